This is an optimization exercise on Yosys and OpenROAD, whose aim is small area, not a production implementation. Function was checked by simulation only, so behaviour that the tests miss may differ from the original. Order is by start time. A run may have started before the one above it ended, and the first run may already hold edits. The series may have gaps, and a smaller design here may also do less where the tests do not look. Power and IR drop assume default switching activity.

## config.mk

```make
export PLATFORM = sky130hd
export DESIGN_NAME = regfile_multiport
export DESIGN_NICKNAME = regfile_multiport
export VERILOG_FILES = /design/flow/design.v
export SDC_FILE = /design/flow/constraint.sdc
export NUM_CORES = 4
export LEC_CHECK = 0
export CAP_MARGIN = 20
export CORE_MARGIN = 2
export CORE_UTILIZATION = 35
export SLEW_MARGIN = 20
```

## constraint.sdc

```tcl
create_clock -name core_clock -period 6.5 [get_ports {clk}]
set_input_delay 1.3000 -clock core_clock [delete_from_list [all_inputs] [get_ports {clk}]]
set_output_delay 1.3000 -clock core_clock [all_outputs]
set_load 0.01 [all_outputs]
```

## design.v

```verilog
module regfile_multiport #(
    parameter int XLEN     = 32,
    parameter int NREGS    = 32,
    parameter int NRD      = 2,
    parameter bit ZERO_REG = 1'b1,
    parameter bit BYPASS   = 1'b1,
    localparam int AW      = $clog2(NREGS)
) (
    input  logic                clk,
    input  logic                rst,
    input  logic [NRD*AW-1:0]   raddr,
    output logic [NRD*XLEN-1:0] rdata,
    input  logic                we,
    input  logic [AW-1:0]       waddr,
    input  logic [XLEN-1:0]     wdata,
    input  logic                sb_set,
    input  logic [AW-1:0]       sb_addr,
    input  logic                sb_flush,
    output logic [NREGS-1:0]    busy,
    input  logic                dump_req,
    output logic                dump_valid,
    input  logic                dump_ready,
    output logic [AW-1:0]       dump_addr,
    output logic [XLEN-1:0]     dump_data,
    output logic                dump_last,
    output logic                dump_done
);
    localparam logic [1:0]    S_IDLE   = 2'd0;
    localparam logic [1:0]    S_RUN    = 2'd1;
    localparam logic [1:0]    S_DONE   = 2'd2;
    localparam logic [AW-1:0] LAST_IDX = AW'(NREGS - 1);
    logic [XLEN-1:0]  regs [NREGS];
    logic             wr_en;
    logic [NREGS-1:0] busy_next;
    logic [1:0]       state;
    logic [AW-1:0]    idx;
    assign wr_en = we && !(ZERO_REG && waddr == '0);
    always_ff @(posedge clk) begin
        if (rst) begin
            for (int r = 0; r < NREGS; r++) begin
                regs[r] <= '0;
            end
        end else if (wr_en) begin
            regs[waddr] <= wdata;
        end
    end
    always_comb begin
        rdata = '0;
        for (int p = 0; p < NRD; p++) begin
            if (ZERO_REG && raddr[p*AW +: AW] == '0) begin
                rdata[p*XLEN +: XLEN] = '0;
            end else if (BYPASS && wr_en && waddr == raddr[p*AW +: AW]) begin
                rdata[p*XLEN +: XLEN] = wdata;
            end else begin
                rdata[p*XLEN +: XLEN] = regs[raddr[p*AW +: AW]];
            end
        end
    end
    always_comb begin
        busy_next = busy;
        for (int r = 0; r < NREGS; r++) begin
            if (sb_flush) begin
                busy_next[r] = 1'b0;
            end else if (sb_set && sb_addr == AW'(r)) begin
                busy_next[r] = 1'b1;
            end else if (we && waddr == AW'(r)) begin
                busy_next[r] = 1'b0;
            end
        end
        if (ZERO_REG) begin
            busy_next[0] = 1'b0;
        end
    end
    always_ff @(posedge clk) begin
        if (rst) begin
            busy <= '0;
        end else begin
            busy <= busy_next;
        end
    end
    always_ff @(posedge clk) begin
        if (rst) begin
            state <= S_IDLE;
            idx   <= '0;
        end else begin
            case (state)
                S_IDLE: begin
                    if (dump_req) begin
                        state <= S_RUN;
                        idx   <= '0;
                    end
                end
                S_RUN: begin
                    if (dump_ready) begin
                        if (idx == LAST_IDX) begin
                            state <= S_DONE;
                        end
                        idx <= idx + 1'b1;
                    end
                end
                S_DONE: begin
                    state <= S_IDLE;
                end
                default: begin
                    state <= S_IDLE;
                end
            endcase
        end
    end
    assign dump_valid = (state == S_RUN);
    assign dump_addr  = idx;
    assign dump_data  = regs[idx];
    assign dump_last  = dump_valid && (idx == LAST_IDX);
    assign dump_done  = (state == S_DONE);
endmodule
```

## run.sh

```bash
#!/bin/bash
# synth_recipe.tcl (not shown) runs the flow's synth.tcl, then flattens the netlist and writes it again
# the make line also repeats each setting of config.mk as NAME=value (left out here)
make -C /OpenROAD-flow-scripts/flow DESIGN_CONFIG=/design/flow/config.mk WORK_HOME=/design/flow/orfs CLKGATE_MAP_FILE= SYNTH_SCRIPT=/design/flow/synth_recipe.tcl finish
```

==> reports/qor.txt, run 1 <==
Placer Congestion -> 0.915
# clock sinks -> 1067
Setup_tns -> 0 ns
Critical-path top delay cell -> nor4_1
Pre-Repair DR Iteration Count -> 6
CP Class -> input pin to output port
Post-synth top flop -> edfxtp_1
Relative slew slack -> 16.1%
Synth async-reset ratio -> 0%
Avg WL per Cell -> 38.6 µm
Synth Register Bits -> 1067
Post-layout nets -> 4753
Reg2reg setup slack -> 5.07 ns
Max-Cap Viols -> 0
Crit end category -> output port
Most frequent cells in the layout -> 1024 x edfxtp_1, 996 x and2_1, 637 x mux4_2
Commonest non-fill, non-tap cell in the layout -> edfxtp_1
Synth top area cells -> edfxtp_1 47%, mux4_2 22%, and2_1 9.6%
Leak pwr -> 0.0249 µW
Critical Path Max Stage Delay -> 1.04 ns
Detail Placement HPWL -> 171 mm
Final hold vios -> 0
Clock skew -> 0.00221 ns
Max Clk Rate -> 0.161 GHz
Setup Viol. Count Final -> 0
Remaining DRCs -> 0
Area delta synth->final -> 14.6%
First-pass GRT wire length -> 384 mm
RSZ-0062 raised after global routing -> false
CTS resizes -> 0
Adder-Cell Fraction of Synth Area -> 0.0385%
Clock Latency Late Sink -> 0.76 ns
Cells after DPL -> 7057
Slew Viols, Final -> 0
Die Wd -> 435 µm
Vias in the first global route -> 46.3k
DR iter-0 viols -> 7367
Vias/cell -> 6.53
Mapped Area -> 0.0650 mm²
Clk slew on worst S/H paths -> 0.06 ns
Final min period -> 6.23 ns
Synth top area share -> 47.3%
Sequential-to-total area share from yosys stat -> 48.6%
Post-Layout Cell Count -> 7277
Die ar. -> 0.189 mm²
Largest net degree at the start of global routing -> 72
Worst IR drop on VDD -> 0.000206 V
Post-synthesis compound-gate area fraction -> 5.70%
Total power -> 17900 µW
Number of flops mapped to enable cells by yosys -> 1024
Synth unique cells -> 55
Initial Util -> 35.1%
Hold buffer count at cts -> 0
Status -> complete, no violations
Mux contribution to synthesized area -> 29.8%
Worst endpoint required time -> 5.20 ns
H-tree levels -> 3
Slew of the pin with the lowest slew margin -> 1.25 ns
Routed wire length -> 281 mm
Clk buf depth -> 3
Number of nets with antenna violations after routing -> 0
Share of layout cells above drive strength 1 -> 28.6%
Ports -> 195
PortBufs -> 193
Synth area leader -> edfxtp_1
Gr ovfl total -> 0
DIE HEIGHT -> 435 µm
Clock tree from TritonCTS -> built
CP arrival -> 4.93 ns
GRT Overall Usage -> 29.0%
Setup bufs post-CTS -> 0
Peak fanout along the critical path -> 10
# rows -> 158
Hold Path Class -> flop to flop
Synthesis warning total -> 1
Final Cycle Share -> 95.8%
Total number of vias -> 47.6k
Pwr Density -> 240 mW/mm²
Antenna violations before repair -> 23
Core area -> 0.185 mm²
Crit-path cells -> clkdlybuf4s50_1 -> inv_1 -> buf_4 -> nor4_1 -> nor3_1 -> buf_4 -> nor2_1 -> clkdlybuf4s50_1
Post-synthesis xor/xnor area fraction -> 0.148%
Avg Synthesized Cell Area -> 14.1 µm²
Root buf cell -> clkbuf_16
Fillers -> 16.9k
Largest family of logic cells by synthesized area -> multiplexers
Simple-gate share of the synthesized area -> 12.3%
Startpoint Class -> input pin
Post-synthesis cell count -> 4615
Cts bufs inserted -> 113
[cells in the mapped netlist (2+ instances only)]
master / number
mux2i_1: 274
dfxtp_1: 43
or2_2: 33
a22oi_1: 3
o221ai_1: 48
nor4_1: 9
o21bai_1: 2
nor2_1: 83
nor3b_1: 11
mux2_2: 203
xor2_1: 4
buf_2: 109
a21oi_1: 78
a221oi_1: 22
or3b_2: 3
edfxtp_1: 1024
mux4_2: 637
or3_1: 3
a22o_1: 11
nand2_1: 148
nor2b_1: 21
nand3_1: 10
ha_1: 2
nand4b_1: 2
a221o_1: 26
xnor2_1: 7
buf_6: 2
a211o_1: 15
nand2b_1: 11
a32o_1: 32
clkbuf_1: 335
buf_4: 34
nor3_1: 36
o2bb2ai_1: 3
nand3b_1: 3
o21ai_0: 94
buf_1: 31
o32ai_1: 3
a2111oi_0: 12
a211oi_1: 57
nand4_1: 2
o22ai_1: 121
and2_1: 996
[stage by stage]
stage / util, % / setup WS, ns / cell area, µm² / hold WS, ns
floorplan: - / 2.06 / 65100 / 0.483
global placement: 38.2 / 0.0857 / 70700 / 0.460
detailed placement: 38.2 / 0.389 / 70700 / 0.467
CTS: 40.3 / 0.383 / 74500 / 0.475
global route: 40.3 / 0.291 / 74500 / 0.501
finish: 40.3 / 0.272 / 74500 / 0.479
[flip-flops by register name, indices dropped and copies added, names as in the netlist, named ones only]
signal,flops
regs,1024
state,2
idx,5
busy,31
[path summary, 6_finish.rpt]
| kind | start | cells after the start | endpoint |
|---|---|---|---|
| hold reg to reg | busy[12] | 2 | busy[12] |
| setup / recovery | raddr[3] | 8 | rdata[31] |
| hold / removal | busy[12] | 2 | busy[12] |
| setup reg to reg | state[0] | 4 | flop |
[power by group]
| part | total [µW] | switching [µW] | internal (µW) | leakage, µW |
|---|---|---|---|---|
| clock | 6790 | 2960 | 3820 | 0.00180 |
| sequential | 8200 | 294 | 7910 | 0.0101 |
| combinational | 2930 | 1670 | 1260 | 0.0130 |
[metal layers]
metal / up-vias / track usage (%) / routed length, µm
met5: - / 0 / 58
met4: 10 / 22.6 / 25700
met3: 1083 / 6.59 / 31700
met2: 3928 / 46.3 / 131000
met1: 24296 / 33.9 / 92700
li1: 18234 / - / -
[worst max-delay path, delay by kind of cell]
kind                   cells  cell delay [ns]
buffers and inverters      5             2.30
and+or+nand+nor            3             1.32
[cell families (layout without fill, tap and decap cells)]
group	count (synthesis)	count (layout)
simple gates	1375	1375
mux	1114	1114
flops	1067	1067
compound gates	532	532
buf+inv	513	651
xor+xnor	11	11
fa+ha+maj	2	2
other cells	1	45
[cell type report]
| cell class | count | area, µm² | area share [%] |
|---|---|---|---|
| well taps | 2480 | 3100 | 4.16 |
| flip-flops and latches | 1067 | 31600 | 42.4 |
| multi-input cells | 3067 | 31700 | 42.5 |
| clock inverters | 77 | 860 | 1.15 |
| inverters | 2 | 7.51 | 0.0101 |
| repair buffers | 441 | 4340 | 5.82 |
| clock buffers | 131 | 2900 | 3.89 |
| diodes | 12 | 30.0 | 0.0403 |
==> inputs of run 2 (changes only) <==
==> design.v (replaced) <==
module regfile_multiport #(
    parameter int XLEN     = 32,
    parameter int NREGS    = 32,
    parameter int NRD      = 2,
    parameter bit ZERO_REG = 1'b1,
    parameter bit BYPASS   = 1'b1,
    localparam int AW      = $clog2(NREGS)
) (
    input  logic                clk,
    input  logic                rst,
    input  logic [NRD*AW-1:0]   raddr,
    output logic [NRD*XLEN-1:0] rdata,
    input  logic                we,
    input  logic [AW-1:0]       waddr,
    input  logic [XLEN-1:0]     wdata,
    input  logic                sb_set,
    input  logic [AW-1:0]       sb_addr,
    input  logic                sb_flush,
    output logic [NREGS-1:0]    busy,
    input  logic                dump_req,
    output logic                dump_valid,
    input  logic                dump_ready,
    output logic [AW-1:0]       dump_addr,
    output logic [XLEN-1:0]     dump_data,
    output logic                dump_last,
    output logic                dump_done
);
    localparam int            R0       = ZERO_REG ? 1 : 0;
    localparam logic [AW-1:0] LAST_IDX = AW'(NREGS - 1);
    logic [XLEN-1:0]  regs [NREGS];
    logic [NREGS-1:0] wdec;        
    logic [NREGS-1:0] sdec;        
    logic [XLEN-1:0]  wd;          
    logic             wr_en;
    always_comb begin
        for (int r = 0; r < NREGS; r++) begin
            wdec[r] = we     && waddr   == AW'(r);
            sdec[r] = sb_set && sb_addr == AW'(r);
        end
    end
    assign wr_en = we && !(ZERO_REG && waddr == '0);
    assign wd    = wdata & {XLEN{~rst}};
    if (ZERO_REG) begin : g_x0
        assign regs[0] = '0;
    end
    for (genvar r = R0; r < NREGS; r++) begin : g_reg
        logic [XLEN-1:0] q;
        always_ff @(posedge clk) begin
            if (rst || wdec[r]) q <= wd;
        end
        assign regs[r] = q;
    end
    for (genvar p = 0; p < NRD; p++) begin : g_rd
        logic [AW-1:0]    a;
        logic             hit;
        logic [NREGS-1:0] sel;
        logic [XLEN-1:0]  acc;
        assign a   = raddr[p*AW +: AW];
        assign hit = BYPASS && wr_en && waddr == a;
        always_comb begin
            for (int r = 0; r < NREGS; r++) sel[r] = (a == AW'(r)) && !hit;
            sel[0] = hit;
        end
        logic [NREGS*XLEN-1:0] din;
        always_comb begin
            for (int r = 0; r < NREGS; r++) din[r*XLEN +: XLEN] = regs[r];
            din[0 +: XLEN] = wdata;
        end
        rf_aosel #(.XLEN(XLEN), .N(NREGS)) u_sel (.sel(sel), .din(din), .dout(acc));
        assign rdata[p*XLEN +: XLEN] = acc;
    end
    logic [NREGS-1:0] busy_q;
    logic             sb_clr;
    assign sb_clr = rst || sb_flush;
    always_ff @(posedge clk) begin
        for (int r = 0; r < NREGS; r++) begin
            busy_q[r] <= !sb_clr && (sdec[r] || (busy_q[r] && !wdec[r]));
        end
    end
    always_comb begin
        busy = busy_q;
        if (ZERO_REG) busy[0] = 1'b0;
    end
    logic          run, done;
    logic [AW-1:0] idx;
    logic          at_last;
    assign at_last = idx == LAST_IDX;
    always_ff @(posedge clk) begin
        if (rst) begin
            run  <= 1'b0;
            done <= 1'b0;
            idx  <= '0;
        end else begin
            done <= run && dump_ready && at_last;
            if (run) begin
                if (dump_ready) begin
                    if (at_last) run <= 1'b0;
                    idx <= idx + 1'b1;
                end
            end else if (!done && dump_req) begin
                run <= 1'b1;
            end
        end
    end
    logic [XLEN-1:0]       dacc;
    logic [NREGS-1:0]      dsel;
    logic [NREGS*XLEN-1:0] ddin;
    always_comb begin
        for (int r = 0; r < NREGS; r++) dsel[r] = idx == AW'(r);
        dsel[0] = 1'b0;
        for (int r = 0; r < NREGS; r++) ddin[r*XLEN +: XLEN] = regs[r];
    end
    rf_aosel #(.XLEN(XLEN), .N(NREGS)) u_dsel (.sel(dsel), .din(ddin), .dout(dacc));
    assign dump_valid = run;
    assign dump_addr  = idx;
    assign dump_data  = dacc;
    assign dump_last  = run && at_last;
    assign dump_done  = done;
endmodule
module rf_aosel #(
    parameter int XLEN = 32,
    parameter int N    = 32
) (
    input  logic [N-1:0]      sel,
    input  logic [N*XLEN-1:0] din,
    output logic [XLEN-1:0]   dout
);
    always_comb begin
        dout = '0;
        for (int i = 0; i < N; i++) dout = dout | ({XLEN{sel[i]}} & din[i*XLEN +: XLEN]);
    end
endmodule
--- a/config.mk
+++ b/config.mk
@@ -7,5 +7,6 @@
 export LEC_CHECK = 0
 export CAP_MARGIN = 20
 export CORE_MARGIN = 2
-export CORE_UTILIZATION = 35
+export CORE_UTILIZATION = 50
 export SLEW_MARGIN = 20
+export SYNTH_HIERARCHICAL = 1
==> run 2 against run 1 <==
Against the previous run:
- the layout now fails its checks (setup timing)
- core utilization increased by 20 points
- clock skew increased by 0.011 ns
- synthesized cell count decreased by 18%
- worst hold slack got worse by 0.0050 ns
- final cell count decreased by 25%
- first-iteration DRC count increased by 44%
- die area decreased by 47%
- design area decreased by 20%
- non-clock buffer count increased by 64
- critical endpoint is now rdata[8]
==> reports/qor.txt, run 2 <==
Status -> failed layout checks (was complete, no violations)
Blocking Checks -> setup timing
# clock sinks -> 1030 (was 1067)
FF-to-FF End -> done
Top flop regs -> g.q (992), busy_q (31), idx (5) (was regs (1024), busy (31), idx (5))
Post-synthesis cell count -> 3786 (was 4615)
Final min period -> 6.64 ns (was 6.23 ns)
DR iter-0 viols -> 10.6k (was 7367)
Clock tree from TritonCTS -> built (unchanged)
Worst IR drop on VDD -> 0.000240 V (was 0.000206 V)
Dpl ws -> -0.113 ns (was 0.389 ns)
Adder-Cell Fraction of Synth Area -> 0.152% (was 0.0385%)
Biggest register -> g.q (was regs)
GRT Overall Usage -> 50.0% (was 29.0%)
Post-synthesis xor/xnor area fraction -> 0.213% (was 0.148%)
Simple-gate share of the synthesized area -> 8.52% (was 12.3%)
Avg WL per Cell -> 47.5 µm (was 38.6 µm)
Clock Latency Late Sink -> 0.74 ns (was 0.76 ns)
Avg Synthesized Cell Area -> 13.0 µm² (was 14.1 µm²)
DIE HEIGHT -> 318 µm (was 435 µm)
Vias/cell -> 8.56 (was 6.53)
CP Class -> input pin to output port (unchanged)
Hold Crit Start -> busy_q[27] (was busy[12])
Synth area leader -> edfxtp_1 (unchanged)
RR Startpoint -> idx[0] (was state[0])
Gr ovfl total -> 0 (unchanged)
Max Clk Rate -> 0.151 GHz (was 0.161 GHz)
Clk buf depth -> 3 (unchanged)
H-tree levels -> 3 (unchanged)
Synthesis warning total -> 9 (was 1)
Die ar. -> 0.101 mm² (was 0.189 mm²)
Leak pwr -> 0.0187 µW (was 0.0249 µW)
GRT Max-Usage Layer -> met2 (unchanged)
Clock skew -> 0.0135 ns (was 0.00221 ns)
Setup Viol. Count Final -> 10 (was 0)
Synth async-reset ratio -> 0% (unchanged)
Slew Viols, Final -> 0 (unchanged)
Root buf cell -> clkbuf_16 (unchanged)
Slew of the pin with the lowest slew margin -> 1.30 ns (was 1.25 ns)
Number of flops mapped to enable cells by yosys -> 992 (was 1024)
Hold buffer count at cts -> 0 (unchanged)
Synth Register Bits -> 1030 (was 1067)
Synth unique cells -> 47 (was 55)
DP Area -> 0.0555 mm² (was 0.0707 mm²)
Most frequent cell after synthesis -> a22oi_1 (was edfxtp_1)
Die Wd -> 318 µm (was 435 µm)
Max-Cap Viols -> 0 (unchanged)
Detail Placement HPWL -> 160 mm (was 171 mm)
Met2 Track Usage GR -> 70.2% (was 46.3%)
Final design utilization -> 60.6% (was 40.3%)
Post-synthesis compound-gate area fraction -> 25.6% (was 5.70%)
Commonest non-fill, non-tap cell in the layout -> a22oi_1 (was edfxtp_1)
Final Cycle Share -> 102% (was 95.8%)
Peak fanout along the critical path -> 18 (was 10)
Total number of vias -> 46.9k (was 47.6k)
Placer Congestion -> 1.02 (was 0.915)
Antenna violations before repair -> 17 (was 23)
Sequential-to-total area share from yosys stat -> 61.9% (was 48.6%)
Hold Crit Depth -> 2 (unchanged)
# rows -> 115 (was 158)
Commonest cells post-synth -> 1536 x a22oi_1, 992 x edfxtp_1, 386 x nand4_1 (was 1024 x edfxtp_1, 996 x and2_1, 637 x mux4_2)
Synth top area cells -> edfxtp_1 60%, a22oi_1 23%, nand4_1 4.9% (was edfxtp_1 47%, mux4_2 22%, and2_1 9.6%)
Pwr Density -> 282 mW/mm² (was 240 mW/mm²)
Post-layout nets -> 4159 (was 4753)
Largest net degree at the start of global routing -> 41 (was 72)
PortBufs -> 193 (unchanged)
Ports -> 195 (unchanged)
CP arrival -> 5.34 ns (was 4.93 ns)
Max reg flops -> 992 (was 1024)
Routed wire length -> 260 mm (was 281 mm)
Relative slew slack -> 13.1% (was 16.1%)
Synth top area share -> 60.4% (was 47.3%)
Post-synth top flop -> edfxtp_1 (unchanged)
Crit end category -> output port (unchanged)
Final hold vios -> 0 (unchanged)
Mapped Area -> 0.0493 mm² (was 0.0650 mm²)
Reg2reg setup slack -> 4.20 ns (was 5.07 ns)
Initial Util -> 50.3% (was 35.1%)
Setup_tns -> -0.670 ns (was 0 ns)
Mux contribution to synthesized area -> 0% (was 29.8%)
Vias in the first global route -> 44.6k (was 46.3k)
Number of nets with antenna violations after routing -> 0 (unchanged)
M3 GR Usage -> 24.6% (was 6.59%)
First-pass GRT wire length -> 352 mm (was 384 mm)
Worst endpoint required time -> 5.20 ns (about the same)
Share of layout cells above drive strength 1 -> 15.1% (was 28.6%)
Remaining DRCs -> 0 (unchanged)
Reg2reg path depth -> 5 (was 4)
Clk slew on worst S/H paths -> 0.06 ns (about the same)
Pre-Repair DR Iteration Count -> 11 (was 6)
Startpoint Class -> input pin (unchanged)
Core area -> 0.0981 mm² (was 0.185 mm²)
Post-route worst setup slack -> -0.139 ns (was 0.272 ns)
Cts bufs inserted -> 110 (was 113)
Met1 Resource Use GR -> 59.5% (was 33.9%)
Largest family of logic cells by synthesized area -> compound AO/OA/AOI/OAI gates (was multiplexers)
Most frequent cells in the layout -> 1536 x a22oi_1, 992 x edfxtp_1, 386 x nand4_1 (was 1024 x edfxtp_1, 996 x and2_1, 637 x mux4_2)
Hold EP -> busy_q[27] (was busy[12])
Cell area after layout -> 0.0595 mm² (was 0.0745 mm²)
RSZ-0062 raised after global routing -> false (unchanged)
Hold Path Class -> flop to flop (unchanged)
Area delta synth->final -> 20.6% (was 14.6%)
[run 2: cell count changes in the layout (fill, tap and decap cells not counted), sizes merged, moves of 121 or more]
cell / previous run / this run
a22oi: 3 / 1536
nand4: 2 / 386
o22ai: 121 / 0
mux4: 637 / 0
mux2i: 274 / 0
mux2: 203 / 0
and2: 996 / 4
[run 2: worst max path at each step]
stage,start,end
floorplan,waddr[2],rdata[32]
global placement,waddr[4],rdata[15]
detailed placement,waddr[4],rdata[15]
CTS,waddr[4],rdata[15]
global route,waddr[4],rdata[8]
finish,waddr[4],rdata[8]
[run 2: per-layer routing]
| metal | wire (µm) | part of all wire, % |
|---|---|---|
| met1 | 83600 | 32 |
| met3 | 46400 | 18 |
| met4 | 24200 | 9.3 |
| met2 | 106000 | 41 |
| met5 | 509 | 0.20 |
[run 2: repair_timing]
item	in CTS	in global routing
endpoints found under the setup margin	5	11
gates resized for setup	0	1
pin swaps	3	4
endpoints found under the hold margin	0	0
setup buffers	9	12
[run 2: cell families (layout without fill, tap and decap cells)]
kind of cell / after synthesis / after routing
AO/OA/AOI/OAI: 1700 / 1700
XOR/XNOR: 12 / 12
adder cells (fa/ha/maj): 6 / 6
buffers and inverters: 350 / 713
flip-flops: 1030 / 1030
other: 1 / 47
AND/OR/NAND/NOR: 687 / 687
[run 2: through the flow]
stage,power [µW],hold slack (ns),cells
after floorplan,8980,0.498,3823
after global placement,10000,0.465,5246
after detailed placement,10100,0.468,5248
after CTS,16600,0.476,5461
after global routing,17000,0.514,5475
final,16800,0.474,5482
[run 2: final cells by class]
class / instances / area [µm²]
inverters: 4 / 15.0
clock inverters: 71 / 823
flip-flops and latches: 1030 / 30500
diodes: 9 / 22.5
fillers: 7512 / 38600
well taps: 1287 / 1610
repair buffers: 505 / 4970
clock buffers: 133 / 2950
multi-input cells: 2443 / 18600
[run 2: report_power, final]
part	internal (µW)	total, µW	switching (µW)
logic	555	1740	1180
registers	7910	8360	449
clock network	3900	6690	2800
total	12400	16800	4430
[run 2: worst max-delay path, cell delays in order]
cell and delay (ns):
clkdlybuf4s50_1 0.42, or4_4 0.56, o2111a_2 0.38, buf_4 0.18
a211oi_4 0.90, buf_12 0.31, a22oi_1 0.14, nand4_1 0.13
or4_1 0.32, clkdlybuf4s50_1 0.61
==> inputs of run 3 (changes only) <==
==> design.v (replaced) <==
module regfile_multiport #(
    parameter int XLEN     = 32,
    parameter int NREGS    = 32,
    parameter int NRD      = 2,
    parameter bit ZERO_REG = 1'b1,
    parameter bit BYPASS   = 1'b1,
    localparam int AW      = $clog2(NREGS)
) (
    input  logic                clk,
    input  logic                rst,
    input  logic [NRD*AW-1:0]   raddr,
    output logic [NRD*XLEN-1:0] rdata,
    input  logic                we,
    input  logic [AW-1:0]       waddr,
    input  logic [XLEN-1:0]     wdata,
    input  logic                sb_set,
    input  logic [AW-1:0]       sb_addr,
    input  logic                sb_flush,
    output logic [NREGS-1:0]    busy,
    input  logic                dump_req,
    output logic                dump_valid,
    input  logic                dump_ready,
    output logic [AW-1:0]       dump_addr,
    output logic [XLEN-1:0]     dump_data,
    output logic                dump_last,
    output logic                dump_done
);
    localparam int            R0       = ZERO_REG ? 1 : 0;
    localparam logic [AW-1:0] LAST_IDX = AW'(NREGS - 1);
    logic [XLEN-1:0]  regs_n [NREGS];  
    logic [NREGS-1:0] wsel_n;          
    logic [NREGS-1:0] ssel_n;          
    logic [NREGS-1:0] ld;              
    logic [XLEN-1:0]  wd_n;            
    logic [XLEN-1:0]  wdata_n;
    logic             wr_en_n;         
    logic             rst_n;
    logic             wnz, wz4;
    rf_inv u_rstn (.a(rst), .y(rst_n));
    rf_or4  u_wz4 (.a(waddr[0]), .b(waddr[1]), .c(waddr[2]), .d(waddr[3]), .y(wz4));
    rf_or2  u_wnz (.a(wz4), .b(waddr[4]), .y(wnz));
    rf_nand2 u_wen (.a(we), .b(wnz), .y(wr_en_n));
    for (genvar b = 0; b < XLEN; b++) begin : g_wd
        rf_nand2 u_d (.a(wdata[b]), .b(rst_n), .y(wd_n[b]));
        rf_inv   u_n (.a(wdata[b]), .y(wdata_n[b]));
    end
    rf_dec32 #(.HAS_EN(1)) u_wdec (.a(waddr),   .en(we),     .sel_n(wsel_n));
    rf_dec32 #(.HAS_EN(1)) u_sdec (.a(sb_addr), .en(sb_set), .sel_n(ssel_n));
    if (ZERO_REG) begin : g_x0
        assign regs_n[0] = '1;
    end
    for (genvar r = R0; r < NREGS; r++) begin : g_reg
        logic [XLEN-1:0] q;
        rf_nand2 u_ld (.a(wsel_n[r]), .b(rst_n), .y(ld[r]));
        always_ff @(posedge clk) begin
            if (ld[r]) q <= wd_n;
        end
        assign regs_n[r] = q;
    end
    for (genvar p = 0; p < NRD; p++) begin : g_rd
        logic [AW-1:0]         a;
        logic                  hit_n;
        logic [NREGS-1:0]      sel_n, tsel_n;
        logic [NREGS*XLEN-1:0] din_n;
        logic [AW-1:0]         x;
        logic                  xa, xb;
        assign a = raddr[p*AW +: AW];
        for (genvar i = 0; i < AW; i++) begin : g_x
            rf_xor2 u (.a(a[i]), .b(waddr[i]), .y(x[i]));
        end
        rf_or3  u_xa (.a(x[0]), .b(x[1]), .c(x[2]), .y(xa));
        rf_or3  u_xb (.a(x[3]), .b(x[4]), .c(wr_en_n), .y(xb));
        if (BYPASS) begin : g_hit
            rf_or2 u_hitn (.a(xa), .b(xb), .y(hit_n));
        end else begin : g_nohit
            assign hit_n = 1'b1;
        end
        rf_dec32 #(.HAS_EN(1)) u_dec (.a(a), .en(hit_n), .sel_n(sel_n));
        always_comb begin
            tsel_n = sel_n;
            if (R0 == 1) tsel_n[0] = hit_n;
            for (int r = 0; r < NREGS; r++) din_n[r*XLEN +: XLEN] = regs_n[r];
            if (R0 == 1) din_n[0 +: XLEN] = wdata_n;
        end
        rf_oasel #(.XLEN(XLEN), .N(NREGS)) u_sel (
            .sel_n(tsel_n), .din_n(din_n), .dout(rdata[p*XLEN +: XLEN]));
    end
    logic [NREGS-1:0] busy_q, busy_d;
    logic             sb_clr;
    assign sb_clr = rst || sb_flush;
    for (genvar r = 0; r < NREGS; r++) begin : g_sb
        logic keep_n;
        rf_nand2 u_k (.a(busy_q[r]), .b(wsel_n[r]), .y(keep_n));
        rf_o22ai u_d (.a1(sb_clr), .a2(ssel_n[r]), .b1(sb_clr), .b2(keep_n), .y(busy_d[r]));
    end
    always_ff @(posedge clk) busy_q <= busy_d;
    always_comb begin
        busy = busy_q;
        if (ZERO_REG) busy[0] = 1'b0;
    end
    logic          run, done;
    logic [AW-1:0] idx;
    logic          at_last;
    assign at_last = idx == LAST_IDX;
    always_ff @(posedge clk) begin
        if (rst) begin
            run  <= 1'b0;
            done <= 1'b0;
            idx  <= '0;
        end else begin
            done <= run && dump_ready && at_last;
            if (run) begin
                if (dump_ready) begin
                    if (at_last) run <= 1'b0;
                    idx <= idx + 1'b1;
                end
            end else if (!done && dump_req) begin
                run <= 1'b1;
            end
        end
    end
    logic [NREGS-1:0]      dsel_n;
    logic [NREGS*XLEN-1:0] ddin_n;
    rf_dec32 #(.HAS_EN(0)) u_ddec (.a(idx), .en(1'b1), .sel_n(dsel_n));
    always_comb begin
        for (int r = 0; r < NREGS; r++) ddin_n[r*XLEN +: XLEN] = regs_n[r];
    end
    rf_oasel #(.XLEN(XLEN), .N(NREGS-R0)) u_dsel (
        .sel_n(dsel_n[NREGS-1:R0]), .din_n(ddin_n[NREGS*XLEN-1:R0*XLEN]), .dout(dump_data));
    assign dump_valid = run;
    assign dump_addr  = idx;
    assign dump_last  = run && at_last;
    assign dump_done  = done;
endmodule
module rf_dec32 #(
    parameter bit HAS_EN = 1'b1
) (
    input  logic [4:0]  a,
    input  logic        en,
    output logic [31:0] sel_n
);
    logic [4:0] a_n;
    logic [3:0] lo;
    logic [7:0] hi;
    for (genvar i = 0; i < 5; i++) begin : g_inv
        rf_inv u (.a(a[i]), .y(a_n[i]));
    end
    for (genvar k = 0; k < 4; k++) begin : g_lo
        if (HAS_EN) begin : g_en
            rf_and3 u (.a(en), .b(k[0] ? a[0] : a_n[0]), .c(k[1] ? a[1] : a_n[1]), .y(lo[k]));
        end else begin : g_noen
            rf_and2 u (.a(k[0] ? a[0] : a_n[0]), .b(k[1] ? a[1] : a_n[1]), .y(lo[k]));
        end
    end
    for (genvar k = 0; k < 8; k++) begin : g_hi
        rf_and3 u (.a(k[0] ? a[2] : a_n[2]), .b(k[1] ? a[3] : a_n[3]),
                   .c(k[2] ? a[4] : a_n[4]), .y(hi[k]));
    end
    for (genvar r = 0; r < 32; r++) begin : g_sel
        rf_nand2 u (.a(lo[r % 4]), .b(hi[r / 4]), .y(sel_n[r]));
    end
endmodule
module rf_oasel #(
    parameter int XLEN = 32,
    parameter int N    = 32
) (
    input  logic [N-1:0]      sel_n,
    input  logic [N*XLEN-1:0] din_n,
    output logic [XLEN-1:0]   dout
);
    localparam int NP = N / 2;
    localparam int H  = NP + N % 2;
    for (genvar b = 0; b < XLEN; b++) begin : g_bit
        logic [H-1:0] hi;
        for (genvar g = 0; g < NP; g++) begin : g_t2
            rf_o22ai u (.a1(sel_n[2*g]),   .a2(din_n[(2*g)*XLEN + b]),
                        .b1(sel_n[2*g+1]), .b2(din_n[(2*g+1)*XLEN + b]),
                        .y(hi[g]));
        end
        if (N % 2 == 1) begin : g_t1
            rf_nor2 u (.a(sel_n[N-1]), .b(din_n[(N-1)*XLEN + b]), .y(hi[NP]));
        end
        if (H == 16) begin : g_or16
            rf_or16 u (.a(hi), .y(dout[b]));
        end else begin : g_or
            assign dout[b] = |hi;
        end
    end
endmodule
module rf_or16 (input logic [15:0] a, output logic y);
    assign y = |a;
endmodule
module rf_o22ai (input logic a1, a2, b1, b2, output logic y);
    assign y = ~((a1 | a2) & (b1 | b2));
endmodule
module rf_nand2 (input logic a, b, output logic y);
    assign y = ~(a & b);
endmodule
module rf_nor2 (input logic a, b, output logic y);
    assign y = ~(a | b);
endmodule
module rf_inv (input logic a, output logic y);
    assign y = ~a;
endmodule
module rf_and2 (input logic a, b, output logic y);
    assign y = a & b;
endmodule
module rf_and3 (input logic a, b, c, output logic y);
    assign y = a & b & c;
endmodule
module rf_or2 (input logic a, b, output logic y);
    assign y = a | b;
endmodule
module rf_or3 (input logic a, b, c, output logic y);
    assign y = a | b | c;
endmodule
module rf_or4 (input logic a, b, c, d, output logic y);
    assign y = a | b | c | d;
endmodule
module rf_xor2 (input logic a, b, output logic y);
    assign y = a ^ b;
endmodule
==> flow/run.sh (new file) <==
#!/bin/bash
# Standard layout with two changes: the port buffers are buf_1 cells instead
# of the default delay cells, and clock tree synthesis uses sky130_fd_sc_hd__clkbuf_8 with
# bounded sink clusters and no dummy loads. Each ORFS step keeps its own log
# under orfs/logs/; the make output goes to flow_make.log here.
set -euo pipefail
bash standard.sh \
  "BUFFER_PORTS_ARGS=-buffer_cell sky130_fd_sc_hd__buf_1" \
  "CTS_ARGS=-sink_clustering_enable -repair_clock_nets -dont_use_dummy_load -buf_list sky130_fd_sc_hd__clkbuf_8 -sink_clustering_size 20 -sink_clustering_max_diameter 60" \
  finish > flow_make.log 2>&1
==> standard.sh (new file) <==
#!/bin/bash
# synth_recipe.tcl (not shown) runs the flow's synth.tcl, then flattens the netlist and writes it again
# the make line also repeats each setting of config.mk as NAME=value (left out here)
make -C /OpenROAD-flow-scripts/flow DESIGN_CONFIG=/design/flow/config.mk WORK_HOME=/design/flow/orfs CLKGATE_MAP_FILE= SYNTH_SCRIPT=/design/flow/synth_recipe.tcl "${@:-finish}"
--- a/config.mk
+++ b/config.mk
@@ -7,6 +7,7 @@
 export LEC_CHECK = 0
 export CAP_MARGIN = 20
 export CORE_MARGIN = 2
-export CORE_UTILIZATION = 50
+export CORE_UTILIZATION = 40
+export PLACE_DENSITY = 0.45
 export SLEW_MARGIN = 20
 export SYNTH_HIERARCHICAL = 1
removed: run.sh
==> run 3 against run 2 <==
Against the previous run:
- still fails the layout checks on setup timing
- critical path depth rose by 3
- maximum frequency fell by 0.20%
- via count rose by 1.3%
- worst hold slack improved by 0.011 ns
- non-clock buffer count fell by 105
- count of clock-buffer cells in the layout fell by 33
- final cell count rose by 0.44%
==> reports/qor.txt, run 3 <==
Final min period -> 6.65 ns (was 6.64 ns)
# clock sinks -> 1030 (unchanged)
Initial Util -> 40.2% (was 50.3%)
Final hold vios -> 0 (unchanged)
Placer Congestion -> 1.05 (was 1.02)
Post-synthesis cell count -> 3491 (was 3786)
Clock tree from TritonCTS -> built (unchanged)
Pwr Density -> 260 mW/mm² (was 282 mW/mm²)
RSZ-0062 raised after global routing -> false (unchanged)
GRT Overall Usage -> 48.5% (was 50.0%)
Avg WL per Cell -> 52.8 µm (was 47.5 µm)
Crit end category -> output port (unchanged)
Vias in the first global route -> 43.8k (was 44.6k)
Fillers -> 9968 (was 7512)
Area delta synth->final -> 15.2% (was 20.6%)
CP arrival -> 5.35 ns (was 5.34 ns)
Clk slew on worst S/H paths -> 0.07 ns (was 0.06 ns)
Reg2reg path depth -> 5 (unchanged)
Die ar. -> 0.115 mm² (was 0.101 mm²)
Worst endpoint required time -> 5.20 ns (about the same)
Worst IR drop on VDD -> 0.000152 V (was 0.000240 V)
DR iter-0 viols -> 11.1k (was 10.6k)
Pre-Repair DR Iteration Count -> 22 (was 11)
DIE HEIGHT -> 340 µm (was 318 µm)
Synthesis warning total -> 8 (was 9)
Delay-heaviest family, CP -> simple AND/OR/NAND/NOR gates (was buffers and inverters)
Vias/cell -> 8.63 (was 8.56)
Avg Synthesized Cell Area -> 12.9 µm² (was 13.0 µm²)
Crit path to -> rdata[34] (was rdata[8])
Max reg flops -> 992 (unchanged)
Slew Viols, Final -> 0 (unchanged)
Routed wire length -> 291 mm (was 260 mm)
Status -> failed layout checks (unchanged)
Antenna violations before repair -> 11 (was 17)
Final Cycle Share -> 102% (about the same)
Blocking Checks -> setup timing (unchanged)
Reg2reg setup slack -> 5.02 ns (was 4.20 ns)
Biggest register -> g.q (unchanged)
Post-route worst setup slack -> -0.153 ns (was -0.139 ns)
# rows -> 123 (was 115)
Core area -> 0.112 mm² (was 0.0981 mm²)
FF-to-FF End -> run (was done)
Largest net degree at the start of global routing -> 63 (was 41)
Top flop regs -> g.q (992), busy_q (31), idx (5) (unchanged)
Relative slew slack -> 12.2% (was 13.1%)
Root buf cell -> clkbuf_8 (was clkbuf_16)
Crit-path cells -> buf_1 -> or4_1 -> or2_1 -> nand2_1 -> or3_1 -> or2_2 -> and3_1 -> nand2_2 -> buf_4 -> o22ai_1 -> nor4_1 -> nand4_1 -> buf_1 (was clkdlybuf4s50_1 -> or4_4 -> o2111a_2 -> buf_4 -> a211oi_4 -> buf_12 -> a22oi_1 -> nand4_1 -> or4_1 -> clkdlybuf4s50_1)
Worst path bufs/invs -> 3 (was 4)
Post-layout nets -> 4052 (was 4159)
Cell area after layout -> 0.0520 mm² (was 0.0595 mm²)
Leak pwr -> 0.0167 µW (was 0.0187 µW)
Remaining DRCs -> 0 (unchanged)
CP dominant cell by count -> buf_1 (was clkdlybuf4s50_1)
RR Startpoint -> idx[0] (unchanged)
Max-Cap Viols -> 0 (unchanged)
Setup Viol. Count Final -> 2 (was 10)
Setup bufs post-CTS -> 0 (was 9)
Setup crit start -> waddr[3] (was waddr[4])
Ports -> 195 (unchanged)
Total power -> 13500 µW (was 16800 µW)
Gr ovfl total -> 0 (unchanged)
Commonest non-fill, non-tap cell in the layout -> o22ai_1 (was a22oi_1)
PortBufs -> 193 (unchanged)
Share of layout cells above drive strength 1 -> 11.0% (was 15.1%)
Detail Placement HPWL -> 166 mm (was 160 mm)
Clock Latency Late Sink -> 0.80 ns (was 0.74 ns)
Clk buf depth -> 3 (unchanged)
Critical-path top delay cell -> nor4_1 (was a211oi_4)
Hold buffer count at cts -> 0 (unchanged)
CP Class -> input pin to output port (unchanged)
Mapped Area -> 0.0451 mm² (was 0.0493 mm²)
Most frequent cells in the layout -> 1535 x o22ai_1, 992 x edfxtp_1, 383 x nor4_1 (was 1536 x a22oi_1, 992 x edfxtp_1, 386 x nand4_1)
Cts bufs inserted -> 100 (was 110)
Max Clk Rate -> 0.150 GHz (was 0.151 GHz)
Hold Path Class -> flop to flop (unchanged)
First-pass GRT wire length -> 380 mm (was 352 mm)
Die Wd -> 340 µm (was 318 µm)
Peak fanout along the critical path -> 12 (was 18)
CP Depth -> 13 (was 10)
DP Area -> 0.0505 mm² (was 0.0555 mm²)
Clock skew -> 0.00649 ns (was 0.0135 ns)
H-tree levels -> 3 (unchanged)
Number of nets with antenna violations after routing -> 0 (unchanged)
Startpoint Class -> input pin (unchanged)
Total number of vias -> 47.5k (was 46.9k)
Slew of the pin with the lowest slew margin -> 1.31 ns (was 1.30 ns)
Critical Path Max Stage Delay -> 0.87 ns (was 0.90 ns)
[run 3: changes by cell type in the layout (fill, tap and decap cells not counted), moves of 55 or more]
cell             before   now
clkbuf_8              0   100
clkdlybuf4s50_1     192     0
nor4_1                0   383
and3_1                2    57
or4_1                96     1
buf_4               256   148
a22oi_1            1536     0
nand2_2               0    78
buf_1                 0   193
o22ai_1               0  1535
clkbuf_16           115     0
nand4_1             386    96
[run 3: per-stage QoR]
| step | util, % | setup slack, ns | hold WS, ns | setup TNS [ns] | cells |
|---|---|---|---|---|---|
| 2_1_floorplan | - | 1.10 | 0.501 | 0 | 3491 |
| 3_3_place_gp | 45.0 | 0.136 | 0.472 | 0 | 5389 |
| 3_5_place_dp | 45.0 | 0.177 | 0.472 | 0 | 5389 |
| 4_1_cts | 46.3 | 0.178 | 0.487 | 0 | 5489 |
| 5_1_grt | 46.3 | 0.0159 | 0.505 | 0 | 5490 |
| 6_report | 46.3 | -0.153 | 0.485 | -0.244 | 5506 |
[run 3: layout make-up]
| cell class | instances | area [µm²] | share of cell area, % |
|---|---|---|---|
| Antenna cell | 17 | 42.5 | 0.0819 |
| Clock buffer | 100 | 1380 | 2.65 |
| Inverter | 59 | 224 | 0.431 |
| Multi-Input combinational cell | 2400 | 14900 | 28.6 |
| Sequential cell | 1030 | 30500 | 58.8 |
| Tap cell | 1500 | 1880 | 3.61 |
| Timing Repair Buffer | 400 | 3020 | 5.80 |
[run 3: how the worst min path moves through the flow]
stage | start | end | depth (start not counted)
floorplan | busy_q[1] | busy_q[1] | 2
global placement | busy_q[4] | busy_q[4] | 2
detailed placement | busy_q[21] | busy_q[21] | 2
CTS | busy_q[28] | busy_q[28] | 2
global route | busy_q[18] | busy_q[18] | 2
finish | busy_q[28] | busy_q[28] | 2
[run 3: worst min-delay path, stage by stage, from the launching register on]
cell and delay (ns):
dfxtp_1 0.31, nand2_1 0.06, o22ai_1 0.06
[run 3: layer usage]
metal | vias to the layer above | GRT usage, % | share of wire, %
li1 | 16669 | - | -
met1 | 22702 | 60.6 | 34
met2 | 6285 | 65.4 | 39
met3 | 1875 | 25.0 | 18
met4 | 10 | 31.5 | 9.0
met5 | - | 0.408 | 0.028
[run 3: power breakdown]
group	leakage (µW)	switching, µW	internal [µW]
clock network	0.000719	2300	1360
registers	0.0102	553	7920
logic	0.00579	1050	314
total	0.0167	3900	9590
[run 3: what timing repair did]
action / 4_1_cts / 5_1_grt
endpoints found under the hold margin: 0 / 0
endpoints found under the setup margin: 0 / 1
resized for setup: 0 / 1
==> inputs of run 4 (changes only) <==
--- a/config.mk
+++ b/config.mk
@@ -6,8 +6,10 @@
 export NUM_CORES = 4
 export LEC_CHECK = 0
 export CAP_MARGIN = 20
+export CELL_PAD_IN_SITES_DETAIL_PLACEMENT = 1
+export CELL_PAD_IN_SITES_GLOBAL_PLACEMENT = 1
 export CORE_MARGIN = 2
 export CORE_UTILIZATION = 40
-export PLACE_DENSITY = 0.45
+export PLACE_DENSITY = 0.5
 export SLEW_MARGIN = 20
 export SYNTH_HIERARCHICAL = 1
==> run 4 against run 3 <==
Against the previous run:
- the run now finishes clean
- global-route usage fell by 1.4 points
- clock power rose by 2%
- register-to-register slack is essentially flat
- synthesized cell count stayed put
- largest power group unchanged
==> reports/qor.txt, run 4 <==
Total number of vias -> 46.1k (was 47.5k)
# rows -> 123 (unchanged)
Initial Util -> 40.2% (unchanged)
Pwr Density -> 260 mW/mm² (about the same)
Vias in the first global route -> 45.1k (was 43.8k)
Hold Path Class -> flop to flop (unchanged)
Most frequent cells in the layout -> 1535 x o22ai_1, 992 x edfxtp_1, 384 x nor4_1 (was 1535 x o22ai_1, 992 x edfxtp_1, 383 x nor4_1)
Mapped Area -> 0.0451 mm² (unchanged)
M3 GR Usage -> 18.4% (was 25.0%)
RR Startpoint -> idx[0] (unchanged)
Post-Layout Cell Count -> 5517 (was 5506)
Top flop regs -> g.q (992), busy_q (31), idx (5) (unchanged)
H-tree levels -> 3 (unchanged)
Detail Placement HPWL -> 168 mm (was 166 mm)
Final hold vios -> 0 (unchanged)
Avg Synthesized Cell Area -> 12.9 µm² (unchanged)
Reg2reg setup slack -> 5.02 ns (about the same)
Clk buf depth -> 3 (unchanged)
Remaining DRCs -> 0 (unchanged)
Clock tree from TritonCTS -> built (unchanged)
Die ar. -> 0.115 mm² (unchanged)
Max Clk Rate -> 0.157 GHz (was 0.150 GHz)
Hold Crit Depth -> 2 (unchanged)
Routed wire length -> 282 mm (was 291 mm)
DR iter-0 viols -> 8538 (was 11.1k)
First-pass GRT wire length -> 374 mm (was 380 mm)
Largest net degree at the start of global routing -> 63 (unchanged)
DIE HEIGHT -> 340 µm (unchanged)
Max-Cap Viols -> 0 (unchanged)
Status -> complete, no violations (was failed layout checks)
Hold buffer count at cts -> 0 (unchanged)
GRT Overall Usage -> 47.2% (was 48.5%)
Startpoint Class -> input pin (unchanged)
Final Cycle Share -> 97.9% (was 102%)
Synthesis warning total -> 8 (unchanged)
Pre-Repair DR Iteration Count -> 7 (was 22)
Gr ovfl total -> 0 (unchanged)
Crit end category -> output port (unchanged)
Root buf cell -> clkbuf_8 (unchanged)
Clk pwr share -> 27.6% (was 27.1%)
Setup_tns -> 0 ns (was -0.244 ns)
Hold Crit Start -> busy_q[2] (was busy_q[28])
Final min period -> 6.37 ns (was 6.65 ns)
Avg WL per Cell -> 51.1 µm (was 52.8 µm)
# clock sinks -> 1030 (unchanged)
Post-synthesis cell count -> 3491 (unchanged)
Setup Viol. Count Final -> 0 (was 2)
Max reg flops -> 992 (unchanged)
Leak pwr -> 0.0164 µW (was 0.0167 µW)
Met1 Resource Use GR -> 59.7% (was 60.6%)
CTS resizes -> 0 (unchanged)
Setup bufs post-CTS -> 0 (unchanged)
Relative slew slack -> 17.0% (was 12.2%)
Psw -> 3830 µW (was 3900 µW)
Share of layout cells above drive strength 1 -> 11.4% (was 11.0%)
Peak fanout along the critical path -> 11 (was 12)
Total power -> 13500 µW (about the same)
Vias/cell -> 8.36 (was 8.63)
Worst IR drop on VDD -> 0.000175 V (was 0.000152 V)
Worst hold slack -> 0.488 ns (was 0.485 ns)
Cts bufs inserted -> 104 (was 100)
Sequential share of power -> 62.5% (was 62.8%)
Placer Congestion -> 1.01 (was 1.05)
Clock Latency Late Sink -> 0.82 ns (was 0.80 ns)
Cells after DPL -> 5402 (was 5389)
Pint -> 9640 µW (was 9590 µW)
Reg2reg path depth -> 5 (unchanged)
Worst endpoint required time -> 5.20 ns (about the same)
Core area -> 0.112 mm² (unchanged)
GRT Max-Usage Layer -> met2 (unchanged)
Slew Viols, Final -> 0 (unchanged)
Commonest non-fill, non-tap cell in the layout -> o22ai_1 (unchanged)
Slew of the pin with the lowest slew margin -> 1.24 ns (was 1.31 ns)
Clk slew on worst S/H paths -> 0.07 ns (about the same)
Antenna violations before repair -> 12 (was 11)
Combinational Power Share -> 9.9% (was 10.1%)
Biggest register -> g.q (unchanged)
Ports -> 195 (unchanged)
Hold EP -> busy_q[2] (was busy_q[28])
RSZ-0062 raised after global routing -> false (unchanged)
Clock skew -> 0.00813 ns (was 0.00649 ns)
Post-layout nets -> 4069 (was 4052)
Die Wd -> 340 µm (unchanged)
Setup crit start -> waddr[3] (unchanged)
Sw Ratio -> 28.4% (was 28.9%)
CP Class -> input pin to output port (unchanged)
FF-to-FF End -> run (unchanged)
Fillers -> 11.6k (was 9968)
PortBufs -> 193 (unchanged)
Number of nets with antenna violations after routing -> 0 (unchanged)
CP arrival -> 5.07 ns (was 5.35 ns)
Area delta synth->final -> 14.8% (was 15.2%)
Met2 Track Usage GR -> 66.7% (was 65.4%)
-- run 4: layer usage --
metal	vias to the layer above	share of wire [%]
met5	-	0.019
met4	8	8.2
met3	1376	16
met2	5028	41
met1	23042	35
li1	16685	-
-- run 4: cell type report --
cell class | count | area, µm² | area share, %
Sequential cell | 1030 | 30500 | 59.0
Inverter | 59 | 224 | 0.432
Timing Repair Buffer | 413 | 2890 | 5.58
Clock buffer | 104 | 1430 | 2.76
Multi-Input combinational cell | 2400 | 14800 | 28.6
Tap cell | 1500 | 1880 | 3.62
Antenna cell | 11 | 27.5 | 0.0532
-- run 4: worst max-delay path by stage --
stage / endpoint / cells after the start
after global routing: rdata[44] / 14
after floorplan: rdata[0] / 10
final: rdata[17] / 13
after detailed placement: rdata[17] / 13
after global placement: rdata[12] / 14
after CTS: rdata[17] / 13
-- run 4: worst max-delay path: stages --
cell     delay (ns)
buf_1          0.30
or4_1          0.17
or2_1          0.10
nand2_1        0.06
or3_1          0.29
or2_2          0.38
and3_1         0.38
nand2_2        0.58
buf_4          0.49
o22ai_1        0.12
nor4_1         0.45
nand4_1        0.21
buf_1          0.17
-- run 4: stage by stage --
stage | setup slack (ns) | instance area (µm²) | util (%)
2_1_floorplan | 1.10 | 45100 | -
3_3_place_gp | 0.392 | 50300 | 44.9
3_5_place_dp | 0.341 | 50300 | 44.9
4_1_cts | 0.340 | 51800 | 46.1
5_1_grt | 0.0566 | 51800 | 46.1
6_report | 0.134 | 51800 | 46.2
-- run 4: power groups by stage --
stage / combinational [µW] / sequential [µW] / clock (µW)
finish: 1330 / 8430 / 3720
global route: 1330 / 8470 / 3900
CTS: 1260 / 8400 / 3700
detailed placement: 1260 / 8540 / 0
global placement: 1230 / 8530 / 0
floorplan: 566 / 8340 / 0
==> inputs of run 5 (changes only) <==
--- a/design.v
+++ b/design.v
@@ -33,13 +33,14 @@
     logic [NREGS-1:0] ld;              
     logic [XLEN-1:0]  wd_n;            
     logic [XLEN-1:0]  wdata_n;
-    logic             wr_en_n;         
+    logic             we_n;
+    logic             wz;              
     logic             rst_n;
-    logic             wnz, wz4;
+    logic             wz4;
     rf_inv u_rstn (.a(rst), .y(rst_n));
+    rf_inv u_wen (.a(we), .y(we_n));
     rf_or4  u_wz4 (.a(waddr[0]), .b(waddr[1]), .c(waddr[2]), .d(waddr[3]), .y(wz4));
-    rf_or2  u_wnz (.a(wz4), .b(waddr[4]), .y(wnz));
-    rf_nand2 u_wen (.a(we), .b(wnz), .y(wr_en_n));
+    rf_nor2 u_wz  (.a(wz4), .b(waddr[4]), .y(wz));
     for (genvar b = 0; b < XLEN; b++) begin : g_wd
         rf_nand2 u_d (.a(wdata[b]), .b(rst_n), .y(wd_n[b]));
         rf_inv   u_n (.a(wdata[b]), .y(wdata_n[b]));
@@ -59,7 +60,7 @@
     end
     for (genvar p = 0; p < NRD; p++) begin : g_rd
         logic [AW-1:0]         a;
-        logic                  hit_n;
+        logic                  hit_n, match_n;
         logic [NREGS-1:0]      sel_n, tsel_n;
         logic [NREGS*XLEN-1:0] din_n;
         logic [AW-1:0]         x;
@@ -69,13 +70,15 @@
             rf_xor2 u (.a(a[i]), .b(waddr[i]), .y(x[i]));
         end
         rf_or3  u_xa (.a(x[0]), .b(x[1]), .c(x[2]), .y(xa));
-        rf_or3  u_xb (.a(x[3]), .b(x[4]), .c(wr_en_n), .y(xb));
+        rf_or3  u_xb (.a(x[3]), .b(x[4]), .c(we_n), .y(xb));
         if (BYPASS) begin : g_hit
-            rf_or2 u_hitn (.a(xa), .b(xb), .y(hit_n));
+            rf_or2 u_mn (.a(xa), .b(xb), .y(match_n));
+            rf_or2 u_hn (.a(match_n), .b(wz), .y(hit_n));
         end else begin : g_nohit
-            assign hit_n = 1'b1;
-        end
-        rf_dec32 #(.HAS_EN(1)) u_dec (.a(a), .en(hit_n), .sel_n(sel_n));
+            assign match_n = 1'b1;
+            assign hit_n   = 1'b1;
+        end
+        rf_dec32 #(.HAS_EN(1)) u_dec (.a(a), .en(match_n), .sel_n(sel_n));
         always_comb begin
             tsel_n = sel_n;
             if (R0 == 1) tsel_n[0] = hit_n;
--- a/flow/run.sh
+++ b/flow/run.sh
@@ -6,5 +6,5 @@
 set -euo pipefail
 bash standard.sh \
   "BUFFER_PORTS_ARGS=-buffer_cell sky130_fd_sc_hd__buf_1" \
-  "CTS_ARGS=-sink_clustering_enable -repair_clock_nets -dont_use_dummy_load -buf_list sky130_fd_sc_hd__clkbuf_8 -sink_clustering_size 20 -sink_clustering_max_diameter 60" \
+  "CTS_ARGS=-sink_clustering_enable -repair_clock_nets -dont_use_dummy_load -buf_list sky130_fd_sc_hd__clkbuf_8 -sink_clustering_size 16 -sink_clustering_max_diameter 80" \
   finish > flow_make.log 2>&1
==> run 5 against run 4 <==
Against the previous run:
- still clean
- sequential cell count unchanged
- non-clock buffer count shrank 27
- sequential share of layout area rose by 0.42 points
- via count down 0.49%
- die area about the same
- worst hold slack worse by 0.0023 ns
==> reports/qor.txt, run 5 <==
Ports -> 195 (unchanged)
RR Startpoint -> idx[1] (was idx[0])
Hold Crit Start -> busy_q[13] (was busy_q[2])
Remaining DRCs -> 0 (unchanged)
Sequential share of power -> 64.6% (was 62.5%)
Most frequent cells in the layout -> 1535 x o22ai_1, 992 x edfxtp_1, 384 x nor4_1 (unchanged)
Top flop regs -> g.q (992), busy_q (31), idx (5) (unchanged)
Avg WL per Cell -> 51.4 µm (was 51.1 µm)
Mapped Area -> 0.0451 mm² (about the same)
Clk buf depth -> 3 (unchanged)
Routed wire length -> 281 mm (was 282 mm)
Met2 Track Usage GR -> 69.0% (was 66.7%)
Max Clk Rate -> 0.162 GHz (was 0.157 GHz)
Sw Ratio -> 29.0% (was 28.4%)
Met1 Resource Use GR -> 55.4% (was 59.7%)
Reg2reg path depth -> 5 (unchanged)
Clk slew on worst S/H paths -> 0.08 ns (was 0.07 ns)
Peak fanout along the critical path -> 11 (unchanged)
Hold Path Class -> flop to flop (unchanged)
M3 GR Usage -> 19.1% (was 18.4%)
Setup Viol. Count Final -> 0 (unchanged)
Clock tree from TritonCTS -> built (unchanged)
Register area -> 0.0305 mm² (unchanged)
Vias in the first global route -> 44.8k (was 45.1k)
Root buf cell -> clkbuf_8 (unchanged)
CTS resizes -> 0 (unchanged)
Slew Viols, Final -> 0 (unchanged)
Area delta synth->final -> 14.0% (was 14.8%)
Gr ovfl total -> 0 (unchanged)
Final Cycle Share -> 95.2% (was 97.9%)
Die Wd -> 340 µm (about the same)
Final min period -> 6.19 ns (was 6.37 ns)
Combinational Power Share -> 10.2% (was 9.9%)
Slew of the pin with the lowest slew margin -> 1.30 ns (was 1.24 ns)
Max reg flops -> 992 (unchanged)
Number of nets with antenna violations after routing -> 0 (unchanged)
Clock skew -> 0.00988 ns (was 0.00813 ns)
Hold Crit Depth -> 2 (unchanged)
Synthesis warning total -> 8 (unchanged)
PortBufs -> 193 (unchanged)
Share of layout cells above drive strength 1 -> 10.1% (was 11.4%)
Core area -> 0.112 mm² (unchanged)
Status -> complete, no violations (unchanged)
DIE HEIGHT -> 340 µm (about the same)
GRT Overall Usage -> 47.0% (was 47.2%)
Total number of vias -> 45.9k (was 46.1k)
Die ar. -> 0.116 mm² (was 0.115 mm²)
# rows -> 123 (unchanged)
Largest net degree at the start of global routing -> 63 (unchanged)
Worst IR drop on VDD -> 0.000185 V (was 0.000175 V)
Fillers -> 11.5k (was 11.6k)
First-pass GRT wire length -> 373 mm (was 374 mm)
Relative slew slack -> 13.0% (was 17.0%)
Multi-input logic area -> 0.0148 mm² (about the same)
Clock Latency Late Sink -> 0.78 ns (was 0.82 ns)
Antenna violations before repair -> 9 (was 12)
Dpl ws -> 0.492 ns (was 0.341 ns)
Psw -> 3780 µW (was 3830 µW)
Detail Placement HPWL -> 168 mm (about the same)
Hold buffer count at cts -> 0 (unchanged)
H-tree levels -> 3 (unchanged)
Post-route worst setup slack -> 0.312 ns (was 0.134 ns)
Post-synthesis cell count -> 3493 (was 3491)
Biggest register -> g.q (unchanged)
Final hold vios -> 0 (unchanged)
DR iter-0 viols -> 7971 (was 8538)
Initial Util -> 40.2% (about the same)
Leak pwr -> 0.0162 µW (was 0.0164 µW)
Pre-Repair DR Iteration Count -> 10 (was 7)
RSZ-0062 raised after global routing -> false (unchanged)
Setup_tns -> 0 ns (unchanged)
CP arrival -> 4.89 ns (was 5.07 ns)
Startpoint Class -> input pin (unchanged)
Placer Congestion -> 1.02 (was 1.01)
CP Class -> input pin to output port (unchanged)
Cts bufs inserted -> 76 (was 104)
Commonest non-fill, non-tap cell in the layout -> o22ai_1 (unchanged)
Vias/cell -> 8.41 (was 8.36)
Crit end category -> output port (unchanged)
Reg2reg setup slack -> 4.96 ns (was 5.02 ns)
Hold EP -> busy_q[13] (was busy_q[2])
Clk pwr share -> 25.2% (was 27.6%)
Avg Synthesized Cell Area -> 12.9 µm² (about the same)
FF-to-FF End -> run (unchanged)
Worst endpoint required time -> 5.20 ns (about the same)
# clock sinks -> 1030 (unchanged)
Pwr Density -> 254 mW/mm² (was 260 mW/mm²)
Max-Cap Viols -> 0 (unchanged)
Post-layout nets -> 4016 (was 4069)
Setup bufs post-CTS -> 0 (unchanged)
GRT Max-Usage Layer -> met2 (unchanged)
Pint -> 9280 µW (was 9640 µW)
[run 5: worst max path at each step]
stage	from	cells after the start	slack [ns]	end
CTS	waddr[4]	11	0.48	rdata[36]
floorplan	waddr[4]	8	1.78	rdata[0]
finish	waddr[4]	11	0.31	rdata[56]
global route	waddr[4]	11	0.19	rdata[56]
detailed placement	waddr[4]	11	0.49	rdata[36]
global placement	waddr[4]	11	0.50	rdata[36]
[run 5: power groups by stage]
| stage | Combinational, µW | Sequential, µW | Clock, µW |
|---|---|---|---|
| global placement | 1230 | 8540 | 0 |
| CTS | 1250 | 8410 | 3270 |
| finish | 1330 | 8440 | 3290 |
| global route | 1330 | 8480 | 3460 |
| detailed placement | 1250 | 8560 | 0 |
| floorplan | 566 | 8340 | 0 |
[run 5: cell type report]
type / instances / area share (%)
diodes: 8 / 0.0389
inverters: 60 / 0.443
multi-input cells: 2401 / 28.8
repair buffers: 386 / 5.63
well taps: 1500 / 3.65
clock buffers: 76 / 2.03
flip-flops and latches: 1030 / 59.4
[run 5: per-layer routing]
metal  wire length [µm]  vias up  part of all wire (%)
met3              41500     1684                    15
met5                280        -                  0.10
met4              26000       24                   9.3
met2             118000     4982                    42
met1              94800    22643                    34
li1                   -    16578                     -
[run 5: per-stage QoR]
stage / utilization (%) / hold WS, ns / cells / area, µm² / power (µW)
final: 45.8 / 0.486 / 5461 / 51400 / 13100
after global routing: 45.8 / 0.510 / 5455 / 51400 / 13300
after CTS: 45.7 / 0.488 / 5448 / 51300 / 12900
after detailed placement: 44.8 / 0.471 / 5372 / 50300 / 9810
after global placement: 44.8 / 0.468 / 5372 / 50300 / 9770
after floorplan: - / 0.501 / 3493 / 45100 / 8910
[run 5: critical path, stage by stage]
cell and delay (ns):
buf_1 0.28, xor2_1 0.11, or3_1 0.40, or2_1 0.31, and3_1 0.36, nand2_2 0.37, buf_4 0.37, o22ai_1 0.12
nor4_1 0.71, nand4_1 0.34, buf_1 0.22
==> inputs of run 6 (changes only) <==
--- a/design.v
+++ b/design.v
@@ -33,20 +33,18 @@
     logic [NREGS-1:0] ld;              
     logic [XLEN-1:0]  wd_n;            
     logic [XLEN-1:0]  wdata_n;
-    logic             we_n;
     logic             wz;              
     logic             rst_n;
     logic             wz4;
     rf_inv u_rstn (.a(rst), .y(rst_n));
-    rf_inv u_wen (.a(we), .y(we_n));
     rf_or4  u_wz4 (.a(waddr[0]), .b(waddr[1]), .c(waddr[2]), .d(waddr[3]), .y(wz4));
     rf_nor2 u_wz  (.a(wz4), .b(waddr[4]), .y(wz));
     for (genvar b = 0; b < XLEN; b++) begin : g_wd
         rf_nand2 u_d (.a(wdata[b]), .b(rst_n), .y(wd_n[b]));
         rf_inv   u_n (.a(wdata[b]), .y(wdata_n[b]));
     end
-    rf_dec32 #(.HAS_EN(1)) u_wdec (.a(waddr),   .en(we),     .sel_n(wsel_n));
-    rf_dec32 #(.HAS_EN(1)) u_sdec (.a(sb_addr), .en(sb_set), .sel_n(ssel_n));
+    rf_dec32 #(.HAS_EN(1)) u_wdec (.a(waddr),   .en(we),     .mask_n({32{1'b1}}), .sel_n(wsel_n));
+    rf_dec32 #(.HAS_EN(1)) u_sdec (.a(sb_addr), .en(sb_set), .mask_n({32{1'b1}}), .sel_n(ssel_n));
     if (ZERO_REG) begin : g_x0
         assign regs_n[0] = '1;
     end
@@ -63,22 +61,22 @@
         logic                  hit_n, match_n;
         logic [NREGS-1:0]      sel_n, tsel_n;
         logic [NREGS*XLEN-1:0] din_n;
-        logic [AW-1:0]         x;
-        logic                  xa, xb;
+        logic [AW-1:0]         xn;
+        logic                  ea, eb;
         assign a = raddr[p*AW +: AW];
         for (genvar i = 0; i < AW; i++) begin : g_x
-            rf_xor2 u (.a(a[i]), .b(waddr[i]), .y(x[i]));
-        end
-        rf_or3  u_xa (.a(x[0]), .b(x[1]), .c(x[2]), .y(xa));
-        rf_or3  u_xb (.a(x[3]), .b(x[4]), .c(we_n), .y(xb));
+            rf_xnor2 u (.a(a[i]), .b(waddr[i]), .y(xn[i]));
+        end
         if (BYPASS) begin : g_hit
-            rf_or2 u_mn (.a(xa), .b(xb), .y(match_n));
-            rf_or2 u_hn (.a(match_n), .b(wz), .y(hit_n));
+            rf_and3  u_ea (.a(xn[0]), .b(xn[1]), .c(xn[2]), .y(ea));
+            rf_and3  u_eb (.a(xn[3]), .b(xn[4]), .c(we), .y(eb));
+            rf_nand2 u_mn (.a(ea), .b(eb), .y(match_n));
+            rf_or2   u_hn (.a(match_n), .b(wz), .y(hit_n));
         end else begin : g_nohit
-            assign match_n = 1'b1;
-            assign hit_n   = 1'b1;
-        end
-        rf_dec32 #(.HAS_EN(1)) u_dec (.a(a), .en(match_n), .sel_n(sel_n));
+            assign hit_n = 1'b1;
+        end
+        rf_dec32 #(.HAS_EN(0), .MASK(BYPASS)) u_dec (
+            .a(a), .en(1'b1), .mask_n(wsel_n), .sel_n(sel_n));
         always_comb begin
             tsel_n = sel_n;
             if (R0 == 1) tsel_n[0] = hit_n;
@@ -124,7 +122,7 @@
     end
     logic [NREGS-1:0]      dsel_n;
     logic [NREGS*XLEN-1:0] ddin_n;
-    rf_dec32 #(.HAS_EN(0)) u_ddec (.a(idx), .en(1'b1), .sel_n(dsel_n));
+    rf_dec32 #(.HAS_EN(0)) u_ddec (.a(idx), .en(1'b1), .mask_n({32{1'b1}}), .sel_n(dsel_n));
     always_comb begin
         for (int r = 0; r < NREGS; r++) ddin_n[r*XLEN +: XLEN] = regs_n[r];
     end
@@ -136,10 +134,12 @@
     assign dump_done  = done;
 endmodule
 module rf_dec32 #(
-    parameter bit HAS_EN = 1'b1
+    parameter bit HAS_EN = 1'b1,
+    parameter bit MASK   = 1'b0      
 ) (
     input  logic [4:0]  a,
     input  logic        en,
+    input  logic [31:0] mask_n,
     output logic [31:0] sel_n
 );
     logic [4:0] a_n;
@@ -160,7 +160,11 @@
                    .c(k[2] ? a[4] : a_n[4]), .y(hi[k]));
     end
     for (genvar r = 0; r < 32; r++) begin : g_sel
-        rf_nand2 u (.a(lo[r % 4]), .b(hi[r / 4]), .y(sel_n[r]));
+        if (MASK) begin : g_m
+            rf_nand3 u (.a(lo[r % 4]), .b(hi[r / 4]), .c(mask_n[r]), .y(sel_n[r]));
+        end else begin : g_n
+            rf_nand2 u (.a(lo[r % 4]), .b(hi[r / 4]), .y(sel_n[r]));
+        end
     end
 endmodule
 module rf_oasel #(
@@ -199,6 +203,9 @@
 module rf_nand2 (input logic a, b, output logic y);
     assign y = ~(a & b);
 endmodule
+module rf_nand3 (input logic a, b, c, output logic y);
+    assign y = ~(a & b & c);
+endmodule
 module rf_nor2 (input logic a, b, output logic y);
     assign y = ~(a | b);
 endmodule
@@ -220,6 +227,6 @@
 module rf_or4 (input logic a, b, c, d, output logic y);
     assign y = a | b | c | d;
 endmodule
-module rf_xor2 (input logic a, b, output logic y);
-    assign y = a ^ b;
-endmodule
+module rf_xnor2 (input logic a, b, output logic y);
+    assign y = ~(a ^ b);
+endmodule
==> run 6 against run 5 <==
Against the previous run:
- core utilization decreased by 0.30 points
- clock power about the same
- critical path depth decreased by 2
- sequential share of layout area increased by 0.31 points
- combinational power about the same
- worst hold slack about the same
- register-to-register slack improved by 0.05 ns
- final cell count decreased by 0.26%
- total power decreased by 0.51%
- worst setup slack improved by 0.13 ns
- area after synthesis increased by 0.15%
- synthesized cell count about the same
- critical endpoint is now rdata[18]
==> reports/qor.txt, run 6 <==
GRT Overall Usage -> 46.1% (was 47.0%)
Slew of the pin with the lowest slew margin -> 1.19 ns (was 1.30 ns)
Slew Viols, Final -> 0 (unchanged)
# clock sinks -> 1030 (unchanged)
Initial Util -> 40.2% (about the same)
Total number of vias -> 45.9k (about the same)
Antenna violations before repair -> 13 (was 9)
Critical Path Max Stage Delay -> 0.83 ns (was 0.71 ns)
Cts bufs inserted -> 75 (was 76)
Cell area after layout -> 0.0512 mm² (was 0.0514 mm²)
Clk buf depth -> 3 (unchanged)
Number of nets with antenna violations after routing -> 0 (unchanged)
Mapped Area -> 0.0452 mm² (was 0.0451 mm²)
Avg WL per Cell -> 50.5 µm (was 51.4 µm)
DP Area -> 0.0500 mm² (was 0.0503 mm²)
Pre-Repair DR Iteration Count -> 14 (was 10)
Leak pwr -> 0.0159 µW (was 0.0162 µW)
Detail Placement HPWL -> 170 mm (was 168 mm)
Biggest register -> g.q (unchanged)
Setup Viol. Count Final -> 0 (unchanged)
Setup crit start -> waddr[0] (was waddr[4])
Core area -> 0.112 mm² (about the same)
Pwr Density -> 254 mW/mm² (about the same)
Hold Path Class -> flop to flop (unchanged)
Critical-path top delay cell -> nor4_1 (unchanged)
# rows -> 123 (unchanged)
Worst IR drop on VDD -> 0.000164 V (was 0.000185 V)
Worst endpoint required time -> 5.20 ns (about the same)
Max Clk Rate -> 0.165 GHz (was 0.162 GHz)
CTS resizes -> 0 (unchanged)
Share of layout cells above drive strength 1 -> 9.87% (was 10.1%)
Reg2reg path depth -> 5 (unchanged)
Reg2reg setup slack -> 5.01 ns (was 4.96 ns)
RSZ-0062 raised after global routing -> false (unchanged)
Max reg flops -> 992 (unchanged)
Hold EP -> busy_q[3] (was busy_q[13])
Status -> complete, no violations (unchanged)
Largest net degree at the start of global routing -> 63 (unchanged)
Startpoint Class -> input pin (unchanged)
Clock skew -> 0.00170 ns (was 0.00988 ns)
Hold Crit Depth -> 2 (unchanged)
Hold Crit Start -> busy_q[3] (was busy_q[13])
Gr ovfl total -> 0 (unchanged)
Max-Cap Viols -> 0 (unchanged)
Final hold vios -> 0 (unchanged)
DR iter-0 viols -> 8648 (was 7971)
Peak fanout along the critical path -> 20 (was 11)
Setup bufs post-CTS -> 0 (unchanged)
Crit end category -> output port (unchanged)
Post-route worst setup slack -> 0.446 ns (was 0.312 ns)
Clock tree from TritonCTS -> built (unchanged)
Die ar. -> 0.116 mm² (about the same)
Final min period -> 6.05 ns (was 6.19 ns)
Remaining DRCs -> 0 (unchanged)
Clk slew on worst S/H paths -> 0.10 ns (was 0.08 ns)
Synthesis warning total -> 8 (unchanged)
Post-layout nets -> 4003 (was 4016)
Most frequent cells in the layout -> 1535 x o22ai_1, 992 x edfxtp_1, 384 x nor4_1 (unchanged)
PortBufs -> 193 (unchanged)
Commonest non-fill, non-tap cell in the layout -> o22ai_1 (unchanged)
CP arrival -> 4.75 ns (was 4.89 ns)
Vias/cell -> 8.43 (was 8.41)
Relative slew slack -> 21.0% (was 13.0%)
Final Cycle Share -> 93.1% (was 95.2%)
Root buf cell -> clkbuf_8 (unchanged)
Area delta synth->final -> 13.2% (was 14.0%)
Total power -> 13000 µW (was 13100 µW)
RR Startpoint -> idx[0] (was idx[1])
Vias in the first global route -> 45.1k (was 44.8k)
Setup_tns -> 0 ns (unchanged)
Dpl ws -> 0.652 ns (was 0.492 ns)
CP Class -> input pin to output port (unchanged)
Die Wd -> 340 µm (about the same)
Avg Synthesized Cell Area -> 12.9 µm² (about the same)
Placer Congestion -> 1.00 (was 1.02)
CP dominant cell by count -> buf_1 (unchanged)
Routed wire length -> 275 mm (was 281 mm)
Ports -> 195 (unchanged)
DIE HEIGHT -> 340 µm (about the same)
Crit-path cells -> buf_1 -> and3_1 -> nand2_1 -> nand3_2 -> buf_4 -> o22ai_1 -> nor4_1 -> nand4_1 -> buf_1 (was buf_1 -> xor2_1 -> or3_1 -> or2_1 -> and3_1 -> nand2_2 -> buf_4 -> o22ai_1 -> nor4_1 -> nand4_1 -> buf_1)
H-tree levels -> 3 (unchanged)
Fillers -> 11.6k (was 11.5k)
FF-to-FF End -> run (unchanged)
Hold buffer count at cts -> 0 (unchanged)
Clock Latency Late Sink -> 0.76 ns (was 0.78 ns)
Post-synthesis cell count -> 3492 (was 3493)
Top flop regs -> g.q (992), busy_q (31), idx (5) (unchanged)
First-pass GRT wire length -> 371 mm (was 373 mm)
==> run 6: power by group <==
group / internal, µW / switching, µW / total [µW]
Clock: 1040 / 2220 / 3260
Combinational: 308 / 997 / 1310
Sequential: 7910 / 517 / 8430
==> run 6: final cells by class <==
type                            instances  area [µm²]  area share, %
Sequential cell                      1030       30500           59.7
Multi-Input combinational cell       2401       15000           29.4
Timing Repair Buffer                  375        2440           4.76
Tap cell                             1500        1880           3.67
Clock buffer                           75        1030           2.02
Inverter                               59         224          0.438
Antenna cell                            7        17.5         0.0342
==> run 6: per-layer routing <==
| metal | global-route usage (%) | share of wire [%] |
|---|---|---|
| met3 | 17.9 | 15 |
| met4 | 28.0 | 7.3 |
| met1 | 58.9 | 36 |
| met2 | 66.0 | 41 |
| met5 | 0 | 0.093 |
==> run 6: worst max-delay path by stage <==
stage           endpoint  slack (ns)  depth (start not counted)
2_1_floorplan   rdata[0]        2.12                          6
3_3_place_gp    rdata[5]        0.76                         10
3_5_place_dp    rdata[5]        0.65                         10
4_1_cts         rdata[5]        0.66                         10
5_1_grt        rdata[18]        0.41                          9
6_report       rdata[18]        0.45                          9
==> run 6: worst max-delay path: cells and delay by family <==
family	cells	cell delay (ns)
AND/OR/NAND/NOR	5	2.51
AO/OA/AOI/OAI	1	0.09
buffers and inverters	3	0.83
==> run 6: metrics by stage <==
stage	instances	util (%)	hold slack (ns)
finish	5447	45.5	0.486
global route	5441	45.5	0.511
CTS	5437	45.4	0.491
detailed placement	5362	44.5	0.473
global placement	5362	44.5	0.474
floorplan	3492	-	0.502
==> inputs of run 7 (changes only) <==
--- a/config.mk
+++ b/config.mk
@@ -9,7 +9,7 @@
 export CELL_PAD_IN_SITES_DETAIL_PLACEMENT = 1
 export CELL_PAD_IN_SITES_GLOBAL_PLACEMENT = 1
 export CORE_MARGIN = 2
-export CORE_UTILIZATION = 40
-export PLACE_DENSITY = 0.5
+export CORE_UTILIZATION = 45
+export PLACE_DENSITY = 0.56
 export SLEW_MARGIN = 20
 export SYNTH_HIERARCHICAL = 1
==> run 7 against run 6 <==
Against the previous run:
- design area is 0.50% lower
- non-clock buffer count is 14 higher
- synthesized cell count did not move
- sequential cell count is the same
- still clean on timing, DRC and antenna
- count of clock-buffer cells in the layout is 1 higher
- die area decreased by 11%
- largest power group unchanged
- sequential power hardly changed
==> reports/qor.txt, run 7 <==
Status -> complete, no violations (unchanged)
Worst endpoint required time -> 5.20 ns (about the same)
Commonest non-fill, non-tap cell in the layout -> o22ai_1 (unchanged)
Dpl ws -> 0.730 ns (was 0.652 ns)
Antenna violations before repair -> 16 (was 13)
Crit-path cells -> buf_1 -> and3_1 -> nand2_1 -> nand3_2 -> buf_4 -> o22ai_1 -> nor4_1 -> nand4_1 -> buf_1 (unchanged)
Clk buf depth -> 3 (unchanged)
Setup_tns -> 0 ns (unchanged)
Core area -> 0.0999 mm² (was 0.112 mm²)
Critical-path top delay cell -> nor4_1 (unchanged)
Post-layout nets -> 4018 (was 4003)
Critical Path Max Stage Delay -> 1.06 ns (was 0.83 ns)
Placer Congestion -> 1.04 (was 1.00)
CTS resizes -> 0 (unchanged)
Clock tree from TritonCTS -> built (unchanged)
Root buf cell -> clkbuf_8 (unchanged)
Detail Placement HPWL -> 174 mm (was 170 mm)
Register area -> 0.0305 mm² (unchanged)
Final design utilization -> 51.0% (was 45.5%)
Share of layout cells above drive strength 1 -> 10.2% (was 9.87%)
Leak pwr -> 0.0159 µW (about the same)
Initial Util -> 45.3% (was 40.2%)
Avg Synthesized Cell Area -> 12.9 µm² (unchanged)
DIE HEIGHT -> 321 µm (was 340 µm)
Number of nets with antenna violations after routing -> 0 (unchanged)
Final min period -> 6.27 ns (was 6.05 ns)
Slew of the pin with the lowest slew margin -> 1.32 ns (was 1.19 ns)
Worst IR drop on VDD -> 0.000171 V (was 0.000164 V)
CP Class -> input pin to output port (unchanged)
DR iter-0 viols -> 10.1k (was 8648)
Multi-input logic area -> 0.0150 mm² (about the same)
Clock Latency Late Sink -> 0.80 ns (was 0.76 ns)
Clock skew -> 0.00973 ns (was 0.00170 ns)
Clk slew on worst S/H paths -> 0.10 ns (about the same)
Mapped Area -> 0.0452 mm² (unchanged)
CP dominant cell by count -> buf_1 (unchanged)
Remaining DRCs -> 0 (unchanged)
Area delta synth->final -> 12.6% (was 13.2%)
Biggest register -> g.q (unchanged)
Die Wd -> 321 µm (was 340 µm)
Routed wire length -> 277 mm (was 275 mm)
Final Cycle Share -> 96.5% (was 93.1%)
Final hold vios -> 0 (unchanged)
Die ar. -> 0.103 mm² (was 0.116 mm²)
Setup bufs post-CTS -> 0 (unchanged)
Slew Viols, Final -> 0 (unchanged)
Max-Cap Viols -> 0 (unchanged)
GRT Overall Usage -> 52.6% (was 46.1%)
Startpoint Class -> input pin (unchanged)
# clock sinks -> 1030 (unchanged)
H-tree levels -> 3 (unchanged)
Ports -> 195 (unchanged)
Crit end category -> output port (unchanged)
RSZ-0062 raised after global routing -> false (unchanged)
Pwr Density -> 256 mW/mm² (was 254 mW/mm²)
First-pass GRT wire length -> 371 mm (about the same)
Cts bufs inserted -> 76 (was 75)
Setup Viol. Count Final -> 0 (unchanged)
# rows -> 116 (was 123)
Post-route worst setup slack -> 0.228 ns (was 0.446 ns)
Post-synthesis cell count -> 3492 (unchanged)
CP arrival -> 4.97 ns (was 4.75 ns)
Relative slew slack -> 11.6% (was 21.0%)
Synthesis warning total -> 8 (unchanged)
Max Clk Rate -> 0.159 GHz (was 0.165 GHz)
Total number of vias -> 47.1k (was 45.9k)
Vias in the first global route -> 45.0k (was 45.1k)
PortBufs -> 193 (unchanged)
Largest net degree at the start of global routing -> 63 (unchanged)
Hold Path Class -> flop to flop (unchanged)
Gr ovfl total -> 0 (unchanged)
Fillers -> 10.2k (was 11.6k)
Avg WL per Cell -> 52.7 µm (was 50.5 µm)
Total power -> 13000 µW (about the same)
Top flop regs -> g.q (992), busy_q (31), idx (5) (unchanged)
Peak fanout along the critical path -> 14 (was 20)
Pre-Repair DR Iteration Count -> 9 (was 14)
Max reg flops -> 992 (unchanged)
Hold buffer count at cts -> 0 (unchanged)
Reg2reg path depth -> 5 (unchanged)
Most frequent cells in the layout -> 1535 x o22ai_1, 992 x edfxtp_1, 384 x nor4_1 (unchanged)
Vias/cell -> 8.95 (was 8.43)
Hold Crit Depth -> 2 (unchanged)
-- run 7: cell types whose count changed in the layout (fill, tap and decap cells not counted), moves of 2 or more --
cell	previous run	this run
nand2_2	42	44
nand2_4	23	20
nand3_2	59	62
nand3_4	3	0
buf_12	27	19
diode_2	7	10
buf_4	154	176
-- run 7: worst paths after layout --
check,slack [ns],end,startpoint
worst max-delay path,0.23,rdata[25],waddr[0]
worst min-delay path,0.49,busy_q[7],busy_q[7]
worst max register to register,4.97,run,idx[0]
worst min register to register,0.49,busy_q[7],busy_q[7]
-- run 7: cell type report --
| type | instances | share of cell area [%] |
|---|---|---|
| tap | 1298 | 3.19 |
| timing repair buffer | 389 | 4.82 |
| clock buffer | 76 | 2.05 |
| inverter | 59 | 0.440 |
| antenna | 10 | 0.0492 |
| sequential | 1030 | 60.0 |
| multi-input combinational | 2401 | 29.4 |
-- run 7: worst max-delay path: cells and delay by family --
family	cells	cell delay (ns)
AOI/OAI and AO/OA	1	0.13
buffers and inverters	3	0.85
and+or+nand+nor	5	2.67
-- run 7: metal layers --
metal  share of wire [%]  up-vias  GRT usage [%]
li1                    -    16626              -
met1                  33    22952           64.1
met2                  40     5746           73.2
met3                  18     1766           24.9
met4                 9.2       16           37.1
met5               0.087        -          0.189
-- run 7: power breakdown --
group,leakage [µW],total (µW),switching (µW),internal (µW)
combinational,0.00524,1330,1030,303
clock,0.000547,3250,2200,1050
sequential,0.0102,8460,546,7910
-- run 7: per-stage QoR --
step | instances | cell area [µm²] | hold slack (ns)
final | 5263 | 50900 | 0.493
after global routing | 5257 | 50900 | 0.510
after CTS | 5251 | 50800 | 0.492
after detailed placement | 5175 | 49800 | 0.478
after global placement | 5175 | 49800 | 0.471
after floorplan | 3492 | 45200 | 0.502
==> inputs of run 8 (changes only) <==
--- a/design.v
+++ b/design.v
@@ -27,12 +27,11 @@
 );
     localparam int            R0       = ZERO_REG ? 1 : 0;
     localparam logic [AW-1:0] LAST_IDX = AW'(NREGS - 1);
-    logic [XLEN-1:0]  regs_n [NREGS];  
+    logic [XLEN-1:0]  regs [NREGS];
     logic [NREGS-1:0] wsel_n;          
     logic [NREGS-1:0] ssel_n;          
     logic [NREGS-1:0] ld;              
-    logic [XLEN-1:0]  wd_n;            
-    logic [XLEN-1:0]  wdata_n;
+    logic [XLEN-1:0]  wd;              
     logic             wz;              
     logic             rst_n;
     logic             wz4;
@@ -40,27 +39,26 @@
     rf_or4  u_wz4 (.a(waddr[0]), .b(waddr[1]), .c(waddr[2]), .d(waddr[3]), .y(wz4));
     rf_nor2 u_wz  (.a(wz4), .b(waddr[4]), .y(wz));
     for (genvar b = 0; b < XLEN; b++) begin : g_wd
-        rf_nand2 u_d (.a(wdata[b]), .b(rst_n), .y(wd_n[b]));
-        rf_inv   u_n (.a(wdata[b]), .y(wdata_n[b]));
+        rf_and2 u_d (.a(wdata[b]), .b(rst_n), .y(wd[b]));
     end
     rf_dec32 #(.HAS_EN(1)) u_wdec (.a(waddr),   .en(we),     .mask_n({32{1'b1}}), .sel_n(wsel_n));
     rf_dec32 #(.HAS_EN(1)) u_sdec (.a(sb_addr), .en(sb_set), .mask_n({32{1'b1}}), .sel_n(ssel_n));
     if (ZERO_REG) begin : g_x0
-        assign regs_n[0] = '1;
+        assign regs[0] = '0;
     end
     for (genvar r = R0; r < NREGS; r++) begin : g_reg
         logic [XLEN-1:0] q;
         rf_nand2 u_ld (.a(wsel_n[r]), .b(rst_n), .y(ld[r]));
         always_ff @(posedge clk) begin
-            if (ld[r]) q <= wd_n;
-        end
-        assign regs_n[r] = q;
+            if (ld[r]) q <= wd;
+        end
+        assign regs[r] = q;
     end
     for (genvar p = 0; p < NRD; p++) begin : g_rd
         logic [AW-1:0]         a;
-        logic                  hit_n, match_n;
-        logic [NREGS-1:0]      sel_n, tsel_n;
-        logic [NREGS*XLEN-1:0] din_n;
+        logic                  hit, match_n;
+        logic [NREGS-1:0]      sel, tsel;
+        logic [NREGS*XLEN-1:0] din;
         logic [AW-1:0]         xn;
         logic                  ea, eb;
         assign a = raddr[p*AW +: AW];
@@ -71,20 +69,20 @@
             rf_and3  u_ea (.a(xn[0]), .b(xn[1]), .c(xn[2]), .y(ea));
             rf_and3  u_eb (.a(xn[3]), .b(xn[4]), .c(we), .y(eb));
             rf_nand2 u_mn (.a(ea), .b(eb), .y(match_n));
-            rf_or2   u_hn (.a(match_n), .b(wz), .y(hit_n));
+            rf_nor2  u_h  (.a(match_n), .b(wz), .y(hit));
         end else begin : g_nohit
-            assign hit_n = 1'b1;
-        end
-        rf_dec32 #(.HAS_EN(0), .MASK(BYPASS)) u_dec (
-            .a(a), .en(1'b1), .mask_n(wsel_n), .sel_n(sel_n));
+            assign hit = 1'b0;
+        end
+        rf_dec32 #(.HAS_EN(0), .MASK(BYPASS), .POS(1)) u_dec (
+            .a(a), .en(1'b1), .mask_n(wsel_n), .sel_n(sel));
         always_comb begin
-            tsel_n = sel_n;
-            if (R0 == 1) tsel_n[0] = hit_n;
-            for (int r = 0; r < NREGS; r++) din_n[r*XLEN +: XLEN] = regs_n[r];
-            if (R0 == 1) din_n[0 +: XLEN] = wdata_n;
-        end
-        rf_oasel #(.XLEN(XLEN), .N(NREGS)) u_sel (
-            .sel_n(tsel_n), .din_n(din_n), .dout(rdata[p*XLEN +: XLEN]));
+            tsel = sel;
+            if (R0 == 1) tsel[0] = hit;
+            for (int r = 0; r < NREGS; r++) din[r*XLEN +: XLEN] = regs[r];
+            if (R0 == 1) din[0 +: XLEN] = wdata;
+        end
+        rf_aosel #(.XLEN(XLEN), .N(NREGS)) u_sel (
+            .sel(tsel), .din(din), .dout(rdata[p*XLEN +: XLEN]));
     end
     logic [NREGS-1:0] busy_q, busy_d;
     logic             sb_clr;
@@ -120,14 +118,14 @@
             end
         end
     end
-    logic [NREGS-1:0]      dsel_n;
-    logic [NREGS*XLEN-1:0] ddin_n;
-    rf_dec32 #(.HAS_EN(0)) u_ddec (.a(idx), .en(1'b1), .mask_n({32{1'b1}}), .sel_n(dsel_n));
+    logic [NREGS-1:0]      dsel;
+    logic [NREGS*XLEN-1:0] ddin;
+    rf_dec32 #(.HAS_EN(0), .POS(1)) u_ddec (.a(idx), .en(1'b1), .mask_n({32{1'b1}}), .sel_n(dsel));
     always_comb begin
-        for (int r = 0; r < NREGS; r++) ddin_n[r*XLEN +: XLEN] = regs_n[r];
-    end
-    rf_oasel #(.XLEN(XLEN), .N(NREGS-R0)) u_dsel (
-        .sel_n(dsel_n[NREGS-1:R0]), .din_n(ddin_n[NREGS*XLEN-1:R0*XLEN]), .dout(dump_data));
+        for (int r = 0; r < NREGS; r++) ddin[r*XLEN +: XLEN] = regs[r];
+    end
+    rf_aosel #(.XLEN(XLEN), .N(NREGS-R0)) u_dsel (
+        .sel(dsel[NREGS-1:R0]), .din(ddin[NREGS*XLEN-1:R0*XLEN]), .dout(dump_data));
     assign dump_valid = run;
     assign dump_addr  = idx;
     assign dump_last  = run && at_last;
@@ -135,7 +133,8 @@
 endmodule
 module rf_dec32 #(
     parameter bit HAS_EN = 1'b1,
-    parameter bit MASK   = 1'b0      
+    parameter bit MASK   = 1'b0,     
+    parameter bit POS    = 1'b0      
 ) (
     input  logic [4:0]  a,
     input  logic        en,
@@ -160,42 +159,63 @@
                    .c(k[2] ? a[4] : a_n[4]), .y(hi[k]));
     end
     for (genvar r = 0; r < 32; r++) begin : g_sel
-        if (MASK) begin : g_m
+        if (MASK && POS) begin : g_mp
+            rf_and3  u (.a(lo[r % 4]), .b(hi[r / 4]), .c(mask_n[r]), .y(sel_n[r]));
+        end else if (MASK) begin : g_m
             rf_nand3 u (.a(lo[r % 4]), .b(hi[r / 4]), .c(mask_n[r]), .y(sel_n[r]));
+        end else if (POS) begin : g_p
+            rf_and2  u (.a(lo[r % 4]), .b(hi[r / 4]), .y(sel_n[r]));
         end else begin : g_n
             rf_nand2 u (.a(lo[r % 4]), .b(hi[r / 4]), .y(sel_n[r]));
         end
     end
 endmodule
-module rf_oasel #(
+module rf_aosel #(
     parameter int XLEN = 32,
     parameter int N    = 32
 ) (
-    input  logic [N-1:0]      sel_n,
-    input  logic [N*XLEN-1:0] din_n,
+    input  logic [N-1:0]      sel,
+    input  logic [N*XLEN-1:0] din,
     output logic [XLEN-1:0]   dout
 );
-    localparam int NP = N / 2;
-    localparam int H  = NP + N % 2;
+    localparam int NG  = N / 3;
+    localparam int REM = N % 3;
+    localparam int L   = NG + REM;
+    localparam int H   = (L + 3) / 4;
     for (genvar b = 0; b < XLEN; b++) begin : g_bit
+        logic [L-1:0] lo;
         logic [H-1:0] hi;
-        for (genvar g = 0; g < NP; g++) begin : g_t2
-            rf_o22ai u (.a1(sel_n[2*g]),   .a2(din_n[(2*g)*XLEN + b]),
-                        .b1(sel_n[2*g+1]), .b2(din_n[(2*g+1)*XLEN + b]),
-                        .y(hi[g]));
-        end
-        if (N % 2 == 1) begin : g_t1
-            rf_nor2 u (.a(sel_n[N-1]), .b(din_n[(N-1)*XLEN + b]), .y(hi[NP]));
-        end
-        if (H == 16) begin : g_or16
-            rf_or16 u (.a(hi), .y(dout[b]));
-        end else begin : g_or
-            assign dout[b] = |hi;
-        end
-    end
-endmodule
-module rf_or16 (input logic [15:0] a, output logic y);
-    assign y = |a;
+        for (genvar g = 0; g < NG; g++) begin : g_t3
+            rf_a222oi u (.a1(sel[3*g]),   .a2(din[(3*g)*XLEN + b]),
+                         .b1(sel[3*g+1]), .b2(din[(3*g+1)*XLEN + b]),
+                         .c1(sel[3*g+2]), .c2(din[(3*g+2)*XLEN + b]),
+                         .y(lo[g]));
+        end
+        for (genvar k = 0; k < REM; k++) begin : g_t1
+            rf_nand2 u (.a(sel[3*NG+k]), .b(din[(3*NG+k)*XLEN + b]), .y(lo[NG+k]));
+        end
+        for (genvar h = 0; h < H; h++) begin : g_n
+            localparam int K = (L - 4*h) >= 4 ? 4 : (L - 4*h);
+            if (K == 4) begin : g4
+                rf_nand4 u (.a(lo[4*h]), .b(lo[4*h+1]), .c(lo[4*h+2]), .d(lo[4*h+3]), .y(hi[h]));
+            end else if (K == 3) begin : g3
+                rf_nand3 u (.a(lo[4*h]), .b(lo[4*h+1]), .c(lo[4*h+2]), .y(hi[h]));
+            end else if (K == 2) begin : g2
+                rf_nand2 u (.a(lo[4*h]), .b(lo[4*h+1]), .y(hi[h]));
+            end else begin : g1
+                rf_inv u (.a(lo[4*h]), .y(hi[h]));
+            end
+        end
+        if (H == 4) begin : g_o4
+            rf_or4 u (.a(hi[0]), .b(hi[1]), .c(hi[2]), .d(hi[3]), .y(dout[b]));
+        end else if (H == 3) begin : g_o3
+            rf_or3 u (.a(hi[0]), .b(hi[1]), .c(hi[2]), .y(dout[b]));
+        end else if (H == 2) begin : g_o2
+            rf_or2 u (.a(hi[0]), .b(hi[1]), .y(dout[b]));
+        end else begin : g_o1
+            assign dout[b] = hi[0];
+        end
+    end
 endmodule
 module rf_o22ai (input logic a1, a2, b1, b2, output logic y);
     assign y = ~((a1 | a2) & (b1 | b2));
@@ -203,6 +223,12 @@
 module rf_nand2 (input logic a, b, output logic y);
     assign y = ~(a & b);
 endmodule
+module rf_a222oi (input logic a1, a2, b1, b2, c1, c2, output logic y);
+    assign y = ~((a1 & a2) | (b1 & b2) | (c1 & c2));
+endmodule
+module rf_nand4 (input logic a, b, c, d, output logic y);
+    assign y = ~(a & b & c & d);
+endmodule
 module rf_nand3 (input logic a, b, c, output logic y);
     assign y = ~(a & b & c);
 endmodule
==> run 8 against run 7 <==
Against the previous run:
- still clean on timing, DRC and antenna
- first-iteration DRC count grew 33%
- non-clock buffer count shrank 66
- critical path depth is the same
- final cell count shrank 12%
- largest power group unchanged
- highest routed layer unchanged
==> reports/qor.txt, run 8 <==
Status -> complete, no violations (unchanged)
Gr ovfl total -> 0 (unchanged)
Dpl ws -> 0.657 ns (was 0.730 ns)
Number of nets with antenna violations after routing -> 0 (unchanged)
Hold Crit Depth -> 2 (unchanged)
# clock sinks -> 1030 (unchanged)
Initial Util -> 45.3% (about the same)
Die Wd -> 321 µm (about the same)
Clk slew on worst S/H paths -> 0.10 ns (about the same)
Core area -> 0.100 mm² (was 0.0999 mm²)
Relative slew slack -> 8.79% (was 11.6%)
Placer Congestion -> 0.973 (was 1.04)
Commonest non-fill, non-tap cell in the layout -> edfxtp_1 (was o22ai_1)
Setup Viol. Count Final -> 0 (unchanged)
Cts bufs inserted -> 76 (unchanged)
Slew Viols, Final -> 0 (unchanged)
Post-synthesis cell count -> 2948 (was 3492)
Detail Placement HPWL -> 149 mm (was 174 mm)
FF-to-FF End -> run (unchanged)
CTS resizes -> 0 (unchanged)
Final min period -> 6.12 ns (was 6.27 ns)
Slew of the pin with the lowest slew margin -> 1.37 ns (was 1.32 ns)
Avg WL per Cell -> 54.8 µm (was 52.7 µm)
First-pass GRT wire length -> 342 mm (was 371 mm)
# rows -> 116 (unchanged)
Mapped Area -> 0.0453 mm² (was 0.0452 mm²)
Biggest register -> g.q (unchanged)
Psw -> 3690 µW (was 3780 µW)
Pwr Density -> 259 mW/mm² (was 256 mW/mm²)
Clock skew -> 0.00159 ns (was 0.00973 ns)
Routed wire length -> 255 mm (was 277 mm)
Crit end category -> output port (unchanged)
Sequential share of power -> 64.8% (about the same)
Share of layout cells above drive strength 1 -> 9.48% (was 10.2%)
Reg2reg setup slack -> 5.15 ns (was 4.97 ns)
RSZ-0062 raised after global routing -> false (unchanged)
Max reg flops -> 992 (unchanged)
Sw Ratio -> 28.5% (was 29.0%)
Avg Synthesized Cell Area -> 15.4 µm² (was 12.9 µm²)
Root buf cell -> clkbuf_8 (unchanged)
Die ar. -> 0.103 mm² (about the same)
Hold Path Class -> flop to flop (unchanged)
CP Class -> input pin to output port (unchanged)
DIE HEIGHT -> 321 µm (about the same)
RR Startpoint -> idx[0] (unchanged)
Setup bufs post-CTS -> 0 (unchanged)
Synthesis warning total -> 8 (unchanged)
Leak pwr -> 0.0160 µW (was 0.0159 µW)
Final hold vios -> 0 (unchanged)
Largest net degree at the start of global routing -> 63 (unchanged)
Clock Latency Late Sink -> 0.77 ns (was 0.80 ns)
Worst endpoint required time -> 5.20 ns (about the same)
GRT Overall Usage -> 47.9% (was 52.6%)
Post-layout nets -> 3408 (was 4018)
DR iter-0 viols -> 13.5k (was 10.1k)
Antenna violations before repair -> 12 (was 16)
Remaining DRCs -> 0 (unchanged)
Fillers -> 9790 (was 10.2k)
Setup_tns -> 0 ns (unchanged)
Worst IR drop on VDD -> 0.000174 V (was 0.000171 V)
Total number of vias -> 43.2k (was 47.1k)
Vias in the first global route -> 42.5k (was 45.0k)
CP arrival -> 4.82 ns (was 4.97 ns)
Hold Crit Start -> busy_q[3] (was busy_q[7])
Ports -> 195 (unchanged)
H-tree levels -> 3 (unchanged)
Most frequent cells in the layout -> 992 x edfxtp_1, 960 x a222oi_1, 257 x nand2_1 (was 1535 x o22ai_1, 992 x edfxtp_1, 384 x nor4_1)
Combinational Power Share -> 10.2% (about the same)
Area delta synth->final -> 10.3% (was 12.6%)
Peak fanout along the critical path -> 22 (was 14)
Top flop regs -> g.q (992), busy_q (31), idx (5) (unchanged)
Max-Cap Viols -> 0 (unchanged)
Pint -> 9260 µW (was 9270 µW)
PortBufs -> 193 (unchanged)
Clk buf depth -> 3 (unchanged)
Reg2reg path depth -> 4 (was 5)
Final Cycle Share -> 94.1% (was 96.5%)
Max Clk Rate -> 0.163 GHz (was 0.159 GHz)
Clk pwr share -> 25.1% (was 24.9%)
Clock tree from TritonCTS -> built (unchanged)
Pre-Repair DR Iteration Count -> 15 (was 9)
Hold buffer count at cts -> 0 (unchanged)
Vias/cell -> 9.28 (was 8.95)
Hold EP -> busy_q[3] (was busy_q[7])
Startpoint Class -> input pin (unchanged)
Post-route worst setup slack -> 0.384 ns (was 0.228 ns)
[run 8: worst max-delay path by stage]
stage / from / depth (start not counted) / end
global route: waddr[1] / 9 / rdata[14]
CTS: waddr[1] / 9 / rdata[4]
finish: waddr[1] / 9 / rdata[63]
global placement: waddr[1] / 9 / rdata[4]
detailed placement: waddr[1] / 9 / rdata[4]
floorplan: waddr[2] / 7 / rdata[0]
[run 8: cell type report]
cell class	count	area (µm²)	area share [%]
timing repair buffer	323	1750	3.50
clock buffer	76	1050	2.09
antenna	11	27.5	0.0550
tap	1298	1620	3.25
multi-input combinational	1889	14900	29.8
sequential	1030	30500	61.1
inverter	27	101	0.203
[run 8: power groups by stage]
stage	clock network [µW]	logic, µW	registers [µW]
5_1_grt	3420	1300	8430
4_1_cts	3220	1230	8350
2_1_floorplan	0	552	8320
3_5_place_dp	0	1230	8500
3_3_place_gp	0	1210	8460
6_report	3250	1320	8390
[run 8: routing by layer]
layer  wire length (µm)  GRT usage [%]
met1              81800           58.1
met2             104000           67.7
met3              44200           18.9
met4              25200           38.1
met5                 83          0.709
[run 8: metrics by stage]
step | power [µW] | hold slack [ns] | cells | area, µm² | util [%]
6_report | 13000 | 0.492 | 4654 | 50000 | 50.0
5_1_grt | 13100 | 0.505 | 4647 | 50000 | 50.0
4_1_cts | 12800 | 0.497 | 4642 | 49900 | 49.9
3_5_place_dp | 9730 | 0.482 | 4566 | 48900 | 48.9
3_3_place_gp | 9680 | 0.475 | 4566 | 48900 | 48.9
2_1_floorplan | 8880 | 0.502 | 2948 | 45300 | -
[run 8: worst max-delay path, cell delays in order]
cell and delay [ns]:
buf_1 0.24, and3_1 0.39, nand2_1 0.23, and3_2 0.61
buf_4 0.37, a222oi_1 0.43, nand4_1 0.52, or3_1 0.56
buf_1 0.15
==> inputs of run 9 (changes only) <==
--- a/config.mk
+++ b/config.mk
@@ -9,7 +9,7 @@
 export CELL_PAD_IN_SITES_DETAIL_PLACEMENT = 1
 export CELL_PAD_IN_SITES_GLOBAL_PLACEMENT = 1
 export CORE_MARGIN = 2
-export CORE_UTILIZATION = 45
-export PLACE_DENSITY = 0.56
+export CORE_UTILIZATION = 40
+export PLACE_DENSITY = 0.5
 export SLEW_MARGIN = 20
 export SYNTH_HIERARCHICAL = 1
==> run 9 against run 8 <==
Against the previous run:
- synthesized cell count unchanged
- non-clock buffer count increased by 8
- combinational power about the same
- critical path depth decreased by 1
- still clean
- die area increased by 12%
- register-to-register slack about the same
- critical path type unchanged
==> reports/qor.txt, run 9 <==
CP Class -> input pin to output port (unchanged)
Peak fanout along the critical path -> 26 (was 22)
Worst path bufs/invs -> 2 (was 3)
Post-synthesis cell count -> 2948 (unchanged)
Synthesis warning total -> 8 (unchanged)
Top flop regs -> g.q (992), busy_q (31), idx (5) (unchanged)
Reg2reg setup slack -> 5.14 ns (was 5.15 ns)
FF-to-FF End -> run (unchanged)
CP Depth -> 8 (was 9)
Worst hold slack -> 0.490 ns (was 0.492 ns)
Setup bufs post-CTS -> 0 (unchanged)
Remaining DRCs -> 0 (unchanged)
Max Clk Rate -> 0.162 GHz (was 0.163 GHz)
Die ar. -> 0.116 mm² (was 0.103 mm²)
Antenna violations before repair -> 31 (was 12)
H-tree levels -> 3 (unchanged)
Hold buffer count at cts -> 0 (unchanged)
Final Cycle Share -> 95.0% (was 94.1%)
First-pass GRT wire length -> 359 mm (was 342 mm)
Setup_tns -> 0 ns (unchanged)
Placer Congestion -> 0.994 (was 0.973)
CP dominant cell by count -> buf_1 (unchanged)
CP arrival -> 4.88 ns (was 4.82 ns)
Final hold vios -> 0 (unchanged)
Critical-path top delay cell -> and3_2 (unchanged)
# rows -> 123 (was 116)
Reg2reg path depth -> 4 (unchanged)
Startpoint Class -> input pin (unchanged)
Crit-path cells -> buf_1 -> and3_1 -> nand2_1 -> and3_2 -> a222oi_1 -> nand4_1 -> or3_1 -> buf_1 (was buf_1 -> and3_1 -> nand2_1 -> and3_2 -> buf_4 -> a222oi_1 -> nand4_1 -> or3_1 -> buf_1)
Leak pwr -> 0.0161 µW (was 0.0160 µW)
Critical Path Max Stage Delay -> 0.70 ns (was 0.61 ns)
Root buf cell -> clkbuf_8 (unchanged)
Crit end category -> output port (unchanged)
Routed wire length -> 271 mm (was 255 mm)
Setup Viol. Count Final -> 0 (unchanged)
Most frequent cells in the layout -> 992 x edfxtp_1, 960 x a222oi_1, 257 x nand2_1 (unchanged)
Clock skew -> 0.00104 ns (was 0.00159 ns)
Total number of vias -> 43.3k (was 43.2k)
Setup crit start -> waddr[0] (was waddr[1])
Hold Path Class -> flop to flop (unchanged)
Number of nets with antenna violations after routing -> 0 (unchanged)
Biggest register -> g.q (unchanged)
Cts bufs inserted -> 76 (unchanged)
DR iter-0 viols -> 13.2k (was 13.5k)
Area delta synth->final -> 11.3% (was 10.3%)
Max-Cap Viols -> 0 (unchanged)
Largest net degree at the start of global routing -> 63 (unchanged)
Clock Latency Late Sink -> 0.77 ns (about the same)
Pwr Density -> 257 mW/mm² (was 259 mW/mm²)
Delay-heaviest family, CP -> simple AND/OR/NAND/NOR gates (unchanged)
Post-layout nets -> 3416 (was 3408)
Hold Crit Start -> busy_q[2] (was busy_q[3])
Hold EP -> busy_q[2] (was busy_q[3])
Worst endpoint required time -> 5.20 ns (about the same)
Initial Util -> 40.3% (was 45.3%)
Slew of the pin with the lowest slew margin -> 1.25 ns (was 1.37 ns)
Dpl ws -> 0.641 ns (was 0.657 ns)
CTS resizes -> 0 (unchanged)
Status -> complete, no violations (unchanged)
Relative slew slack -> 16.4% (was 8.79%)
Vias in the first global route -> 42.1k (was 42.5k)
RSZ-0062 raised after global routing -> false (unchanged)
Avg WL per Cell -> 55.6 µm (was 54.8 µm)
Ports -> 195 (unchanged)
RR Startpoint -> idx[0] (unchanged)
Slew Viols, Final -> 0 (unchanged)
Post-route worst setup slack -> 0.324 ns (was 0.384 ns)
Clk slew on worst S/H paths -> 0.10 ns (about the same)
Hold Crit Depth -> 2 (unchanged)
Max reg flops -> 992 (unchanged)
Die Wd -> 341 µm (was 321 µm)
Core area -> 0.112 mm² (was 0.100 mm²)
GRT Overall Usage -> 45.0% (was 47.9%)
Share of layout cells above drive strength 1 -> 9.78% (was 9.48%)
Fillers -> 11.1k (was 9790)
Pre-Repair DR Iteration Count -> 15 (unchanged)
Mapped Area -> 0.0453 mm² (unchanged)
Worst IR drop on VDD -> 0.000166 V (was 0.000174 V)
Vias/cell -> 8.89 (was 9.28)
Gr ovfl total -> 0 (unchanged)
Clk buf depth -> 3 (unchanged)
Final min period -> 6.18 ns (was 6.12 ns)
Clock tree from TritonCTS -> built (unchanged)
PortBufs -> 193 (unchanged)
Detail Placement HPWL -> 163 mm (was 149 mm)
Commonest non-fill, non-tap cell in the layout -> edfxtp_1 (unchanged)
DIE HEIGHT -> 341 µm (was 321 µm)
# clock sinks -> 1030 (unchanged)
Avg Synthesized Cell Area -> 15.4 µm² (unchanged)
run 9: final cells by class:
type	count	area [µm²]	share of cell area, %
repair buffers	331	1860	3.68
flip-flops and latches	1030	30500	60.5
multi-input cells	1889	15000	29.7
inverters	27	101	0.201
clock buffers	76	1050	2.07
well taps	1500	1880	3.72
diodes	22	55.1	0.109
run 9: worst reg2reg max path: stages, from the launching register on:
cell	delay (ns)
dfxtp_1	0.39
ha_1	0.23
and3_1	0.19
ha_1	0.20
a311oi_1	0.26
run 9: power by group:
group | internal [µW] | total, µW | switching, µW
combinational | 303 | 1340 | 1030
clock | 1050 | 3260 | 2210
sequential | 7910 | 8390 | 483
total | 9260 | 13000 | 3730
run 9: metal layers:
metal | global-route usage (%) | part of all wire [%] | vias to the layer above
li1 | - | - | 15358
met1 | 56.4 | 33 | 21632
met2 | 64.1 | 41 | 5098
met3 | 17.0 | 17 | 1202
met4 | 31.2 | 8.2 | 26
met5 | 1.02 | 0.13 | -
run 9: through the flow:
| stage | std cells | area (µm²) | total power [µW] | util [%] |
|---|---|---|---|---|
| 3_5_place_dp | 4776 | 49300 | 9770 | 43.9 |
| 6_report | 4875 | 50500 | 13000 | 44.9 |
| 5_1_grt | 4865 | 50400 | 13200 | 44.8 |
| 2_1_floorplan | 2948 | 45300 | 8880 | - |
| 4_1_cts | 4852 | 50400 | 12900 | 44.8 |
| 3_3_place_gp | 4776 | 49300 | 9720 | 43.9 |
run 9: worst max path at each step:
stage	endpoint	slack [ns]
after floorplan	rdata[0]	2.06
after global placement	rdata[34]	0.66
after detailed placement	rdata[1]	0.64
after CTS	rdata[1]	0.63
after global routing	rdata[3]	0.42
final	rdata[3]	0.32

## what the ideal ports hide
No port has a modelled driver above. Below, the same layouts with a new extraction and two added sets of constraints.
Step 1: set_driving_cell puts a clkbuf_16 on clk and a buf_2 on each other input, an assumption about the parent block.
Step 2 times the ports against the registers' clock, not the clock port: input delays grow and output delays shrink by t, the midpoint of the rising clock arrivals with the driver on.
a / b / c = ideal / step 1 / step 2; a / b = the first two.
run | shift t [ns] | setup WS [ns] | worst setup path after step 2
run 1 | 0.851 | 0.272 / 0.230 / 0.230 | input to output
run 2 | 0.793 | -0.139 / -0.163 / -0.163 | input to output
run 3 | 0.893 | -0.153 / -0.195 / -0.195 | input to output
run 4 | 0.889 | 0.134 / 0.106 / 0.106 | input to output
run 5 | 0.870 | 0.312 / 0.261 / 0.261 | input to output
run 6 | 0.857 | 0.446 / 0.410 / 0.410 | input to output
run 7 | 0.875 | 0.228 / 0.204 / 0.204 | input to output
run 8 | 0.849 | 0.384 / 0.358 / 0.358 | input to output
run 9 | 0.847 | 0.324 / 0.292 / 0.292 | input to output
For run 5, which loses most, drivers alone change the setup slack by -0.051 ns; drivers and shift together by -0.051 ns.
